Background: an optimization exercise with open tools, aiming at a short achievable clock period and few clock cycles. Do not read the settings as production practice.
Where RTL was checked, it was by simulation tests only, not by an equivalence proof against the original.
The runs stand in the order in which they began. Some may have run side by side, so a run need not build on the results above it, and the first need not be the original design.
Some runs may be left out. An edit can pass the tests and still lose a function that they never use.
The RTL of runs 1 to 5 was laid out without a check of its function.
Power is estimated from default activity; no workload was simulated.

==> flow/design.v <==
`default_nettype none
package mips_pkg;
    localparam int xlen       = 32;
    localparam int reg_addr_w = 5;
    localparam logic [xlen-1:0] reset_pc = '0;
    localparam logic [5:0] op_special = 6'h00;
    localparam logic [5:0] op_addiu   = 6'h09;
    localparam logic [5:0] op_lw      = 6'h23;
    localparam logic [5:0] op_sw      = 6'h2b;
    localparam logic [5:0] op_beq     = 6'h04;
    localparam logic [5:0] fn_addu = 6'h21;
    localparam logic [5:0] fn_subu = 6'h23;
    localparam logic [5:0] fn_and  = 6'h24;
    localparam logic [5:0] fn_or   = 6'h25;
    localparam logic [5:0] fn_slt  = 6'h2a;
    typedef enum logic [2:0] {
        alu_add,
        alu_sub,
        alu_and,
        alu_or,
        alu_slt
    } alu_op_e;
    typedef struct packed {
        logic [xlen-1:0] instr;
        logic [xlen-1:0] pc4;
    } if_id_t;
    typedef struct packed {
        logic                  valid;
        alu_op_e               alu_op;
        logic                  imm_sel;
        logic                  memread;
        logic                  memwrite;
        logic                  regwrite;
        logic [reg_addr_w-1:0] rs;
        logic [reg_addr_w-1:0] rt;
        logic [reg_addr_w-1:0] dst;
        logic [xlen-1:0]       rs_data;
        logic [xlen-1:0]       rt_data;
        logic [xlen-1:0]       imm;
    } id_ex_t;
    typedef struct packed {
        logic                  valid;
        logic                  memread;
        logic                  memwrite;
        logic                  regwrite;
        logic [reg_addr_w-1:0] dst;
        logic [xlen-1:0]       result;
        logic [xlen-1:0]       store_data;
    } ex_mem_t;
    typedef struct packed {
        logic                  regwrite;
        logic                  memread;
        logic [reg_addr_w-1:0] dst;
        logic [xlen-1:0]       result;
        logic [xlen-1:0]       load_data;
    } mem_wb_t;
endpackage
`default_nettype wire
`timescale 1ns/1ps
`default_nettype none
module mips_core (
    input  logic                      clk,
    input  logic                      rst_n,
    input  logic                      i_cache_stall_n,
    input  logic                      d_cache_stall_n,
    output logic                      ireq,
    output logic [mips_pkg::xlen-1:0] iaddr,
    input  logic [mips_pkg::xlen-1:0] idata,
    output logic                      dreq,
    output logic                      dwrite,
    output logic [mips_pkg::xlen-1:0] daddr,
    output logic [mips_pkg::xlen-1:0] dwdata,
    input  logic [mips_pkg::xlen-1:0] drdata
);
    localparam int xlen = mips_pkg::xlen;
    logic freeze;
    assign freeze = !i_cache_stall_n || !d_cache_stall_n;
    logic            ireq_q;
    logic [xlen-1:0] fpc;
    logic            pend_q;
    logic [xlen-1:0] pend_tgt;
    logic            d_valid;
    logic [4:0]      d_rs;
    logic [4:0]      d_rt;
    logic [4:0]      d_dst;
    logic            d_wr;         
    logic            d_lw;
    logic            d_sw;
    logic            d_beq;        
    logic            d_jmp;        
    logic [5:0]      d_op;         
    logic            d_imm_b;      
    logic [xlen-1:0] d_imm;
    logic [xlen-1:0] d_tgt;
    logic            e_valid;
    logic [4:0]      e_dst;
    logic            e_wr;
    logic            e_lw;
    logic            e_sw;
    logic            e_beq;
    logic [5:0]      e_op;
    logic [xlen-1:0] e_imm;
    logic [xlen-1:0] e_tgt;
    logic [xlen-1:0] e_a_rf;
    logic [xlen-1:0] e_b_rf;
    logic [3:0]      e_a_sel;      
    logic [3:0]      e_b_sel;
    logic            m_wr;
    logic [4:0]      m_dst;
    logic            m_lw;
    logic [xlen-1:0] m_res;
    logic            dreq_q;
    logic            dwrite_q;
    logic [xlen-1:0] daddr_q;
    logic [xlen-1:0] dwdata_q;
    logic            w_wr;
    logic [4:0]      w_dst;
    logic [xlen-1:0] w_val;
    logic [xlen-1:0] rf [1:31];
    logic [5:0]      f_opc;
    logic [5:0]      f_fn;
    logic            f_rtype;
    logic            f_addiu;
    logic            f_lw;
    logic            f_sw;
    logic            f_beq;
    logic [4:0]      f_dst;
    logic [xlen-1:0] f_imm;
    logic [xlen-1:0] f_pc4;
    logic [5:0]      f_op;
    assign f_opc   = idata[31:26];
    assign f_fn    = idata[5:0];
    assign f_addiu = (f_opc == mips_pkg::op_addiu);
    assign f_lw    = (f_opc == mips_pkg::op_lw);
    assign f_sw    = (f_opc == mips_pkg::op_sw);
    assign f_beq   = (f_opc == mips_pkg::op_beq);
    assign f_op[0] = f_addiu;
    assign f_op[1] = (f_opc == mips_pkg::op_special) && (f_fn == mips_pkg::fn_addu);
    assign f_op[2] = (f_opc == mips_pkg::op_special) && (f_fn == mips_pkg::fn_subu);
    assign f_op[3] = (f_opc == mips_pkg::op_special) && (f_fn == mips_pkg::fn_and);
    assign f_op[4] = (f_opc == mips_pkg::op_special) && (f_fn == mips_pkg::fn_or);
    assign f_op[5] = (f_opc == mips_pkg::op_special) && (f_fn == mips_pkg::fn_slt);
    assign f_rtype = |f_op[5:1];
    assign f_dst   = f_rtype ? idata[15:11] : idata[20:16];
    assign f_imm   = {{16{idata[15]}}, idata[15:0]};
    assign f_pc4   = fpc + xlen'(4);
    always_ff @(posedge clk) begin
        if (w_wr) begin
            rf[w_dst] <= w_val;
        end
    end
    logic [xlen-1:0] d_a_rf;
    logic [xlen-1:0] d_b_rf;
    assign d_a_rf = (w_wr && w_dst == d_rs) ? w_val : (d_rs == '0) ? '0 : rf[d_rs];
    assign d_b_rf = (w_wr && w_dst == d_rt) ? w_val : (d_rt == '0) ? '0 : rf[d_rt];
    logic       d_a_e;
    logic       d_b_e;
    logic       d_a_m;
    logic       d_b_m;
    logic [3:0] d_a_sel;
    logic [3:0] d_b_sel;
    assign d_a_e   = e_wr && (e_dst == d_rs);
    assign d_b_e   = e_wr && (e_dst == d_rt);
    assign d_a_m   = m_wr && (m_dst == d_rs);
    assign d_b_m   = m_wr && (m_dst == d_rt);
    assign d_a_sel = {!d_a_e && d_a_m, d_a_e && e_lw, d_a_e && !e_lw, !d_a_e && !d_a_m};
    assign d_b_sel = {!d_b_e && d_b_m, d_b_e && e_lw, d_b_e && !e_lw, !d_b_e && !d_b_m};
    logic [xlen-1:0] a;
    logic [xlen-1:0] b;
    logic [xlen-1:0] sum_i;
    logic [xlen-1:0] sum_r;
    logic [xlen-1:0] diff;
    logic            lt;
    logic [xlen-1:0] result;
    logic            e_taken;
    assign a = ({xlen{e_a_sel[0]}} & e_a_rf) | ({xlen{e_a_sel[1]}} & m_res) |
               ({xlen{e_a_sel[2]}} & drdata) | ({xlen{e_a_sel[3]}} & w_val);
    assign b = ({xlen{e_b_sel[0]}} & e_b_rf) | ({xlen{e_b_sel[1]}} & m_res) |
               ({xlen{e_b_sel[2]}} & drdata) | ({xlen{e_b_sel[3]}} & w_val);
    assign sum_i = a + e_imm;
    assign sum_r = a + b;
    assign diff  = a - b;
    assign lt    = (a[xlen-1] != b[xlen-1]) ? a[xlen-1] : diff[xlen-1];
    assign result = ({xlen{e_op[0]}} & sum_i) | ({xlen{e_op[1]}} & sum_r) |
                    ({xlen{e_op[2]}} & diff)  | ({xlen{e_op[3]}} & (a & b)) |
                    ({xlen{e_op[4]}} & (a | b)) | {{(xlen-1){1'b0}}, e_op[5] & lt};
    assign e_taken = e_valid && e_beq && (a == b);
    logic            d_take;
    logic [xlen-1:0] fpc_next;
    assign d_take   = d_valid && d_jmp;
    assign fpc_next = e_taken ? e_tgt :
                      pend_q  ? pend_tgt :
                      d_take  ? d_tgt : f_pc4;
    always_ff @(posedge clk) begin
        ireq_q <= rst_n;
    end
    always_ff @(posedge clk) begin
        if (!rst_n) begin
            fpc      <= mips_pkg::reset_pc;
            pend_q   <= 1'b0;
            d_valid  <= 1'b0;
            e_valid  <= 1'b0;
            e_wr     <= 1'b0;
            m_wr     <= 1'b0;
            dreq_q   <= 1'b0;
            dwrite_q <= 1'b0;
            w_wr     <= 1'b0;
        end else if (!freeze) begin
            if (ireq_q) begin
                fpc <= fpc_next;
            end
            d_valid <= ireq_q && !(e_taken && d_valid);
            pend_q  <= e_taken && d_take;
            e_valid <= d_valid;
            e_wr    <= d_valid && d_wr;
            m_wr     <= e_wr;
            dreq_q   <= e_valid && (e_lw || e_sw);
            dwrite_q <= e_valid && e_sw;
            w_wr     <= m_wr;
        end
    end
    always_ff @(posedge clk) begin
        if (!freeze) begin
            d_rs    <= idata[25:21];
            d_rt    <= idata[20:16];
            d_dst   <= f_dst;
            d_wr    <= (f_rtype || f_addiu || f_lw) && (f_dst != '0);
            d_lw    <= f_lw;
            d_sw    <= f_sw;
            d_beq   <= f_beq && (idata[25:21] != idata[20:16]);
            d_jmp   <= f_beq && (idata[25:21] == idata[20:16]);
            d_op    <= f_op;
            d_imm_b <= f_addiu;
            d_imm   <= f_imm;
            d_tgt   <= f_pc4 + {f_imm[xlen-3:0], 2'b00};
            pend_tgt <= d_tgt;
            e_dst   <= d_dst;
            e_lw    <= d_lw;
            e_sw    <= d_sw;
            e_beq   <= d_beq;
            e_op    <= d_op;
            e_imm   <= d_imm;
            e_tgt   <= d_tgt;
            e_a_rf  <= d_a_rf;
            e_b_rf  <= d_b_rf;
            e_a_sel <= d_a_sel;
            e_b_sel <= d_b_sel;
            m_dst    <= e_dst;
            m_lw     <= e_lw;
            m_res    <= result;
            daddr_q  <= sum_i;
            dwdata_q <= b;
            w_dst    <= m_dst;
            w_val    <= m_lw ? drdata : m_res;
        end
    end
    assign ireq   = ireq_q;
    assign iaddr  = fpc;
    assign dreq   = dreq_q;
    assign dwrite = dwrite_q;
    assign daddr  = daddr_q;
    assign dwdata = dwdata_q;
endmodule
`default_nettype wire
==> flow/run.sh <==
#!/bin/bash
# synth_recipe.tcl (not shown) runs the flow's synth.tcl, then flattens the netlist and writes it again
# the make line also repeats each setting of config.mk as NAME=value (left out here)
make -C /OpenROAD-flow-scripts/flow DESIGN_CONFIG=/design/flow/config.mk WORK_HOME=/design/flow/orfs CLKGATE_MAP_FILE= SYNTH_SCRIPT=/design/flow/synth_recipe.tcl finish
==> flow/config.mk <==
export PLATFORM = sky130hd
export DESIGN_NAME = mips_core
export DESIGN_NICKNAME = mips_core
export VERILOG_FILES = /design/flow/design.v
export SDC_FILE = /design/flow/constraint.sdc
export NUM_CORES = 4
export LEC_CHECK = 0
export ABC_CLOCK_PERIOD_IN_PS = 2500
export CAP_MARGIN = 20
export CORE_MARGIN = 2
export CORE_UTILIZATION = 40
export SETUP_SLACK_MARGIN = 3.4
export SLEW_MARGIN = 20
==> flow/constraint.sdc <==
create_clock -name core_clock -period 6.0 [get_ports {clk}]
set_input_delay 1.2000 -clock core_clock [delete_from_list [all_inputs] [get_ports {clk}]]
set_output_delay 1.2000 -clock core_clock [all_outputs]
set_load 0.01 [all_outputs]
==> summary.md, run 1 <==
| Metric | Value |
|---|---|
| Tcrit/Tclk final | `0.7372` |
| Vias in the first global route | `46067` |
| DRC Markers | `0` |
| Antenna violations before repair | `7` |
| RSZ-0062 raised after global routing | `true` |
| Seq/Total Area, Yosys | `0.5927` |
| Slowest CP cell | `fa_2` |
| CP dominant cell by count | `a211oi_2` |
| Internal Dissipation | `18110 µW` |
| Clock skew | `40.17 ps` |
| NetSw | `6514 µW` |
| Gr usage total | `0.2592` |
| DRT Pass-1 Iters | `6` |
| Vias per cell | `6.240` |
| Status | `timing/DRC/antenna clean` |
| Synth unique cells | `81` |
| Die W | `421.0 µm` |
| Primary FF master, synth | `edfxtp_1` |
| Post-synth EDFFs | `1339` |
| Setup slack at placement | `241.5 ps` |
| Total gr overflow | `0` |
| Wire length of the first global-routing pass | `332900 µm` |
| Synth top area cells | `edfxtp_1 58%, mux4_2 18%, ha_1 2.9%` |
| Fmax | `0.2261 GHz` |
| Met3 Usage GRT | `0.04340` |
| Yosys warns | `1` |
| Clock Power Share | `0.380` |
| Final ANT Viol Nets | `0` |
| Family with the most delay on the worst path | `compound AO/OA/AOI/OAI gates` |
| Avg WL per Cell | `31.51 µm` |
| Share of the synthesized area in the top cell type | `0.5781` |
| Die ar. | `177200 µm²` |
| # IOs | `167` |
| Worst EP required | `6550 ps` |
| Core area | `173200 µm²` |
| Layout cell share with drive strength beyond 1 | `0.4117` |
| Nets | `5375` |
| GR peak layer | `met2` |
| Gp weighted congestion | `0.9113` |
| Final Hold Violating Endpoints | `0` |
| Clock transition at the registers of the reported paths | `70 ps` |
| Rel. slew slack | `0.2068` |
| CP arrival | `4980 ps` |
| Cts hold-fix bufs | `0` |
| Largest net degree at the start of global routing | `130` |
| Slew @ Worst Pin | `1188 ps` |
| Post-synth top area cell | `edfxtp_1` |
| Critical Path End Type | `flop` |
| Pwr per Cell Area | `276.6 nW/µm²` |
| Post-Syn Area | `69560 µm²` |
| Leak pwr | `0.03025 µW` |
| DRT Wirelength | `239200 µm` |
| Clk root buf | `clkbuf_16` |
| Ys async rst share | `0` |
| CTS tree | `built` |
| Area grow syn2layout | `27.97%` |
| Initial DRC count | `6748` |
| CTS Buffer Depth | `3` |
| Port bufs | `166` |
| Row count | `153` |
| Die Ht | `421.0 µm` |
| CP Buf/Inv Count | `1` |
| Final core occ | `0.5138` |
| Clk latency of the worst-skew pair | `800 ps` |
| Htree depth | `4` |
| Worst IR Drop VDD | `0.2337 mV` |
| Sw Share | `0.2645` |
| Vias | `47381` |
| Max-slew violations | `0` |
| CP Launch Type | `primary input` |
| Max incr delay on CP | `490 ps` |
| Sink Count | `1390` |
| Setup ws final | `1577 ps` |
| Cts bufs inserted | `155` |
| Max-Cap Viols | `0` |
| Post-layout minimum cycle time | `4423 ps` |
| Mean post-synth cell area | `15.58 µm²` |
| Sequential fraction of design power | `0.446` |
| Critical Path Fanout Max | `6` |
| Hold crit path type | `flop to flop` |
| Sequence of cells on the critical path | `dlygate4sd2_1 -> a22oi_2 -> nand2_2 -> ha_4 -> or3_4 -> a2111oi_4 -> nor3_4 -> a211oi_2 -> nor3_2 -> a21oi_2 -> a211oi_2 -> o31ai_2 -> fa_2 -> nand2_1 -> o211ai_1 -> a221o_1` |
| Met2 Use GR | `0.4142` |
| M1 GR Usage | `0.3542` |
| Flops & latches, synth | `1390` |
| Kind of critical path | `primary input to flop` |
| Final setup violation count | `0` |
| Starting Density | `0.4015` |
| Total Neg Setup Slack | `0 ps` |
| Combinational share of power | `0.174` |
| Post-Synthesis Cells | `4465` |
| Post-detail-place hpwl | `131100 µm` |
## placed cells by master (no fill, tap or decap), drive strengths merged, types with 69 or more instances in the layout
| cell type | instances |
|---|---|
| ha | 160 |
| a22oi | 131 |
| mux2i | 134 |
| a211oi | 96 |
| xnor2 | 69 |
| mux4 | 551 |
| a21oi | 198 |
| nor2 | 257 |
| o21ai | 173 |
| edfxtp | 1339 |
| inv | 120 |
| buf | 718 |
| nand2 | 290 |
| clkbuf | 219 |
## logic make-up after synthesis
group                      Yosys count  share of synthesized area
DFF                               1390                     0.5927
and+or+nand+nor                    777                    0.05042
adders and majority gates          165                    0.03022
AOI/OAI and AO/OA                  861                    0.08260
muxes                              724                     0.2040
xor gates and xnor gates           137                    0.01725
buffers and inverters              411                    0.02277
## synth_stat cells, types with 12 or more instances
master / count
a31oi_1: 18
mux2_2: 39
xor2_1: 68
and3_1: 21
a21oi_1: 198
nor3_1: 36
o21ai_0: 170
and2_1: 24
inv_1: 114
o21bai_1: 34
dfxtp_1: 51
edfxtp_1: 1339
nor2_1: 251
a22oi_1: 131
a211oi_1: 96
or3_1: 12
clkbuf_1: 213
nand3_1: 35
a221o_1: 14
mux2i_1: 134
nand4_1: 13
nor2b_1: 22
nand2b_1: 16
a221oi_1: 14
mux4_2: 551
ha_1: 160
buf_2: 21
buf_1: 59
xnor2_1: 69
o211ai_1: 20
a21o_1: 44
nand2_1: 290
## sequential cells by signal, summed over array words and instances, names as in the netlist, 6 cells and up, named ones only
name,cells
d_tgt,32
w_val,32
daddr_q,32
fpc,32
e_a_rf,32
e_imm,16
e_b_rf,32
dwdata_q,32
pend_tgt,32
d_op,6
m_res,32
d_imm,16
rf,992
e_op,6
## final cells by class
class / instances / area (µm²)
fill: 14006 / 84230
timing repair buffer: 806 / 8611
antenna: 2 / 5.005
clock inverter: 83 / 847.1
inverter: 115 / 451.7
sequential: 1390 / 41370
multi-input combinational: 2674 / 30730
tap: 2325 / 2909
clock buffer: 198 / 4081
## power by group through the flow
stage          logic, µW  registers (µW)  clock network (µW)
3_3_place_gp        3060           11300                   0
3_5_place_dp        3070           11300                   0
2_1_floorplan       2150           11100                   0
6_report            4300           11000                9350
5_1_grt             4500           11000                9860
4_1_cts             3860           11000                9460
## routing by layer
metal  up-vias  routed length, µm
li1      19508                  -
met1     24860              92930
met2      2553             113800
met3       452              21850
met4         8              10570
met5         -                 52
## final timing paths
| check | from | end | slack, ps | depth (start not counted) |
|---|---|---|---|---|
| hold reg to reg | d_imm[1] | e_imm[1] | 410 | 0 |
| setup reg to reg | e_a_sel[1] | m_res[31] | 1590 | 17 |
| hold / removal | d_imm[1] | e_imm[1] | 410 | 0 |
| setup / recovery | drdata[7] | m_res[31] | 1580 | 16 |
## repair_timing
| item | CTS | global route |
|---|---|---|
| pin swaps | 160 | 194 |
| resized for setup | 1008 | 295 |
| endpoints found under the setup margin | 1128 | 623 |
| gates cloned | 34 | 23 |
| setup buffers | 297 | 167 |
## through the flow
step	std cells	hold WS [ps]	cell area, µm²	power, µW
6_report	7593	413.1	89010	24620
5_1_grt	7592	424.7	89010	25340
4_1_cts	7401	417.2	85850	24310
3_5_place_dp	6789	404.5	75340	14350
3_3_place_gp	6786	401.0	75280	14340
2_1_floorplan	4465	400.3	70560	13280
==> inputs of run 2 (changes only) <==
--- a/flow/design.v
+++ b/flow/design.v
@@ -58,6 +58,65 @@
 `default_nettype wire
 `timescale 1ns/1ps
 `default_nettype none
+module mips_add #(
+    parameter int width = 32
+) (
+    input  logic [width-1:0] x,
+    input  logic [width-1:0] y,
+    input  logic             cin,
+    output logic [width-1:0] s
+);
+    localparam int levels = $clog2(width);
+    logic [width-1:0] g [0:levels];
+    logic [width-1:0] p [0:levels];
+    logic [width-1:0] h;
+    assign h    = x ^ y;
+    assign g[0] = (x & y) | {{(width-1){1'b0}}, h[0] & cin};
+    assign p[0] = h;
+    for (genvar l = 0; l < levels; l++) begin : g_lvl
+        for (genvar i = 0; i < width; i++) begin : g_bit
+            if (i >= (1 << l)) begin : g_op
+                assign g[l+1][i] = g[l][i] | (p[l][i] & g[l][i-(1<<l)]);
+                assign p[l+1][i] = p[l][i] & p[l][i-(1<<l)];
+            end else begin : g_pass
+                assign g[l+1][i] = g[l][i];
+                assign p[l+1][i] = p[l][i];
+            end
+        end
+    end
+    assign s = h ^ {g[levels][width-2:0], cin};
+endmodule
+`default_nettype wire
+`default_nettype none
+module mips_ult #(
+    parameter int width = 32
+) (
+    input  logic [width-1:0] x,
+    input  logic [width-1:0] y,
+    output logic             lt
+);
+    localparam int levels = $clog2(width);
+    logic [width-1:0] l [0:levels];
+    logic [width-1:0] e [0:levels];
+    assign l[0] = ~x & y;
+    assign e[0] = ~(x ^ y);
+    for (genvar k = 0; k < levels; k++) begin : g_lvl
+        for (genvar i = 0; i < width; i++) begin : g_bit
+            if ((i >> k) % 2 == 1) begin : g_op
+                localparam int j = ((i >> k) << k) - 1;
+                assign l[k+1][i] = l[k][i] | (e[k][i] & l[k][j]);
+                assign e[k+1][i] = e[k][i] & e[k][j];
+            end else begin : g_pass
+                assign l[k+1][i] = l[k][i];
+                assign e[k+1][i] = e[k][i];
+            end
+        end
+    end
+    assign lt = l[levels][width-1];
+endmodule
+`default_nettype wire
+`timescale 1ns/1ps
+`default_nettype none
 module mips_core (
     input  logic                      clk,
     input  logic                      rst_n,
@@ -77,8 +136,7 @@
     assign freeze = !i_cache_stall_n || !d_cache_stall_n;
     logic            ireq_q;
     logic [xlen-1:0] fpc;
-    logic            pend_q;
-    logic [xlen-1:0] pend_tgt;
+    logic            pend_q;       
     logic            d_valid;
     logic [4:0]      d_rs;
     logic [4:0]      d_rt;
@@ -128,6 +186,7 @@
     logic [xlen-1:0] f_imm;
     logic [xlen-1:0] f_pc4;
     logic [5:0]      f_op;
+    logic [xlen-1:0] f_tgt;
     assign f_opc   = idata[31:26];
     assign f_fn    = idata[5:0];
     assign f_addiu = (f_opc == mips_pkg::op_addiu);
@@ -143,7 +202,10 @@
     assign f_rtype = |f_op[5:1];
     assign f_dst   = f_rtype ? idata[15:11] : idata[20:16];
     assign f_imm   = {{16{idata[15]}}, idata[15:0]};
-    assign f_pc4   = fpc + xlen'(4);
+    mips_add #(.width(xlen)) u_pc4 (.x(fpc), .y(xlen'(4)), .cin(1'b0), .s(f_pc4));
+    logic [xlen-3:0] f_imm1;
+    mips_add #(.width(xlen-2)) u_imm1 (.x(f_imm[xlen-3:0]), .y('0), .cin(1'b1), .s(f_imm1));
+    mips_add #(.width(xlen)) u_tgt (.x(fpc), .y({f_imm1, 2'b00}), .cin(1'b0), .s(f_tgt));
     always_ff @(posedge clk) begin
         if (w_wr) begin
             rf[w_dst] <= w_val;
@@ -177,10 +239,10 @@
                ({xlen{e_a_sel[2]}} & drdata) | ({xlen{e_a_sel[3]}} & w_val);
     assign b = ({xlen{e_b_sel[0]}} & e_b_rf) | ({xlen{e_b_sel[1]}} & m_res) |
                ({xlen{e_b_sel[2]}} & drdata) | ({xlen{e_b_sel[3]}} & w_val);
-    assign sum_i = a + e_imm;
-    assign sum_r = a + b;
-    assign diff  = a - b;
-    assign lt    = (a[xlen-1] != b[xlen-1]) ? a[xlen-1] : diff[xlen-1];
+    mips_add #(.width(xlen)) u_add_i (.x(a), .y(e_imm), .cin(1'b0), .s(sum_i));
+    mips_add #(.width(xlen)) u_add_r (.x(a), .y(b),     .cin(1'b0), .s(sum_r));
+    mips_add #(.width(xlen)) u_sub   (.x(a), .y(~b),    .cin(1'b1), .s(diff));
+    mips_ult #(.width(xlen)) u_lt (.x({~a[xlen-1], a[xlen-2:0]}), .y({~b[xlen-1], b[xlen-2:0]}), .lt(lt));
     assign result = ({xlen{e_op[0]}} & sum_i) | ({xlen{e_op[1]}} & sum_r) |
                     ({xlen{e_op[2]}} & diff)  | ({xlen{e_op[3]}} & (a & b)) |
                     ({xlen{e_op[4]}} & (a | b)) | {{(xlen-1){1'b0}}, e_op[5] & lt};
@@ -189,7 +251,7 @@
     logic [xlen-1:0] fpc_next;
     assign d_take   = d_valid && d_jmp;
     assign fpc_next = e_taken ? e_tgt :
-                      pend_q  ? pend_tgt :
+                      pend_q  ? e_tgt :
                       d_take  ? d_tgt : f_pc4;
     always_ff @(posedge clk) begin
         ireq_q <= rst_n;
@@ -232,8 +294,7 @@
             d_op    <= f_op;
             d_imm_b <= f_addiu;
             d_imm   <= f_imm;
-            d_tgt   <= f_pc4 + {f_imm[xlen-3:0], 2'b00};
-            pend_tgt <= d_tgt;
+            d_tgt   <= f_tgt;
             e_dst   <= d_dst;
             e_lw    <= d_lw;
             e_sw    <= d_sw;
--- a/flow/config.mk
+++ b/flow/config.mk
@@ -11,3 +11,5 @@
 export CORE_UTILIZATION = 40
 export SETUP_SLACK_MARGIN = 3.4
 export SLEW_MARGIN = 20
+export SYNTH_HIERARCHICAL = 1
+export SYNTH_MINIMUM_KEEP_SIZE = 0
==> run 2 against run 1 <==
Clock power about the same. Cell count increased by 16%. Wire length increased by 11%. Flip-flop and latch count unchanged. Total power increased by 5.6%. Clock-buffer cell count decreased by 2. Die area increased by 8.8%. First-iteration DRC count increased by 1.1%. Still clean.
==> summary.md, run 2 <==
| Metric | Value |
|---|---|
| Critical Path End Type | `flop` |
| R2R Setup Slk | `2260 ps (+670 ps)` |
| Die Ht | `439.1 µm (+4.3%)` |
| Hold crit path type | `flop to flop` |
| Clock transition at the registers of the reported paths | `60 ps (about the same)` |
| FF-to-FF path depth | `14 (-3)` |
| Post-synth top area cell | `edfxtp_1` |
| Starting Density | `0.4027 (+0.001220)` |
| Port bufs | `166 (unchanged)` |
| Worst EP required | `6530 ps (-20 ps)` |
| Total Neg Setup Slack | `0 ps (unchanged)` |
| Row count | `159 (+3.9%)` |
| CP startpoint | `idata[8]` |
| Clock skew | `69.82 ps (+29.65 ps)` |
| Die ar. | `192800 µm² (+8.8%)` |
| RSZ-0062 raised after global routing | `true` |
| Cts hold-fix bufs | `0 (unchanged)` |
| Most frequent cells in the layout | `1339 x edfxtp_1, 485 x buf_4, 431 x mux4_2, 287 x nand2_1, 220 x mux2i_1` |
| Max-slew violations | `0 (unchanged)` |
| Flops & latches, synth | `1390 (unchanged)` |
| Leak pwr | `0.03424 µW (+13%)` |
| Final Hold Violating Endpoints | `0 (unchanged)` |
| Gp weighted congestion | `0.9156 (+0.47%)` |
| Synth top area cells | `edfxtp_1 53%, mux4_2 13%, ha_1 4.5%` |
| Post-synth top cells | `1339 x edfxtp_1, 431 x mux4_2, 384 x nand2_1, 273 x ha_1, 239 x nor2_1` |
| Largest net degree at the start of global routing | `106 (-18%)` |
| Vias in the first global route | `53707 (+17%)` |
| Mean post-synth cell area | `13.96 µm² (-10%)` |
| Area grow syn2layout | `27.58%` |
| Critical Path Fanout Max | `8 (+2)` |
| DRT Pass-1 Iters | `6 (unchanged)` |
| DRT Wirelength | `264600 µm (+11%)` |
| Final Instance Area | `96590 µm² (+8.5%)` |
| Yosys warns | `16 (+15)` |
| Final setup violation count | `0 (unchanged)` |
| Layout cell share with drive strength beyond 1 | `0.3738 (-0.03785)` |
| Synth unique cells | `93 (+15%)` |
| Kind of critical path | `primary input to flop` |
| Vias | `55007 (+16%)` |
| Post-Syn Area | `75710 µm² (+8.8%)` |
| Ys async rst share | `0 (unchanged)` |
| Vias per cell | `6.246 (about the same)` |
| CP endpoint | `d_tgt[31]` |
| Core area | `188000 µm² (+8.5%)` |
| Gr usage total | `0.2662 (+0.006958)` |
| CP Launch Type | `primary input` |
| Die W | `439.1 µm (+4.3%)` |
| Slew @ Worst Pin | `1041 ps (-147.6 ps)` |
| Status | `timing/DRC/antenna clean` |
| Max-Cap Viols | `0 (unchanged)` |
| Cts bufs inserted | `155 (unchanged)` |
| Primary FF master, synth | `edfxtp_1` |
| Post-synth EDFFs | `1339 (unchanged)` |
| Tcrit/Tclk final | `0.7435 (+0.006325)` |
| Post-layout minimum cycle time | `4461 ps (+37.95 ps)` |
| Largest Register | `rf` |
| Post-Synthesis Cells | `5422 (+21%)` |
| Seq/Total Area, Yosys | `0.5446 (-0.04817)` |
| Max reg flops | `992 (unchanged)` |
| Start of the worst register-to-register path | `e_a_sel[0]` |
| Wire length of the first global-routing pass | `374100 µm (+12%)` |
| Top-count cell post-synth | `edfxtp_1` |
| CTS Buffer Depth | `3 (unchanged)` |
| Post-place instance area | `81960 µm² (+8.8%)` |
| Post-detail-place hpwl | `159000 µm (+21%)` |
| Nets | `6535 (+22%)` |
| CP arrival | `4990 ps (about the same)` |
| # IOs | `167 (unchanged)` |
| Htree depth | `4 (unchanged)` |
| Worst IR Drop VDD | `0.2134 mV (-8.7%)` |
| Rel. slew slack | `0.3054 (+0.09852)` |
| Fmax | `0.2242 GHz (-0.85%)` |
| Total gr overflow | `0 (unchanged)` |
| Antenna violations before repair | `27 (+20)` |
| Pwr per Cell Area | `269.3 nW/µm² (-2.7%)` |
| Clk root buf | `clkbuf_16` |
| Avg WL per Cell | `30.04 µm (-4.7%)` |
| Final ANT Viol Nets | `0 (unchanged)` |
| CTS tree | `built` |
| Share of the synthesized area in the top cell type | `0.5311 (-0.04697)` |
| Sink Count | `1390 (unchanged)` |
| Clk latency of the worst-skew pair | `830 ps (+30 ps)` |
| DRC Markers | `0 (unchanged)` |
| Worst reg2reg path endpoint | `m_res[24]` |
| Total Power | `26010 µW (+5.6%)` |
| Initial DRC count | `6823 (+1.1%)` |
| Commonest non-fill, non-tap cell in the layout | `edfxtp_1` |
## run 2: power by group
group,switching [µW],internal (µW)
combinational,3160,2520
clock,4150,5210
sequential,148,10800
total,7450,18600
## run 2: metal layers
metal / global-route usage / vias up / share of wire / routed length, µm
met4: 0.1237 / 8 / 0.048 / 12730
met5: 0 / - / 0.00019 / 49
met3: 0.04318 / 540 / 0.080 / 21280
met2: 0.4209 / 2761 / 0.47 / 123800
met1: 0.3597 / 28240 / 0.40 / 106700
li1: - / 23458 / - / -
## run 2: final cells by class
cell class / count / area (µm²)
fillers: 15521 / 91410
repair buffers: 870 / 8711
flip-flops and latches: 1390 / 41380
clock buffers: 196 / 4104
multi-input cells: 3613 / 37810
clock inverters: 81 / 845.8
well taps: 2495 / 3122
inverters: 152 / 595.6
diodes: 10 / 25.02
## run 2: worst max-delay path, stage by stage
cell,delay [ps]
clkdlybuf4s50_1,460
ha_1,420
and3_4,230
and3_4,200
a32oi_2,200
nand3_2,140
a21oi_2,210
o21ai_1,100
xor2_1,170
ha_1,350
a21o_2,240
o311a_1,370
or4b_1,520
a21oi_1,130
nor3_1,70
## run 2: how the worst min path moves through the flow
stage                         start         to  slack (ps)  cells past startpoint
after detailed placement   d_imm[3]   e_imm[3]         400                      0
after global placement         d_lw       e_lw         400                      0
final                       d_op[4]    e_op[4]         410                      0
after CTS                 d_imm[12]  e_imm[12]         410                      0
after floorplan               d_beq      e_beq         400                      0
after global routing      d_imm[11]  e_imm[11]         420                      0
## run 2: kinds of logic (layout without fill, tap and decap cells)
family | Yosys count | after routing | share of synthesized area
DFF | 1390 | 1390 | 0.5446
AOI/OAI and AO/OA | 1265 | 1265 | 0.1177
and+or+nand+nor | 1055 | 1062 | 0.06599
muxes | 729 | 729 | 0.1688
buffers and inverters | 497 | 1299 | 0.03153
adders and majority gates | 285 | 285 | 0.04829
xor gates and xnor gates | 199 | 199 | 0.02302
other | 2 | 83 | 0.00009919
## run 2: what timing repair did
action                                   CTS  global route
resized for setup                       1175           257
pin swaps                                263           262
gates cloned                              34             6
setup buffers                            346           173
endpoints found under the setup margin   840           288
## run 2: stage by stage
step	utilization	cells	setup slack (ps)	hold WS, ps
after detailed placement	0.4360	7959	207.9	404.5
after CTS	0.4989	8616	1573	409.3
after global routing	0.5138	8807	1439	415.2
after floorplan	-	5493	1451	400.3
after global placement	0.4357	7957	187.1	401.4
final	0.5138	8807	1539	406.7
==> inputs of run 3 (changes only) <==
==> flow/flow/run.sh (new file) <==
#!/bin/bash
set -euo pipefail
W=$(pwd)
export OWN_ABC_SCRIPT=$W/flow/abc.script
bash standard.sh SYNTH_SCRIPT=$W/flow/synth.tcl finish > $W/standard.log 2>&1
==> flow/flow/abc.script (new file) <==
strash
dch
map -D 1500
buffer
upsize -D 1500
dnsize -D 1500
==> flow/flow/synth.tcl (new file) <==
proc synth {args} { yosys synth -nofsm -noshare {*}$args }
proc extract_fa {args} { puts "own flow: extract_fa skipped" }
proc abc {args} {
  set i [lsearch -exact $args -script]
  if { $i >= 0 } {
    set args [lreplace $args [expr {$i + 1}] [expr {$i + 1}] $::env(OWN_ABC_SCRIPT)]
  }
  puts "own flow: abc $args"
  yosys abc {*}$args
}
source $::env(SCRIPTS_DIR)/synth.tcl
# left out here: clear keep_hierarchy, flatten, clean up, hide names made inside functions, write 1_2_yosys.v
==> flow/standard.sh (new file) <==
#!/bin/bash
# synth_recipe.tcl (not shown) runs the flow's synth.tcl, then flattens the netlist and writes it again
# the make line also repeats each setting of config.mk as NAME=value (left out here)
make -C /OpenROAD-flow-scripts/flow DESIGN_CONFIG=/design/flow/config.mk WORK_HOME=/design/flow/orfs CLKGATE_MAP_FILE= SYNTH_SCRIPT=/design/flow/synth_recipe.tcl "${@:-finish}"
==> flow/config.mk (replaced) <==
export PLATFORM = sky130hd
export DESIGN_NAME = mips_core
export DESIGN_NICKNAME = mips_core
export VERILOG_FILES = /design/flow/design.v
export SDC_FILE = /design/flow/constraint.sdc
export NUM_CORES = 4
export LEC_CHECK = 0
export CAP_MARGIN = 20
export CORE_MARGIN = 2
export CORE_UTILIZATION = 40
export SETUP_SLACK_MARGIN = 3.4
export SLEW_MARGIN = 20
removed: flow/run.sh
==> run 3 against run 2 <==
Maximum frequency grew 34%. Sequential power is essentially flat. Register-to-register slack gained 410 ps. Die area shrank 3.5%. Non-clock buffer count grew 29. Flip-flop and latch count is the same. Combinational power shrank 7.2%. Largest power group unchanged. Utilization grew 1.3 points. Critical path depth grew 6. Total power is essentially flat.
==> summary.md, run 3 <==
| Metric | Value |
|---|---|
| Status | `timing/DRC/antenna clean` |
| CTS tree | `built` |
| Post-synth top cells | `1339 x edfxtp_1, 1277 x o21ai_0, 1225 x nor2_1, 856 x nand2_1, 468 x clkbuf_1` |
| Reg area | `41380 µm² (about the same)` |
| Wire length of the first global-routing pass | `460900 µm (+23%)` |
| CP Launch Type | `flop` |
| Highest Signal Layer | `met5` |
| Die Ht | `431.3 µm (-1.8%)` |
| Clock transition at the registers of the reported paths | `60 ps (about the same)` |
| Clock Power Share | `0.377 (+0.017)` |
| Gp weighted congestion | `1.001 (+9.4%)` |
| Slew @ Worst Pin | `1017 ps (-23.51 ps)` |
| Vias | `70579 (+28%)` |
| Sw Share | `0.3021 (+0.01568)` |
| Cts bufs inserted | `157 (+1.3%)` |
| Final Instance Area | `95400 µm² (-1.2%)` |
| Final setup violation count | `0 (unchanged)` |
| Die ar. | `186000 µm² (-3.5%)` |
| Flops & latches, synth | `1390 (unchanged)` |
| Sequence of cells on the critical path | `buf_12 -> buf_6 -> buf_6 -> buf_6 -> buf_8 -> nand2_4 -> o21ai_4 -> a21oi_2 -> o21ai_2 -> nand2_2 -> nand2_4 -> nor2_4 -> nand3_4 -> nor2_4 -> nand2_4 -> nor2_4 -> nor2_4 -> buf_12 -> o311ai_1 -> o211ai_1 -> a21oi_1` |
| Row count | `156 (-1.9%)` |
| DRT Pass-1 Iters | `10 (+4)` |
| Worst IR Drop VDD | `0.2590 mV (+21%)` |
| Share of the synthesized area in the top cell type | `0.5505 (+0.01939)` |
| Sequential fraction of design power | `0.421 (about the same)` |
| # fillers | `15655 (+0.86%)` |
| Gr usage total | `0.3392 (+0.07307)` |
| Area of the multi-input gates | `35010 µm² (-7.4%)` |
| Tcrit/Tclk final | `0.5542 (-0.1893)` |
| Post-synth top area cell | `edfxtp_1` |
| Post-place instance area | `78040 µm² (-4.8%)` |
| Seq/Total Area, Yosys | `0.5644 (+0.01988)` |
| Sink Count | `1390 (unchanged)` |
| RSZ-0062 raised after global routing | `true` |
| Internal Dissipation | `18140 µW (-2.3%)` |
| Post-detail-place hpwl | `186700 µm (+17%)` |
| Post-synth EDFFs | `1339 (unchanged)` |
| Family with the most delay on the worst path | `simple AND/OR/NAND/NOR gates` |
| Critical Path Fanout Max | `25 (+17)` |
| Total Neg Setup Slack | `0 ps (unchanged)` |
| Rel. slew slack | `0.3218 (+0.01642)` |
| Max incr delay on CP | `420 ps (-100 ps)` |
| Post-layout minimum cycle time | `3325 ps (-1136 ps)` |
| Cts hold-fix bufs | `0 (unchanged)` |
| Max-Cap Viols | `0 (unchanged)` |
| Die W | `431.3 µm (-1.8%)` |
| Max reg flops | `992 (unchanged)` |
| CP arrival | `4050 ps (-940 ps)` |
| Synth unique cells | `82 (-12%)` |
| Clock skew | `39.27 ps (-30.54 ps)` |
| Max-slew violations | `0 (unchanged)` |
| Primary FF master, synth | `edfxtp_1` |
| Post-Syn Area | `73040 µm² (-3.5%)` |
| CP Buf/Inv Count | `6 (+5)` |
| Clk latency of the worst-skew pair | `830 ps (about the same)` |
| Layout cell share with drive strength beyond 1 | `0.2767 (-0.09711)` |
| # IOs | `167 (unchanged)` |
| Initial DRC count | `11042 (+62%)` |
| Fmax | `0.3007 GHz (+34%)` |
| Avg WL per Cell | `31.14 µm (+3.7%)` |
| Worst EP required | `6720 ps (+190 ps)` |
| Top-count cell post-synth | `edfxtp_1` |
| DRT Wirelength | `337000 µm (+27%)` |
| Final Hold Violating Endpoints | `0 (unchanged)` |
| Post-Synthesis Cells | `7763 (+43%)` |
| Most frequent cells in the layout | `1339 x edfxtp_1, 1106 x o21ai_0, 989 x nor2_1, 576 x nand2_1, 486 x buf_4` |
| Mean post-synth cell area | `9.409 µm² (-33%)` |
| NetSw | `7852 µW (+5.4%)` |
| Port bufs | `166 (unchanged)` |
| Largest net degree at the start of global routing | `139 (+31%)` |
| Combinational share of power | `0.202 (-0.016)` |
| Htree depth | `4 (unchanged)` |
| Critical Path End Type | `flop` |
| DRC Markers | `0 (unchanged)` |
| Non-filler cells, final | `10821 (+23%)` |
| Area grow syn2layout | `30.61%` |
| Slowest CP cell | `edfxtp_1` |
| Antenna violations before repair | `16 (-41%)` |
| Met2 WL | `145700 µm (+18%)` |
| Yosys warns | `10 (-6)` |
| Final ANT Viol Nets | `0 (unchanged)` |
| Starting Density | `0.4033 (+0.0005436)` |
| DR WL met3 | `41610 µm (+96%)` |
| Leak pwr | `0.03325 µW (-2.9%)` |
| Total gr overflow | `0 (unchanged)` |
| CTS Buffer Depth | `3 (unchanged)` |
| Largest Register | `rf` |
| Vias per cell | `6.522 (+4.4%)` |
| Ys async rst share | `0 (unchanged)` |
| Hold crit path type | `flop to flop` |
| CP dominant cell by count | `nor2_4` |
| Commonest non-fill, non-tap cell in the layout | `edfxtp_1` |
| Core area | `181100 µm² (-3.7%)` |
| Routed metal-1 wirelength | `126700 µm (+19%)` |
| Kind of critical path | `flop to flop` |
| Nets | `8387 (+28%)` |
| Dpl cells | `9924 (+25%)` |
| Vias in the first global route | `66053 (+23%)` |
| Pwr per Cell Area | `272.4 nW/µm² (+1.2%)` |
| Clk root buf | `clkbuf_16` |
| Synth top area cells | `edfxtp_1 55%, o21ai_0 8.7%, nor2_1 6.3%` |
run 3: cell count changes in the layout (fill, tap and decap cells not counted), sizes merged, moves of 93 or more:
| cell | previous run | this run |
|---|---|---|
| a21oi | 217 | 426 |
| a22oi | 234 | 32 |
| ha | 273 | 0 |
| inv | 159 | 453 |
| mux2i | 227 | 0 |
| mux4 | 431 | 0 |
| nand2 | 384 | 881 |
| nand3 | 86 | 362 |
| nor2 | 246 | 1243 |
| o21ai | 145 | 1351 |
| o221ai | 11 | 277 |
| xnor2 | 103 | 10 |
run 3: routing by layer:
metal,global-route usage,vias up
met3,0.08336,1170
met1,0.4481,34276
met5,0,-
met2,0.5050,5366
li1,-,29757
met4,0.2012,10
run 3: power groups by stage:
stage               Sequential (µW)  Clock [µW]  Combinational, µW
finish                        10900        9800               5260
global route                  10900       10200               5480
CTS                           10900        9840               4630
detailed placement            11200           0               3700
global placement              11200           0               3660
floorplan                     11100           0               2290
run 3: final timing paths:
kind,cells after the start,endpoint,start,slack (ps)
max,21,fpc[4],e_a_sel[0],2670
min,0,e_imm[4],d_imm[4],410
max reg2reg,21,fpc[4],e_a_sel[0],2670
min reg2reg,0,e_imm[4],d_imm[4],410
run 3: cell families (layout without fill, tap and decap cells):
family | count (synthesis) | in the layout | synth area share
simple gates | 2648 | 2652 | 0.1504
xor+xnor | 67 | 67 | 0.008034
compound gates | 2694 | 2696 | 0.2255
buf+inv | 964 | 1636 | 0.05156
other cells | 0 | 10 | 0
flops | 1390 | 1390 | 0.5644
run 3: stage by stage:
step / hold WS [ps] / setup WS [ps] / power [µW] / util
final: 413.8 / 2675 / 25990 / 0.5267
after global routing: 425.7 / 2601 / 26630 / 0.5267
after CTS: 413.9 / 2770 / 25400 / 0.5068
after detailed placement: 405.2 / 1139 / 14900 / 0.4309
after global placement: 402.4 / 1114 / 14870 / 0.4302
after floorplan: 400.3 / 2855 / 13410 / -
run 3: worst reg2reg max path, delay by kind of cell (launching register included):
kind	cells	cell delay, ps
simple gates	9	1180
buf+inv	6	860
compound gates	6	760
flops	1	420
run 3: final cells by class:
type                       instances  share of cell area
inverter                         450             0.02064
timing repair inverter             6           0.0005639
sequential                      1390              0.4338
timing repair buffer             899             0.09329
antenna                           10           0.0002623
clock inverter                    85             0.01010
clock buffer                     196             0.04336
tap                             2370             0.03108
multi-input combinational       5415              0.3670
run 3: what timing repair did:
action / CTS / global route
gates resized for setup: 1873 / 486
cloned: 20 / 18
setup endpoints to repair: 1180 / 392
setup buffers: 415 / 153
pin swaps: 342 / 243
==> inputs of run 4 (changes only) <==
--- a/flow/design.v
+++ b/flow/design.v
@@ -138,31 +138,42 @@
     logic [xlen-1:0] fpc;
     logic            pend_q;       
     logic            d_valid;
-    logic [4:0]      d_rs;
-    logic [4:0]      d_rt;
+    logic [31:0]     d_rs_oh;      
+    logic [31:0]     d_rt_oh;
     logic [4:0]      d_dst;
     logic            d_wr;         
     logic            d_lw;
     logic            d_sw;
     logic            d_beq;        
     logic            d_jmp;        
-    logic [5:0]      d_op;         
+    logic [4:0]      d_op;         
     logic            d_imm_b;      
     logic [xlen-1:0] d_imm;
     logic [xlen-1:0] d_tgt;
+    logic            d_a_m;
+    logic            d_a_w;
+    logic            d_b_m;
+    logic            d_b_w;
+    logic            d_a_e;
+    logic            d_b_e;
     logic            e_valid;
     logic [4:0]      e_dst;
     logic            e_wr;
     logic            e_lw;
     logic            e_sw;
     logic            e_beq;
-    logic [5:0]      e_op;
-    logic [xlen-1:0] e_imm;
+    logic [4:0]      e_op;
     logic [xlen-1:0] e_tgt;
-    logic [xlen-1:0] e_a_rf;
-    logic [xlen-1:0] e_b_rf;
-    logic [3:0]      e_a_sel;      
-    logic [3:0]      e_b_sel;
+    logic [xlen-1:0] e_a_val;
+    logic [xlen-1:0] e_b_val;
+    logic [xlen-1:0] e_imm;
+    logic [2:0]      e_a_sel;      
+    logic [2:0]      e_b_sel;      
+    logic [3:0]      e_o_sel;      
+    logic [2:0]      e_a_sel_n;
+    logic [2:0]      e_b_sel_n;
+    logic [3:0]      e_o_sel_n;
+    logic [4:0]      e_op_n;
     logic            m_wr;
     logic [4:0]      m_dst;
     logic            m_lw;
@@ -171,12 +182,14 @@
     logic            dwrite_q;
     logic [xlen-1:0] daddr_q;
     logic [xlen-1:0] dwdata_q;
-    logic            w_wr;
-    logic [4:0]      w_dst;
+    logic [31:1]     w_we;         
     logic [xlen-1:0] w_val;
-    logic [xlen-1:0] rf [1:31];
+    logic [31:1][xlen-1:0] rf;
     logic [5:0]      f_opc;
     logic [5:0]      f_fn;
+    logic [4:0]      f_rs;
+    logic [4:0]      f_rt;
+    logic            f_special;
     logic            f_rtype;
     logic            f_addiu;
     logic            f_lw;
@@ -185,68 +198,124 @@
     logic [4:0]      f_dst;
     logic [xlen-1:0] f_imm;
     logic [xlen-1:0] f_pc4;
-    logic [5:0]      f_op;
+    logic [4:0]      f_op;
     logic [xlen-1:0] f_tgt;
-    assign f_opc   = idata[31:26];
-    assign f_fn    = idata[5:0];
-    assign f_addiu = (f_opc == mips_pkg::op_addiu);
-    assign f_lw    = (f_opc == mips_pkg::op_lw);
-    assign f_sw    = (f_opc == mips_pkg::op_sw);
-    assign f_beq   = (f_opc == mips_pkg::op_beq);
-    assign f_op[0] = f_addiu;
-    assign f_op[1] = (f_opc == mips_pkg::op_special) && (f_fn == mips_pkg::fn_addu);
-    assign f_op[2] = (f_opc == mips_pkg::op_special) && (f_fn == mips_pkg::fn_subu);
-    assign f_op[3] = (f_opc == mips_pkg::op_special) && (f_fn == mips_pkg::fn_and);
-    assign f_op[4] = (f_opc == mips_pkg::op_special) && (f_fn == mips_pkg::fn_or);
-    assign f_op[5] = (f_opc == mips_pkg::op_special) && (f_fn == mips_pkg::fn_slt);
-    assign f_rtype = |f_op[5:1];
-    assign f_dst   = f_rtype ? idata[15:11] : idata[20:16];
-    assign f_imm   = {{16{idata[15]}}, idata[15:0]};
-    mips_add #(.width(xlen)) u_pc4 (.x(fpc), .y(xlen'(4)), .cin(1'b0), .s(f_pc4));
     logic [xlen-3:0] f_imm1;
+    assign f_opc     = idata[31:26];
+    assign f_fn      = idata[5:0];
+    assign f_rs      = idata[25:21];
+    assign f_rt      = idata[20:16];
+    assign f_special = (f_opc == mips_pkg::op_special);
+    assign f_addiu   = (f_opc == mips_pkg::op_addiu);
+    assign f_lw      = (f_opc == mips_pkg::op_lw);
+    assign f_sw      = (f_opc == mips_pkg::op_sw);
+    assign f_beq     = (f_opc == mips_pkg::op_beq);
+    assign f_op[0]   = (f_special && f_fn == mips_pkg::fn_addu) || f_addiu || f_lw || f_sw;
+    assign f_op[1]   = f_special && (f_fn == mips_pkg::fn_subu);
+    assign f_op[2]   = f_special && (f_fn == mips_pkg::fn_and);
+    assign f_op[3]   = f_special && (f_fn == mips_pkg::fn_or);
+    assign f_op[4]   = f_special && (f_fn == mips_pkg::fn_slt);
+    assign f_rtype   = f_special && (f_fn == mips_pkg::fn_addu || f_fn == mips_pkg::fn_subu ||
+                                     f_fn == mips_pkg::fn_and  || f_fn == mips_pkg::fn_or ||
+                                     f_fn == mips_pkg::fn_slt);
+    assign f_dst     = f_rtype ? idata[15:11] : f_rt;
+    assign f_imm     = {{16{idata[15]}}, idata[15:0]};
+    mips_add #(.width(xlen)) u_pc4 (.x(fpc), .y(xlen'(4)), .cin(1'b0), .s(f_pc4));
     mips_add #(.width(xlen-2)) u_imm1 (.x(f_imm[xlen-3:0]), .y('0), .cin(1'b1), .s(f_imm1));
     mips_add #(.width(xlen)) u_tgt (.x(fpc), .y({f_imm1, 2'b00}), .cin(1'b0), .s(f_tgt));
+    logic f_a_e;
+    logic f_b_e;
+    logic f_a_m;
+    logic f_b_m;
+    logic f_a_w;
+    logic f_b_w;
+    assign f_a_e = d_valid && d_wr && (d_dst == f_rs);
+    assign f_b_e = d_valid && d_wr && (d_dst == f_rt);
+    assign f_a_m = e_wr && (e_dst == f_rs);
+    assign f_b_m = e_wr && (e_dst == f_rt);
+    assign f_a_w = m_wr && (m_dst == f_rs);
+    assign f_b_w = m_wr && (m_dst == f_rt);
     always_ff @(posedge clk) begin
-        if (w_wr) begin
-            rf[w_dst] <= w_val;
+        for (int i = 1; i < 32; i++) begin
+            if (w_we[i]) begin
+                rf[i] <= w_val;
+            end
         end
     end
     logic [xlen-1:0] d_a_rf;
     logic [xlen-1:0] d_b_rf;
-    assign d_a_rf = (w_wr && w_dst == d_rs) ? w_val : (d_rs == '0) ? '0 : rf[d_rs];
-    assign d_b_rf = (w_wr && w_dst == d_rt) ? w_val : (d_rt == '0) ? '0 : rf[d_rt];
-    logic       d_a_e;
-    logic       d_b_e;
-    logic       d_a_m;
-    logic       d_b_m;
-    logic [3:0] d_a_sel;
-    logic [3:0] d_b_sel;
-    assign d_a_e   = e_wr && (e_dst == d_rs);
-    assign d_b_e   = e_wr && (e_dst == d_rt);
-    assign d_a_m   = m_wr && (m_dst == d_rs);
-    assign d_b_m   = m_wr && (m_dst == d_rt);
-    assign d_a_sel = {!d_a_e && d_a_m, d_a_e && e_lw, d_a_e && !e_lw, !d_a_e && !d_a_m};
-    assign d_b_sel = {!d_b_e && d_b_m, d_b_e && e_lw, d_b_e && !e_lw, !d_b_e && !d_b_m};
+    logic [xlen-1:0] w_next;
+    logic [xlen-1:0] d_a_val;
+    logic [xlen-1:0] d_b_val;
+    always_comb begin
+        d_a_rf = '0;
+        d_b_rf = '0;
+        for (int i = 1; i < 32; i++) begin
+            d_a_rf = d_a_rf | ({xlen{d_rs_oh[i]}} & rf[i]);
+            d_b_rf = d_b_rf | ({xlen{d_rt_oh[i]}} & rf[i]);
+        end
+    end
+    assign w_next  = m_lw ? drdata : m_res;
+    assign d_a_val = d_a_m ? w_next : d_a_w ? w_val : d_a_rf;
+    assign d_b_val = d_b_m ? w_next : d_b_w ? w_val : d_b_rf;
     logic [xlen-1:0] a;
     logic [xlen-1:0] b;
-    logic [xlen-1:0] sum_i;
-    logic [xlen-1:0] sum_r;
+    logic [xlen-1:0] b_op;
+    logic [xlen-1:0] sum;
     logic [xlen-1:0] diff;
     logic            lt;
     logic [xlen-1:0] result;
     logic            e_taken;
-    assign a = ({xlen{e_a_sel[0]}} & e_a_rf) | ({xlen{e_a_sel[1]}} & m_res) |
-               ({xlen{e_a_sel[2]}} & drdata) | ({xlen{e_a_sel[3]}} & w_val);
-    assign b = ({xlen{e_b_sel[0]}} & e_b_rf) | ({xlen{e_b_sel[1]}} & m_res) |
-               ({xlen{e_b_sel[2]}} & drdata) | ({xlen{e_b_sel[3]}} & w_val);
-    mips_add #(.width(xlen)) u_add_i (.x(a), .y(e_imm), .cin(1'b0), .s(sum_i));
-    mips_add #(.width(xlen)) u_add_r (.x(a), .y(b),     .cin(1'b0), .s(sum_r));
-    mips_add #(.width(xlen)) u_sub   (.x(a), .y(~b),    .cin(1'b1), .s(diff));
+    localparam int half = xlen / 2;
+    logic [2:0] a_sel_hi;
+    logic [2:0] b_sel_hi;
+    logic [3:0] o_sel_hi;
+    logic [4:0] op_hi;
+    assign a_sel_hi = ~e_a_sel_n;
+    assign b_sel_hi = ~e_b_sel_n;
+    assign o_sel_hi = ~e_o_sel_n;
+    assign op_hi    = ~e_op_n;
+    assign a[half-1:0]    = ({half{e_a_sel[0]}} & e_a_val[half-1:0]) | ({half{e_a_sel[1]}} & m_res[half-1:0]) |
+                            ({half{e_a_sel[2]}} & drdata[half-1:0]);
+    assign a[xlen-1:half] = ({half{a_sel_hi[0]}} & e_a_val[xlen-1:half]) | ({half{a_sel_hi[1]}} & m_res[xlen-1:half]) |
+                            ({half{a_sel_hi[2]}} & drdata[xlen-1:half]);
+    assign b[half-1:0]    = ({half{e_b_sel[0]}} & e_b_val[half-1:0]) | ({half{e_b_sel[1]}} & m_res[half-1:0]) |
+                            ({half{e_b_sel[2]}} & drdata[half-1:0]);
+    assign b[xlen-1:half] = ({half{b_sel_hi[0]}} & e_b_val[xlen-1:half]) | ({half{b_sel_hi[1]}} & m_res[xlen-1:half]) |
+                            ({half{b_sel_hi[2]}} & drdata[xlen-1:half]);
+    assign b_op[half-1:0]    = ({half{e_o_sel[0]}} & e_b_val[half-1:0]) | ({half{e_o_sel[1]}} & m_res[half-1:0]) |
+                               ({half{e_o_sel[2]}} & drdata[half-1:0])  | ({half{e_o_sel[3]}} & e_imm[half-1:0]);
+    assign b_op[xlen-1:half] = ({half{o_sel_hi[0]}} & e_b_val[xlen-1:half]) | ({half{o_sel_hi[1]}} & m_res[xlen-1:half]) |
+                               ({half{o_sel_hi[2]}} & drdata[xlen-1:half])  | ({half{o_sel_hi[3]}} & e_imm[xlen-1:half]);
+    mips_add #(.width(xlen)) u_add (.x(a), .y(b_op), .cin(1'b0), .s(sum));
+    mips_add #(.width(xlen)) u_sub (.x(a), .y(~b),   .cin(1'b1), .s(diff));
     mips_ult #(.width(xlen)) u_lt (.x({~a[xlen-1], a[xlen-2:0]}), .y({~b[xlen-1], b[xlen-2:0]}), .lt(lt));
-    assign result = ({xlen{e_op[0]}} & sum_i) | ({xlen{e_op[1]}} & sum_r) |
-                    ({xlen{e_op[2]}} & diff)  | ({xlen{e_op[3]}} & (a & b)) |
-                    ({xlen{e_op[4]}} & (a | b)) | {{(xlen-1){1'b0}}, e_op[5] & lt};
-    assign e_taken = e_valid && e_beq && (a == b);
+    assign result[half-1:0]    = ({half{e_op[0]}} & sum[half-1:0]) | ({half{e_op[1]}} & diff[half-1:0]) |
+                                 ({half{e_op[2]}} & (a[half-1:0] & b[half-1:0])) |
+                                 ({half{e_op[3]}} & (a[half-1:0] | b[half-1:0])) |
+                                 {{(half-1){1'b0}}, e_op[4] & lt};
+    assign result[xlen-1:half] = ({half{op_hi[0]}} & sum[xlen-1:half]) | ({half{op_hi[1]}} & diff[xlen-1:half]) |
+                                 ({half{op_hi[2]}} & (a[xlen-1:half] & b[xlen-1:half])) |
+                                 ({half{op_hi[3]}} & (a[xlen-1:half] | b[xlen-1:half]));
+    logic eq_vv;
+    logic eq_vm;
+    logic eq_mv;
+    logic eq_vd;
+    logic eq_dv;
+    logic e_eq;
+    assign eq_vv = (e_a_val == e_b_val);
+    assign eq_vm = (e_a_val == m_res);
+    assign eq_mv = (m_res == e_b_val);
+    assign eq_vd = (e_a_val == drdata);
+    assign eq_dv = (drdata == e_b_val);
+    assign e_eq  = (e_a_sel[0] && e_b_sel[0] && eq_vv) ||
+                   (e_a_sel[0] && e_b_sel[1] && eq_vm) ||
+                   (e_a_sel[1] && e_b_sel[0] && eq_mv) ||
+                   (e_a_sel[0] && e_b_sel[2] && eq_vd) ||
+                   (e_a_sel[2] && e_b_sel[0] && eq_dv) ||
+                   (e_a_sel[1] && e_b_sel[1]) ||
+                   (e_a_sel[2] && e_b_sel[2]);
+    assign e_taken = e_valid && e_beq && e_eq;
     logic            d_take;
     logic [xlen-1:0] fpc_next;
     assign d_take   = d_valid && d_jmp;
@@ -266,7 +335,7 @@
             m_wr     <= 1'b0;
             dreq_q   <= 1'b0;
             dwrite_q <= 1'b0;
-            w_wr     <= 1'b0;
+            w_we     <= '0;
         end else if (!freeze) begin
             if (ireq_q) begin
                 fpc <= fpc_next;
@@ -278,23 +347,31 @@
             m_wr     <= e_wr;
             dreq_q   <= e_valid && (e_lw || e_sw);
             dwrite_q <= e_valid && e_sw;
-            w_wr     <= m_wr;
+            for (int i = 1; i < 32; i++) begin
+                w_we[i] <= m_wr && (m_dst == 5'(i));
+            end
         end
     end
     always_ff @(posedge clk) begin
         if (!freeze) begin
-            d_rs    <= idata[25:21];
-            d_rt    <= idata[20:16];
+            d_rs_oh <= 32'(1) << f_rs;
+            d_rt_oh <= 32'(1) << f_rt;
             d_dst   <= f_dst;
             d_wr    <= (f_rtype || f_addiu || f_lw) && (f_dst != '0);
             d_lw    <= f_lw;
             d_sw    <= f_sw;
-            d_beq   <= f_beq && (idata[25:21] != idata[20:16]);
-            d_jmp   <= f_beq && (idata[25:21] == idata[20:16]);
+            d_beq   <= f_beq && (f_rs != f_rt);
+            d_jmp   <= f_beq && (f_rs == f_rt);
             d_op    <= f_op;
-            d_imm_b <= f_addiu;
+            d_imm_b <= f_addiu || f_lw || f_sw;
             d_imm   <= f_imm;
             d_tgt   <= f_tgt;
+            d_a_e   <= f_a_e;
+            d_b_e   <= f_b_e;
+            d_a_m   <= f_a_m;
+            d_b_m   <= f_b_m;
+            d_a_w   <= f_a_w;
+            d_b_w   <= f_b_w;
             e_dst   <= d_dst;
             e_lw    <= d_lw;
             e_sw    <= d_sw;
@@ -302,17 +379,23 @@
             e_op    <= d_op;
             e_imm   <= d_imm;
             e_tgt   <= d_tgt;
-            e_a_rf  <= d_a_rf;
-            e_b_rf  <= d_b_rf;
-            e_a_sel <= d_a_sel;
-            e_b_sel <= d_b_sel;
+            e_a_val <= d_a_val;
+            e_b_val <= d_b_val;
+            e_a_sel <= {d_a_e && e_lw, d_a_e && !e_lw, !d_a_e};
+            e_b_sel <= {d_b_e && e_lw, d_b_e && !e_lw, !d_b_e};
+            e_o_sel <= {d_imm_b, d_b_e && e_lw && !d_imm_b, d_b_e && !e_lw && !d_imm_b,
+                        !d_b_e && !d_imm_b};
+            e_a_sel_n <= ~{d_a_e && e_lw, d_a_e && !e_lw, !d_a_e};
+            e_b_sel_n <= ~{d_b_e && e_lw, d_b_e && !e_lw, !d_b_e};
+            e_o_sel_n <= ~{d_imm_b, d_b_e && e_lw && !d_imm_b, d_b_e && !e_lw && !d_imm_b,
+                           !d_b_e && !d_imm_b};
+            e_op_n  <= ~d_op;
             m_dst    <= e_dst;
             m_lw     <= e_lw;
             m_res    <= result;
-            daddr_q  <= sum_i;
+            daddr_q  <= sum;
             dwdata_q <= b;
-            w_dst    <= m_dst;
-            w_val    <= m_lw ? drdata : m_res;
+            w_val    <= w_next;
         end
     end
     assign ireq   = ireq_q;
==> flow/flow/run.sh (replaced) <==
#!/bin/bash
set -euo pipefail
W=$(pwd)
export OWN_ABC_SCRIPT=$W/flow/abc.script
export BUFFER_PORTS_ARGS="-buffer_cell sky130_fd_sc_hd__buf_4"
bash standard.sh SYNTH_SCRIPT=$W/flow/synth.tcl finish > $W/standard.log 2>&1
==> flow/flow/abc.script (replaced) <==
strash
&get -n
&b
&put
dch
map -D 1500
buffer
upsize -D 1500
dnsize -D 1500
==> run 4 against run 3 <==
Still clean. Clock skew up 12 ps. Via count decreased by 7.1%. Register-to-register slack better by 100 ps. Final area down 1.9%. Maximum frequency rose by 3.2%. Sequential share of layout area rose by 3.5 points. Synthesized area decreased by 3.1%. Combinational power fell by about 30%. Critical path depth shrank 8. Non-clock buffer count grew 58. Worst setup slack improved by 100 ps. Total power shrank 3.0%. Critical path type unchanged. Largest power group unchanged.
==> summary.md, run 4 <==
| Metric | Value |
|---|---|
| Met2 Use GR | `0.5392 (+0.03421)` |
| Area grow syn2layout | `32.27%` |
| Max reg flops | `992 (unchanged)` |
| Cts bufs inserted | `160 (+1.9%)` |
| Most frequent cells in the layout | `1407 x edfxtp_1, 699 x a22oi_1, 692 x buf_4, 644 x nand2_1, 452 x inv_1` |
| Post-synth top area cell | `edfxtp_1` |
| # IOs | `167 (unchanged)` |
| CP Launch Type | `flop` |
| Largest Register | `rf` |
| Starting Density | `0.4023 (-0.0009888)` |
| Die ar. | `180300 µm² (-3.1%)` |
| Clock skew | `51.38 ps (+12.11 ps)` |
| Final setup violation count | `0 (unchanged)` |
| CTS Buffer Depth | `3 (unchanged)` |
| Htree depth | `4 (unchanged)` |
| Max-slew violations | `0 (unchanged)` |
| Critical Path End Type | `flop` |
| RSZ-0062 raised after global routing | `true` |
| Primary FF master, synth | `edfxtp_1` |
| # fillers | `15120 (-3.4%)` |
| Row count | `154 (-1.3%)` |
| Antenna violations before repair | `27 (+11)` |
| Max-Cap Viols | `0 (unchanged)` |
| Sink Count | `1478 (+6.3%)` |
| Largest net degree at the start of global routing | `156 (+12%)` |
| Final Hold Violating Endpoints | `0 (unchanged)` |
| Post-Synthesis Cells | `6507 (-16%)` |
| Die W | `424.6 µm (-1.6%)` |
| Met3 Usage GRT | `0.1203 (+0.03692)` |
| Synth unique cells | `75 (-8.5%)` |
| Layout cell share with drive strength beyond 1 | `0.3145 (+0.03773)` |
| DRT Pass-1 Iters | `8 (-2)` |
| Vias in the first global route | `61527 (-6.9%)` |
| Nets | `7412 (-12%)` |
| Post-synth EDFFs | `1407 (+5.1%)` |
| Post-detail-place hpwl | `220600 µm (+18%)` |
| Leak pwr | `0.03343 µW (+0.54%)` |
| Worst EP required | `6590 ps (-130 ps)` |
| Gp weighted congestion | `1.027 (+2.5%)` |
| Kind of critical path | `flop to flop` |
| Dpl cells | `8888 (-10%)` |
| DRT Wirelength | `351700 µm (+4.4%)` |
| Seq/Total Area, Yosys | `0.6171 (+0.05267)` |
| Share of the synthesized area in the top cell type | `0.5970 (+0.04656)` |
| Port bufs | `166 (unchanged)` |
| Mean post-synth cell area | `10.88 µm² (+16%)` |
| Hold Startpoint | `d_sw` |
| Pwr per Cell Area | `269.3 nW/µm² (-1.1%)` |
| Cts hold-fix bufs | `0 (unchanged)` |
| Yosys warns | `10 (unchanged)` |
| Final core occ | `0.5321 (+0.005364)` |
| Hold crit path type | `flop to flop` |
| Total gr overflow | `0 (unchanged)` |
| Status | `timing/DRC/antenna clean` |
| CP arrival | `3810 ps (-240 ps)` |
| Ys async rst share | `0 (unchanged)` |
| Tcrit/Tclk final | `0.5369 (-0.01730)` |
| Vias per cell | `6.671 (+2.3%)` |
| DRC Markers | `0 (unchanged)` |
| Worst IR Drop VDD | `0.2169 mV (-16%)` |
| Core area | `175900 µm² (-2.9%)` |
| Non-filler cells, final | `9828 (-9.2%)` |
| Top-count cell post-synth | `edfxtp_1` |
| Clock transition at the registers of the reported paths | `80 ps (+20 ps)` |
| Post-Syn Area | `70770 µm² (-3.1%)` |
| M1 GR Usage | `0.4778 (+0.02978)` |
| Rel. slew slack | `0.1842 (-0.1375)` |
| Gr usage total | `0.3707 (+0.03145)` |
| Vias | `65567 (-7.1%)` |
| Synth top area cells | `edfxtp_1 60%, a22oi_1 7.7%, nand2_1 4.2%` |
| Post-layout minimum cycle time | `3222 ps (-103.8 ps)` |
| Flops & latches, synth | `1478 (+6.3%)` |
| Start of the worst register-to-register path | `e_b_val[11]` |
| Wire length of the first global-routing pass | `470800 µm (+2.1%)` |
| CP startpoint | `e_b_val[11]` |
| Slew @ Worst Pin | `1224 ps (+206.3 ps)` |
| Final ANT Viol Nets | `0 (unchanged)` |
| GR peak layer | `met2` |
| Critical Path Fanout Max | `6 (-76%)` |
| Fmax | `0.3104 GHz (+3.2%)` |
| Avg WL per Cell | `35.79 µm (+15%)` |
| Commonest non-fill, non-tap cell in the layout | `edfxtp_1` |
| Total Neg Setup Slack | `0 ps (unchanged)` |
| Clk root buf | `clkbuf_16` |
| Post-synth top cells | `1407 x edfxtp_1, 792 x nand2_1, 727 x a22oi_1, 565 x inv_1, 565 x nor2_1` |
| Clk latency of the worst-skew pair | `860 ps (+30 ps)` |
| Initial DRC count | `11262 (+2.0%)` |
| Die Ht | `424.6 µm (-1.6%)` |
| CTS tree | `built` |
## run 4: per-layer routing
layer,wire (µm),share of wire
met5,186,0.00053
met4,26560,0.076
met3,47390,0.13
met2,148800,0.42
met1,128700,0.37
## run 4: path summary, 6_finish.rpt
kind / end / slack [ps] / cells after the start
max reg2reg: m_res[0] / 2780 / 13
min: e_sw / 420 / 0
max: m_res[0] / 2780 / 13
min reg2reg: e_sw / 420 / 0
## run 4: cell families (layout without fill, tap and decap cells)
kind of cell | after synthesis | in the layout | synth area share
flip-flops | 1478 | 1478 | 0.6171
XOR/XNOR | 110 | 110 | 0.01361
other | 0 | 12 | 0
AND/OR/NAND/NOR | 1956 | 1965 | 0.1237
AO/OA/AOI/OAI | 2089 | 2089 | 0.1982
buffers and inverters | 874 | 1834 | 0.04738
## run 4: per-stage QoR
stage / setup slack, ps / total power (µW) / area, µm² / hold WS, ps
after floorplan: 2767 / 13130 / 71640 / 400.3
after global placement: 1353 / 14310 / 75960 / 400.2
after detailed placement: 1448 / 14310 / 76010 / 404.5
after CTS: 2974 / 24700 / 89560 / 419.1
after global routing: 2789 / 25720 / 93590 / 426.7
final: 2778 / 25210 / 93600 / 417.3
## run 4: repair_timing
action | 4_1_cts | 5_1_grt
gates cloned | 18 | 9
endpoints found under the setup margin | 273 | 246
resized for setup | 1170 | 480
setup buffers | 422 | 169
hold endpoints to repair | 0 | 0
pin swaps | 271 | 212
## run 4: area by class of cell
type / count / area (µm²) / share of cell area
diodes: 12 / 30.03 / 0.0003208
clock buffers: 191 / 4141 / 0.04425
clock inverters: 103 / 1031 / 0.01101
inverters: 580 / 2396 / 0.02560
multi-input cells: 4164 / 29910 / 0.3195
flip-flops and latches: 1478 / 43830 / 0.4683
well taps: 2340 / 2928 / 0.03128
repair buffers: 957 / 9314 / 0.09951
repair inverters: 3 / 22.52 / 0.0002406
## run 4: where the power goes
group          switching [µW]  total [µW]  internal [µW]
Sequential                189       11600          11400
Clock                    4440        9900           5460
Combinational            2440        3680           1230
## run 4: critical path, stage by stage (launching register included)
cell and delay [ps]:
edfxtp_1 350, buf_4 220, inv_1 200, o21ai_2 440, nor2_4 120, nor2_4 220
nand2_4 120, o21ai_4 220, a21oi_4 100, nand4_1 220, nand3_2 180, a31oi_4 310
buf_6 170, o221ai_2 80
==> inputs of run 5 (changes only) <==
--- a/flow/design.v
+++ b/flow/design.v
@@ -66,7 +66,7 @@
     input  logic             cin,
     output logic [width-1:0] s
 );
-    localparam int levels = $clog2(width);
+    localparam int levels = (width > 16) ? 5 : (width > 8) ? 4 : (width > 4) ? 3 : (width > 2) ? 2 : 1;
     logic [width-1:0] g [0:levels];
     logic [width-1:0] p [0:levels];
     logic [width-1:0] h;
@@ -95,7 +95,7 @@
     input  logic [width-1:0] y,
     output logic             lt
 );
-    localparam int levels = $clog2(width);
+    localparam int levels = (width > 16) ? 5 : (width > 8) ? 4 : (width > 4) ? 3 : (width > 2) ? 2 : 1;
     logic [width-1:0] l [0:levels];
     logic [width-1:0] e [0:levels];
     assign l[0] = ~x & y;
@@ -132,11 +132,13 @@
     input  logic [mips_pkg::xlen-1:0] drdata
 );
     localparam int xlen = mips_pkg::xlen;
+    localparam int half = xlen / 2;
     logic freeze;
     assign freeze = !i_cache_stall_n || !d_cache_stall_n;
     logic            ireq_q;
     logic [xlen-1:0] fpc;
     logic            pend_q;       
+    logic            pend_m;       
     logic            d_valid;
     logic [31:0]     d_rs_oh;      
     logic [31:0]     d_rt_oh;
@@ -149,7 +151,8 @@
     logic [4:0]      d_op;         
     logic            d_imm_b;      
     logic [xlen-1:0] d_imm;
-    logic [xlen-1:0] d_tgt;
+    logic [xlen-1:0] d_pc4;        
+    logic [xlen-1:0] d_tgt;        
     logic            d_a_m;
     logic            d_a_w;
     logic            d_b_m;
@@ -162,22 +165,28 @@
     logic            e_lw;
     logic            e_sw;
     logic            e_beq;
+    logic            e_jmp;
     logic [4:0]      e_op;
     logic [xlen-1:0] e_tgt;
     logic [xlen-1:0] e_a_val;
     logic [xlen-1:0] e_b_val;
     logic [xlen-1:0] e_imm;
-    logic [2:0]      e_a_sel;      
-    logic [2:0]      e_b_sel;      
-    logic [3:0]      e_o_sel;      
-    logic [2:0]      e_a_sel_n;
-    logic [2:0]      e_b_sel_n;
-    logic [3:0]      e_o_sel_n;
-    logic [4:0]      e_op_n;
+    logic [5:0]      e_a_sel;
+    logic [5:0]      e_b_sel;
+    logic [6:0]      e_o_sel;
+    logic [5:0]      e_a_sel_n;
+    logic [5:0]      e_b_sel_n;
+    logic [6:0]      e_o_sel_n;
     logic            m_wr;
     logic [4:0]      m_dst;
     logic            m_lw;
-    logic [xlen-1:0] m_res;
+    logic [3:0]      m_op;         
+    logic [xlen-1:0] m_sum;
+    logic [xlen-1:0] m_diff;
+    logic [xlen-1:0] m_log;
+    logic            m_lt;
+    logic            m_taken;      
+    logic [xlen-1:0] m_tgt;
     logic            dreq_q;
     logic            dwrite_q;
     logic [xlen-1:0] daddr_q;
@@ -199,8 +208,6 @@
     logic [xlen-1:0] f_imm;
     logic [xlen-1:0] f_pc4;
     logic [4:0]      f_op;
-    logic [xlen-1:0] f_tgt;
-    logic [xlen-3:0] f_imm1;
     assign f_opc     = idata[31:26];
     assign f_fn      = idata[5:0];
     assign f_rs      = idata[25:21];
@@ -221,8 +228,7 @@
     assign f_dst     = f_rtype ? idata[15:11] : f_rt;
     assign f_imm     = {{16{idata[15]}}, idata[15:0]};
     mips_add #(.width(xlen)) u_pc4 (.x(fpc), .y(xlen'(4)), .cin(1'b0), .s(f_pc4));
-    mips_add #(.width(xlen-2)) u_imm1 (.x(f_imm[xlen-3:0]), .y('0), .cin(1'b1), .s(f_imm1));
-    mips_add #(.width(xlen)) u_tgt (.x(fpc), .y({f_imm1, 2'b00}), .cin(1'b0), .s(f_tgt));
+    mips_add #(.width(xlen)) u_tgt (.x(d_pc4), .y({d_imm[xlen-3:0], 2'b00}), .cin(1'b0), .s(d_tgt));
     logic f_a_e;
     logic f_b_e;
     logic f_a_m;
@@ -244,6 +250,7 @@
     end
     logic [xlen-1:0] d_a_rf;
     logic [xlen-1:0] d_b_rf;
+    logic [xlen-1:0] m_res;
     logic [xlen-1:0] w_next;
     logic [xlen-1:0] d_a_val;
     logic [xlen-1:0] d_b_val;
@@ -255,6 +262,8 @@
             d_b_rf = d_b_rf | ({xlen{d_rt_oh[i]}} & rf[i]);
         end
     end
+    assign m_res   = ({xlen{m_op[0]}} & m_sum) | ({xlen{m_op[1]}} & m_diff) |
+                     ({xlen{m_op[2]}} & m_log) | {{(xlen-1){1'b0}}, m_op[3] & m_lt};
     assign w_next  = m_lw ? drdata : m_res;
     assign d_a_val = d_a_m ? w_next : d_a_w ? w_val : d_a_rf;
     assign d_b_val = d_b_m ? w_next : d_b_w ? w_val : d_b_rf;
@@ -264,63 +273,57 @@
     logic [xlen-1:0] sum;
     logic [xlen-1:0] diff;
     logic            lt;
-    logic [xlen-1:0] result;
+    logic [xlen-1:0] log_res;
     logic            e_taken;
-    localparam int half = xlen / 2;
-    logic [2:0] a_sel_hi;
-    logic [2:0] b_sel_hi;
-    logic [3:0] o_sel_hi;
-    logic [4:0] op_hi;
+    logic [5:0] a_sel_hi;
+    logic [5:0] b_sel_hi;
+    logic [6:0] o_sel_hi;
     assign a_sel_hi = ~e_a_sel_n;
     assign b_sel_hi = ~e_b_sel_n;
     assign o_sel_hi = ~e_o_sel_n;
-    assign op_hi    = ~e_op_n;
-    assign a[half-1:0]    = ({half{e_a_sel[0]}} & e_a_val[half-1:0]) | ({half{e_a_sel[1]}} & m_res[half-1:0]) |
-                            ({half{e_a_sel[2]}} & drdata[half-1:0]);
-    assign a[xlen-1:half] = ({half{a_sel_hi[0]}} & e_a_val[xlen-1:half]) | ({half{a_sel_hi[1]}} & m_res[xlen-1:half]) |
-                            ({half{a_sel_hi[2]}} & drdata[xlen-1:half]);
-    assign b[half-1:0]    = ({half{e_b_sel[0]}} & e_b_val[half-1:0]) | ({half{e_b_sel[1]}} & m_res[half-1:0]) |
-                            ({half{e_b_sel[2]}} & drdata[half-1:0]);
-    assign b[xlen-1:half] = ({half{b_sel_hi[0]}} & e_b_val[xlen-1:half]) | ({half{b_sel_hi[1]}} & m_res[xlen-1:half]) |
-                            ({half{b_sel_hi[2]}} & drdata[xlen-1:half]);
-    assign b_op[half-1:0]    = ({half{e_o_sel[0]}} & e_b_val[half-1:0]) | ({half{e_o_sel[1]}} & m_res[half-1:0]) |
-                               ({half{e_o_sel[2]}} & drdata[half-1:0])  | ({half{e_o_sel[3]}} & e_imm[half-1:0]);
-    assign b_op[xlen-1:half] = ({half{o_sel_hi[0]}} & e_b_val[xlen-1:half]) | ({half{o_sel_hi[1]}} & m_res[xlen-1:half]) |
-                               ({half{o_sel_hi[2]}} & drdata[xlen-1:half])  | ({half{o_sel_hi[3]}} & e_imm[xlen-1:half]);
+    assign a[half-1:0] =
+        ({half{e_a_sel[0]}} & e_a_val[half-1:0]) | ({half{e_a_sel[1]}} & m_sum[half-1:0]) |
+        ({half{e_a_sel[2]}} & m_diff[half-1:0])  | ({half{e_a_sel[3]}} & m_log[half-1:0]) |
+        {{(half-1){1'b0}}, e_a_sel[4] & m_lt}    | ({half{e_a_sel[5]}} & drdata[half-1:0]);
+    assign a[xlen-1:half] =
+        ({half{a_sel_hi[0]}} & e_a_val[xlen-1:half]) | ({half{a_sel_hi[1]}} & m_sum[xlen-1:half]) |
+        ({half{a_sel_hi[2]}} & m_diff[xlen-1:half])  | ({half{a_sel_hi[3]}} & m_log[xlen-1:half]) |
+        ({half{a_sel_hi[5]}} & drdata[xlen-1:half]);
+    assign b[half-1:0] =
+        ({half{e_b_sel[0]}} & e_b_val[half-1:0]) | ({half{e_b_sel[1]}} & m_sum[half-1:0]) |
+        ({half{e_b_sel[2]}} & m_diff[half-1:0])  | ({half{e_b_sel[3]}} & m_log[half-1:0]) |
+        {{(half-1){1'b0}}, e_b_sel[4] & m_lt}    | ({half{e_b_sel[5]}} & drdata[half-1:0]);
+    assign b[xlen-1:half] =
+        ({half{b_sel_hi[0]}} & e_b_val[xlen-1:half]) | ({half{b_sel_hi[1]}} & m_sum[xlen-1:half]) |
+        ({half{b_sel_hi[2]}} & m_diff[xlen-1:half])  | ({half{b_sel_hi[3]}} & m_log[xlen-1:half]) |
+        ({half{b_sel_hi[5]}} & drdata[xlen-1:half]);
+    assign b_op[half-1:0] =
+        ({half{e_o_sel[0]}} & e_b_val[half-1:0]) | ({half{e_o_sel[1]}} & m_sum[half-1:0]) |
+        ({half{e_o_sel[2]}} & m_diff[half-1:0])  | ({half{e_o_sel[3]}} & m_log[half-1:0]) |
+        {{(half-1){1'b0}}, e_o_sel[4] & m_lt}    | ({half{e_o_sel[5]}} & drdata[half-1:0]) |
+        ({half{e_o_sel[6]}} & e_imm[half-1:0]);
+    assign b_op[xlen-1:half] =
+        ({half{o_sel_hi[0]}} & e_b_val[xlen-1:half]) | ({half{o_sel_hi[1]}} & m_sum[xlen-1:half]) |
+        ({half{o_sel_hi[2]}} & m_diff[xlen-1:half])  | ({half{o_sel_hi[3]}} & m_log[xlen-1:half]) |
+        ({half{o_sel_hi[5]}} & drdata[xlen-1:half])  | ({half{o_sel_hi[6]}} & e_imm[xlen-1:half]);
     mips_add #(.width(xlen)) u_add (.x(a), .y(b_op), .cin(1'b0), .s(sum));
     mips_add #(.width(xlen)) u_sub (.x(a), .y(~b),   .cin(1'b1), .s(diff));
     mips_ult #(.width(xlen)) u_lt (.x({~a[xlen-1], a[xlen-2:0]}), .y({~b[xlen-1], b[xlen-2:0]}), .lt(lt));
-    assign result[half-1:0]    = ({half{e_op[0]}} & sum[half-1:0]) | ({half{e_op[1]}} & diff[half-1:0]) |
-                                 ({half{e_op[2]}} & (a[half-1:0] & b[half-1:0])) |
-                                 ({half{e_op[3]}} & (a[half-1:0] | b[half-1:0])) |
-                                 {{(half-1){1'b0}}, e_op[4] & lt};
-    assign result[xlen-1:half] = ({half{op_hi[0]}} & sum[xlen-1:half]) | ({half{op_hi[1]}} & diff[xlen-1:half]) |
-                                 ({half{op_hi[2]}} & (a[xlen-1:half] & b[xlen-1:half])) |
-                                 ({half{op_hi[3]}} & (a[xlen-1:half] | b[xlen-1:half]));
-    logic eq_vv;
-    logic eq_vm;
-    logic eq_mv;
-    logic eq_vd;
-    logic eq_dv;
-    logic e_eq;
-    assign eq_vv = (e_a_val == e_b_val);
-    assign eq_vm = (e_a_val == m_res);
-    assign eq_mv = (m_res == e_b_val);
-    assign eq_vd = (e_a_val == drdata);
-    assign eq_dv = (drdata == e_b_val);
-    assign e_eq  = (e_a_sel[0] && e_b_sel[0] && eq_vv) ||
-                   (e_a_sel[0] && e_b_sel[1] && eq_vm) ||
-                   (e_a_sel[1] && e_b_sel[0] && eq_mv) ||
-                   (e_a_sel[0] && e_b_sel[2] && eq_vd) ||
-                   (e_a_sel[2] && e_b_sel[0] && eq_dv) ||
-                   (e_a_sel[1] && e_b_sel[1]) ||
-                   (e_a_sel[2] && e_b_sel[2]);
-    assign e_taken = e_valid && e_beq && e_eq;
+    assign log_res = e_op[2] ? (a & b) : (a | b);
+    assign e_taken = e_valid && e_beq && (a == b);
+    logic            slot_e;
+    logic            slot_d;
+    logic            kill_d;
+    logic            kill_f;
     logic            d_take;
     logic [xlen-1:0] fpc_next;
+    assign slot_e   = e_valid;
+    assign slot_d   = !e_valid && d_valid;
+    assign kill_d   = m_taken && slot_e;
+    assign kill_f   = m_taken && (slot_e || slot_d);
     assign d_take   = d_valid && d_jmp;
-    assign fpc_next = e_taken ? e_tgt :
-                      pend_q  ? e_tgt :
+    assign fpc_next = m_taken ? m_tgt :
+                      pend_q  ? (pend_m ? m_tgt : e_tgt) :
                       d_take  ? d_tgt : f_pc4;
     always_ff @(posedge clk) begin
         ireq_q <= rst_n;
@@ -333,6 +336,7 @@
             e_valid  <= 1'b0;
             e_wr     <= 1'b0;
             m_wr     <= 1'b0;
+            m_taken  <= 1'b0;
             dreq_q   <= 1'b0;
             dwrite_q <= 1'b0;
             w_we     <= '0;
@@ -340,11 +344,12 @@
             if (ireq_q) begin
                 fpc <= fpc_next;
             end
-            d_valid <= ireq_q && !(e_taken && d_valid);
-            pend_q  <= e_taken && d_take;
-            e_valid <= d_valid;
-            e_wr    <= d_valid && d_wr;
+            d_valid <= ireq_q && !kill_f;
+            pend_q  <= m_taken && ((slot_e && e_jmp) || (slot_d && d_jmp));
+            e_valid <= d_valid && !kill_d;
+            e_wr    <= d_valid && d_wr && !kill_d;
             m_wr     <= e_wr;
+            m_taken  <= e_taken;
             dreq_q   <= e_valid && (e_lw || e_sw);
             dwrite_q <= e_valid && e_sw;
             for (int i = 1; i < 32; i++) begin
@@ -352,6 +357,14 @@
             end
         end
     end
+    logic [5:0] d_a_sel;
+    logic [5:0] d_b_sel;
+    logic [6:0] d_o_sel;
+    assign d_a_sel = {d_a_e && e_lw, d_a_e && e_op[4], d_a_e && (e_op[2] || e_op[3]),
+                      d_a_e && e_op[1], d_a_e && e_op[0] && !e_lw, !d_a_e};
+    assign d_b_sel = {d_b_e && e_lw, d_b_e && e_op[4], d_b_e && (e_op[2] || e_op[3]),
+                      d_b_e && e_op[1], d_b_e && e_op[0] && !e_lw, !d_b_e};
+    assign d_o_sel = d_imm_b ? 7'b1000000 : {1'b0, d_b_sel};
     always_ff @(posedge clk) begin
         if (!freeze) begin
             d_rs_oh <= 32'(1) << f_rs;
@@ -365,36 +378,41 @@
             d_op    <= f_op;
             d_imm_b <= f_addiu || f_lw || f_sw;
             d_imm   <= f_imm;
-            d_tgt   <= f_tgt;
+            d_pc4   <= f_pc4;
             d_a_e   <= f_a_e;
             d_b_e   <= f_b_e;
             d_a_m   <= f_a_m;
             d_b_m   <= f_b_m;
             d_a_w   <= f_a_w;
             d_b_w   <= f_b_w;
-            e_dst   <= d_dst;
-            e_lw    <= d_lw;
-            e_sw    <= d_sw;
-            e_beq   <= d_beq;
-            e_op    <= d_op;
-            e_imm   <= d_imm;
-            e_tgt   <= d_tgt;
-            e_a_val <= d_a_val;
-            e_b_val <= d_b_val;
-            e_a_sel <= {d_a_e && e_lw, d_a_e && !e_lw, !d_a_e};
-            e_b_sel <= {d_b_e && e_lw, d_b_e && !e_lw, !d_b_e};
-            e_o_sel <= {d_imm_b, d_b_e && e_lw && !d_imm_b, d_b_e && !e_lw && !d_imm_b,
-                        !d_b_e && !d_imm_b};
-            e_a_sel_n <= ~{d_a_e && e_lw, d_a_e && !e_lw, !d_a_e};
-            e_b_sel_n <= ~{d_b_e && e_lw, d_b_e && !e_lw, !d_b_e};
-            e_o_sel_n <= ~{d_imm_b, d_b_e && e_lw && !d_imm_b, d_b_e && !e_lw && !d_imm_b,
-                           !d_b_e && !d_imm_b};
-            e_op_n  <= ~d_op;
+            e_dst     <= d_dst;
+            e_lw      <= d_lw;
+            e_sw      <= d_sw;
+            e_beq     <= d_beq;
+            e_jmp     <= d_jmp;
+            e_op      <= d_op;
+            e_imm     <= d_imm;
+            e_tgt     <= d_tgt;
+            e_a_val   <= d_a_val;
+            e_b_val   <= d_b_val;
+            e_a_sel   <= d_a_sel;
+            e_b_sel   <= d_b_sel;
+            e_o_sel   <= d_o_sel;
+            e_a_sel_n <= ~d_a_sel;
+            e_b_sel_n <= ~d_b_sel;
+            e_o_sel_n <= ~d_o_sel;
             m_dst    <= e_dst;
             m_lw     <= e_lw;
-            m_res    <= result;
-            daddr_q  <= sum;
-            dwdata_q <= b;
+            m_op     <= {e_op[4], e_op[2] || e_op[3], e_op[1], e_op[0]};
+            m_sum    <= sum;
+            m_diff   <= diff;
+            m_log    <= log_res;
+            m_lt     <= lt;
+            m_tgt    <= e_tgt;
+            if (e_lw || e_sw) begin
+                daddr_q  <= sum;
+                dwdata_q <= b;
+            end
             w_val    <= w_next;
         end
     end
==> flow/flow/run.sh (replaced) <==
#!/bin/bash
set -euo pipefail
W=$(pwd)
export OWN_ABC_SCRIPT=$W/flow/abc.script
export BUFFER_PORTS_ARGS="-buffer_cell sky130_fd_sc_hd__buf_4"
bash standard.sh SYNTH_SCRIPT=$W/flow/synth.tcl MATCH_CELL_FOOTPRINT=0 finish > $W/standard.log 2>&1
==> flow/flow/abc.script (replaced) <==
strash
&get -n
&b -d
&put
dch -f
map -D 1000
buffer
upsize -D 1000
dnsize -D 1000
--- a/flow/config.mk
+++ b/flow/config.mk
@@ -7,6 +7,6 @@
 export LEC_CHECK = 0
 export CAP_MARGIN = 20
 export CORE_MARGIN = 2
-export CORE_UTILIZATION = 40
+export CORE_UTILIZATION = 55
 export SETUP_SLACK_MARGIN = 3.4
 export SLEW_MARGIN = 20
==> run 5 against run 4 <==
Still clean on timing, DRC and antenna. Final area fell by 0.73%. Critical path depth rose by 1. Total power rose by 5.5%.
==> summary.md, run 5 <==
| Metric | Value |
|---|---|
| Status | `timing/DRC/antenna clean` |
| Top-count cell post-synth | `edfxtp_1` |
| Hold Path Cell Cnt | `0 (unchanged)` |
| Antenna violations before repair | `10 (-63%)` |
| Die ar. | `140600 µm² (-22%)` |
| Commonest non-fill, non-tap cell in the layout | `edfxtp_1` |
| Post-synth top cells | `1520 x edfxtp_1, 1295 x nand2_1, 765 x a22oi_1, 479 x nor2_1, 444 x inv_1` |
| Post-layout minimum cycle time | `2855 ps (-366.8 ps)` |
| Slew @ Worst Pin | `1189 ps (-34.49 ps)` |
| Tcrit/Tclk final | `0.4758 (-0.06113)` |
| Post-Syn Area | `75700 µm² (+7.0%)` |
| Max reg flops | `992 (unchanged)` |
| Worst EP required | `6580 ps (about the same)` |
| Fmax | `0.3503 GHz (+13%)` |
| Row count | `136 (-12%)` |
| Final Hold Violating Endpoints | `0 (unchanged)` |
| DRT Pass-1 Iters | `12 (+4)` |
| Clock transition at the registers of the reported paths | `60 ps (-20 ps)` |
| Vias | `67146 (+2.4%)` |
| DRT Wirelength | `313500 µm (-11%)` |
| Hold crit path type | `flop to flop` |
| Sequential fraction of design power | `0.477 (+0.016)` |
| Vias in the first global route | `62303 (+1.3%)` |
| Combinational share of power | `0.133 (-0.013)` |
| Total gr overflow | `0 (unchanged)` |
| Initial DRC count | `11788 (+4.7%)` |
| RSZ-0062 raised after global routing | `true` |
| Yosys warns | `8 (-2)` |
| Post-place instance area | `79590 µm² (+4.7%)` |
| Critical Path Fanout Max | `5 (-1)` |
| Largest Register | `rf` |
| Max-slew violations | `0 (unchanged)` |
| Post-detail-place hpwl | `201800 µm (-8.5%)` |
| Clk root buf | `clkbuf_16` |
| R2R Setup Slk | `3150 ps (+370 ps)` |
| Starting Density | `0.5526 (+0.1504)` |
| Htree depth | `4 (unchanged)` |
| Rel. slew slack | `0.2072 (+0.02299)` |
| Area grow syn2layout | `22.75%` |
| Total Neg Setup Slack | `0 ps (unchanged)` |
| Gp weighted congestion | `0.9974 (-2.8%)` |
| CTS tree | `built` |
| Largest net degree at the start of global routing | `156 (unchanged)` |
| FF-to-FF path depth | `14 (+1)` |
| CP Launch Type | `flop` |
| Max-Cap Viols | `0 (unchanged)` |
| Leak pwr | `0.03341 µW (about the same)` |
| Critical Path End Type | `flop` |
| Share of the synthesized area in the top cell type | `0.6029 (+0.005916)` |
| Post-Synthesis Cells | `6977 (+7.2%)` |
| Internal Dissipation | `19320 µW (+6.5%)` |
| Pwr per Cell Area | `286.3 nW/µm² (+6.3%)` |
| Port bufs | `166 (unchanged)` |
| Gr usage total | `0.4297 (+0.05899)` |
| Final setup violation count | `0 (unchanged)` |
| Mean post-synth cell area | `10.85 µm² (-0.23%)` |
| # IOs | `167 (unchanged)` |
| Die Ht | `375.0 µm (-12%)` |
| NetSw | `7278 µW (+2.9%)` |
| Seq/Total Area, Yosys | `0.6220 (+0.004871)` |
| Wire length of the first global-routing pass | `434000 µm (-7.8%)` |
| DRC Markers | `0 (unchanged)` |
| Vias per cell | `7.067 (+5.9%)` |
| CP arrival | `3430 ps (-380 ps)` |
| Post-synth EDFFs | `1520 (+8.0%)` |
| Avg WL per Cell | `33.00 µm (-7.8%)` |
| Flops & latches, synth | `1592 (+7.7%)` |
| Layout cell share with drive strength beyond 1 | `0.2358 (-0.07866)` |
| Clk latency of the worst-skew pair | `860 ps (about the same)` |
| Sw Share | `0.2736 (-0.006948)` |
| Core area | `137000 µm² (-22%)` |
| Primary FF master, synth | `edfxtp_1` |
| Final Instance Area | `92920 µm² (-0.73%)` |
| Clock Power Share | `0.390 (-0.003)` |
| Clock skew | `63.11 ps (+11.73 ps)` |
| Final ANT Viol Nets | `0 (unchanged)` |
| Synth top area cells | `edfxtp_1 60%, a22oi_1 7.6%, nand2_1 6.4%` |
| Post-synth top area cell | `edfxtp_1` |
| Worst IR Drop VDD | `0.2898 mV (+34%)` |
| Cts bufs inserted | `167 (+4.4%)` |
| Kind of critical path | `flop to flop` |
| Nets | `7629 (+2.9%)` |
| Ys async rst share | `0 (unchanged)` |
| Synth unique cells | `80 (+6.7%)` |
| Die W | `375.0 µm (-12%)` |
| CTS Buffer Depth | `3 (unchanged)` |
| Sink Count | `1592 (+7.7%)` |
| Most frequent cells in the layout | `1520 x edfxtp_1, 1133 x nand2_1, 730 x a22oi_1, 587 x buf_4, 397 x inv_1` |
-- run 5: cell count changes in the layout (fill, tap and decap cells not counted), moves of 54 or more --
cell and delta:
nand2_1 +489, nand4_1 +135, edfxtp_1 +113, buf_4 -105, o21ai_0 +78, nor2_4 -65, inv_2 -57, inv_1 -55
nor2_2 -55, buf_6 -54
-- run 5: worst paths after layout --
check / startpoint / to
worst min register to register: d_beq / e_beq
worst max register to register: e_a_sel[0] / m_diff[27]
worst max-delay path: e_a_sel[0] / m_diff[27]
worst min-delay path: d_beq / e_beq
-- run 5: per-layer routing --
layer  track usage  vias to the layer above  part of all wire
met5             0                        -          0.000083
met4        0.2712                        4             0.072
met3        0.1182                     1088              0.15
met2        0.6129                     5748              0.42
met1        0.5819                    32464              0.36
li1              -                    27842                 -
-- run 5: critical path: stages, from the launching register on --
cell and delay (ps):
edfxtp_1 450, buf_6 180, buf_6 140, nand2_4 90, nand3_4 90, nand3b_1 270, nand2_2 150, nand4_1 100
buf_6 150, nor2_4 130, nand4_1 240, buf_4 230, a21oi_4 190, nand3b_1 130, nand2_1 60
-- run 5: through the flow --
stage	hold slack, ps	instances	total power [µW]	util	worst slack (ps)
3_5_place_dp	414.3	8779	15490	0.5810	2269
5_1_grt	420.9	9500	27170	0.6783	3110
4_1_cts	420.2	9321	26040	0.6514	3236
6_report	423.9	9501	26600	0.6784	3145
3_3_place_gp	402.2	8778	15480	0.5808	2314
2_1_floorplan	400.3	6977	14380	-	-3308
-- run 5: what timing repair did --
action	4_1_cts	5_1_grt
hold buffers	0	0
gates resized for setup	562	491
cloned	4	7
pin swaps	116	216
setup endpoints to repair	233	172
setup buffers	229	159
-- run 5: power by group through the flow --
stage               registers, µW  logic, µW  clock network, µW
finish                      12700       3540              10400
global route                12700       3670              10800
global placement            13000       2530                  0
CTS                         12700       2980              10400
floorplan                   12900       1520                  0
detailed placement          13000       2540                  0
-- run 5: cells by family (layout without fill, tap and decap cells) --
group | after synthesis | in the layout | share of synthesized area
other | 0 | 6 | 0
buffers and inverters | 774 | 1498 | 0.03998
AO/OA/AOI/OAI | 2007 | 2007 | 0.1802
multiplexers | 1 | 1 | 0.0001322
XOR/XNOR | 57 | 57 | 0.006694
AND/OR/NAND/NOR | 2546 | 2546 | 0.1510
flip-flops | 1592 | 1592 | 0.6220
-- run 5: cell type report --
cell class	instances	area, µm²
Antenna cell	6	15.01
Inverter	458	1902
Fill cell	10143	44060
Multi-Input combinational cell	4611	29630
Tap cell	1794	2245
Timing Repair inverter	2	10.01
Timing Repair Buffer	729	6486
Clock buffer	204	4358
Clock inverter	105	1085
Sequential cell	1592	47190
==> inputs of run 6 (changes only) <==
--- a/flow/design.v
+++ b/flow/design.v
@@ -332,6 +332,7 @@
         if (!rst_n) begin
             fpc      <= mips_pkg::reset_pc;
             pend_q   <= 1'b0;
+            pend_m   <= 1'b0;
             d_valid  <= 1'b0;
             e_valid  <= 1'b0;
             e_wr     <= 1'b0;
@@ -346,6 +347,7 @@
             end
             d_valid <= ireq_q && !kill_f;
             pend_q  <= m_taken && ((slot_e && e_jmp) || (slot_d && d_jmp));
+            pend_m  <= slot_e;
             e_valid <= d_valid && !kill_d;
             e_wr    <= d_valid && d_wr && !kill_d;
             m_wr     <= e_wr;
--- a/flow/config.mk
+++ b/flow/config.mk
@@ -7,6 +7,6 @@
 export LEC_CHECK = 0
 export CAP_MARGIN = 20
 export CORE_MARGIN = 2
-export CORE_UTILIZATION = 55
+export CORE_UTILIZATION = 40
 export SETUP_SLACK_MARGIN = 3.4
 export SLEW_MARGIN = 20
==> run 6 against run 5 <==
Wire length up 8.2%. Clock skew up 2.5 ps. Flip-flop and latch count up 1. Clock power about the same. Sequential share of layout area down 0.88 points. Cell count up 6.5%. Final area up 1.8%. Non-clock buffer count down 44. Via count about the same. Worst setup slack better by 39 ps.
==> summary.md, run 6 <==
| Metric | Value |
|---|---|
| Commonest non-fill, non-tap cell in the layout | `edfxtp_1` |
| Post-synth top area cell | `edfxtp_1` |
| Antenna violations before repair | `19 (+9)` |
| Largest net degree at the start of global routing | `192 (+23%)` |
| Htree depth | `4 (unchanged)` |
| Critical Path End Type | `flop` |
| Cts hold-fix bufs | `0 (unchanged)` |
| Setup ws final | `3184 ps (+38.87 ps)` |
| Wire length of the first global-routing pass | `466800 µm (+7.6%)` |
| Die ar. | `194700 µm² (+38%)` |
| Fmax | `0.3551 GHz (+1.4%)` |
| Sink Count | `1593 (+0.063%)` |
| Clk latency of the worst-skew pair | `850 ps (about the same)` |
| Most frequent cells in the layout | `1520 x edfxtp_1, 1064 x nand2_1, 798 x a22oi_1, 496 x buf_4, 364 x inv_1` |
| Clock skew | `65.58 ps (+2.472 ps)` |
| Post-Synthesis Cells | `6940 (-0.53%)` |
| Worst IR Drop VDD | `0.3088 mV (+6.6%)` |
| Kind of critical path | `flop to flop` |
| CP Launch Type | `flop` |
| Adder-cell area share of the yosys netlist | `0.0001309 (+0.0001309)` |
| Die W | `441.3 µm (+18%)` |
| Hold Slack | `412.2 ps (-11.68 ps)` |
| Final Hold Violating Endpoints | `0 (unchanged)` |
| CP arrival | `3340 ps (-90 ps)` |
| Layout cell share with drive strength beyond 1 | `0.2310 (-0.004852)` |
| Combinational share of power | `0.137 (+0.004)` |
| Sw Share | `0.2762 (+0.002561)` |
| RSZ-0062 raised after global routing | `true` |
| Mean post-synth cell area | `11.02 µm² (+1.6%)` |
| CTS tree | `built` |
| Clock transition at the registers of the reported paths | `60 ps (about the same)` |
| Tcrit/Tclk final | `0.4693 (-0.006478)` |
| DRT Wirelength | `339300 µm (+8.2%)` |
| Final ANT Viol Nets | `0 (unchanged)` |
| Clk root buf | `clkbuf_16` |
| Simple-gate share of the synthesized area | `0.1506 (-0.0003397)` |
| Clock Power Share | `0.393 (+0.003)` |
| Area grow syn2layout | `23.74%` |
| Setup slack at placement | `2087 ps (-182.1 ps)` |
| Post-detail-place hpwl | `213600 µm (+5.8%)` |
| Starting Density | `0.4026 (-0.1501)` |
| Total Neg Setup Slack | `0 ps (unchanged)` |
| Total gr overflow | `0 (unchanged)` |
| CTS Buffer Depth | `3 (unchanged)` |
| Primary FF master, synth | `edfxtp_1` |
| Start of the worst register-to-register path | `e_a_sel_n[0]` |
| Die Ht | `441.3 µm (+18%)` |
| Max-slew violations | `0 (unchanged)` |
| Leak pwr | `0.03334 µW (-0.22%)` |
| Final setup violation count | `0 (unchanged)` |
| Avg WL per Cell | `33.52 µm (+1.6%)` |
| Post-Syn Area | `76480 µm² (+1.0%)` |
| Gp weighted congestion | `1.018 (+2.0%)` |
| Largest Register | `rf` |
| Vias | `67122 (-0.036%)` |
| Top-count cell post-synth | `edfxtp_1` |
| Max reg flops | `992 (unchanged)` |
| Post-place instance area | `81470 µm² (+2.4%)` |
| Row count | `160 (+18%)` |
| Port bufs | `166 (unchanged)` |
| Ys async rst share | `0 (unchanged)` |
| NetSw | `7476 µW (+2.7%)` |
| Sequential fraction of design power | `0.470 (-0.007)` |
| Max-Cap Viols | `0 (unchanged)` |
| DRT Pass-1 Iters | `12 (unchanged)` |
| Status | `timing/DRC/antenna clean` |
| Nets | `7538 (-1.2%)` |
| Vias per cell | `6.631 (-6.2%)` |
| Final Instance Area | `94630 µm² (+1.8%)` |
| Yosys warns | `7 (-1)` |
| Largest family of logic cells by synthesized area | `compound AO/OA/AOI/OAI gates` |
| Rel. slew slack | `0.2043 (-0.002920)` |
| Hold Startpoint | `d_op[3]` |
| Core area | `190000 µm² (+39%)` |
| Post-layout minimum cycle time | `2816 ps (-38.87 ps)` |
| CP startpoint | `e_a_sel_n[0]` |
| Post-synth EDFFs | `1520 (unchanged)` |
| Worst EP required | `6520 ps (-60 ps)` |
| XOR/XNOR share of the synthesized area | `0.009391 (+0.002697)` |
| Synth unique cells | `77 (-3.8%)` |
| Gr usage total | `0.3367 (-0.09303)` |
| # IOs | `167 (unchanged)` |
| Cts bufs inserted | `172 (+3.0%)` |
| Flops & latches, synth | `1593 (+0.063%)` |
| Seq/Total Area, Yosys | `0.6159 (-0.006057)` |
| Internal Dissipation | `19590 µW (+1.4%)` |
| Post-synth top cells | `1520 x edfxtp_1, 1196 x nand2_1, 839 x a22oi_1, 427 x nor2_1, 398 x inv_1` |
| Hold crit path type | `flop to flop` |
| Initial DRC count | `10296 (-13%)` |
| Pwr per Cell Area | `286.1 nW/µm² (about the same)` |
| Slew @ Worst Pin | `1194 ps (+4.380 ps)` |
| DRC Markers | `0 (unchanged)` |
| Vias in the first global route | `62950 (+1.0%)` |
| Share of the synthesized area in the top cell type | `0.5968 (-0.006126)` |
| Compound-Gate Fraction of Synth Area | `0.1853 (+0.005106)` |
| Mux share of post-synthesis cell area | `0 (-0.0001322)` |
| Synth top area cells | `edfxtp_1 60%, a22oi_1 8.2%, nand2_1 5.9%` |
| Critical Path Fanout Max | `8 (+3)` |
run 6: changes by cell type in the layout (fill, tap and decap cells not counted), moves of 22 or more:
cell / change
nor2_1: -42
inv_1: -33
o22ai_1: -31
buf_4: -91
a21oi_1: +71
o21ai_1: +30
a22oi_2: +22
nand3_1: +39
and2_1: +23
a22oi_1: +68
nand2_1: -69
o21ai_0: -44
run 6: cells by family (layout without fill, tap and decap cells):
group / count (synthesis) / count (layout)
AO/OA/AOI/OAI: 2063 / 2063
AND/OR/NAND/NOR: 2459 / 2459
buffers and inverters: 742 / 1405
flip-flops: 1593 / 1593
other: 0 / 8
adder cells (fa/ha/maj): 1 / 1
XOR/XNOR: 82 / 82
run 6: power groups by stage:
stage          Combinational [µW]  Clock, µW  Sequential, µW
6_report                     3710      10600           12700
5_1_grt                      3850      11100           12700
4_1_cts                      3280      10700           12700
3_5_place_dp                 2810          0           13000
3_3_place_gp                 2800          0           13000
2_1_floorplan                1670          0           12900
run 6: final timing paths:
kind | to | slack (ps) | depth (start not counted)
worst max-delay path | m_lt | 3180 | 10
worst min-delay path | e_op[3] | 410 | 0
worst max register to register | m_lt | 3180 | 10
worst min register to register | e_op[3] | 410 | 0
run 6: area by class of cell:
| class | instances | area [µm²] |
|---|---|---|
| diodes | 8 | 20.02 |
| repair inverters | 1 | 7.507 |
| flip-flops and latches | 1593 | 47220 |
| fillers | 16688 | 95350 |
| repair buffers | 685 | 6626 |
| multi-input cells | 4605 | 30380 |
| clock inverters | 89 | 902.1 |
| clock buffers | 218 | 4643 |
| well taps | 2511 | 3142 |
| inverters | 412 | 1695 |
run 6: metrics by stage:
step,instances,util,total power (µW)
2_1_floorplan,6940,-,14570
3_3_place_gp,9453,0.4283,15810
3_5_place_dp,9457,0.4288,15810
4_1_cts,9996,0.4836,26700
5_1_grt,10118,0.4981,27690
6_report,10122,0.4981,27070
run 6: worst max-delay path, stage by stage (launching register included):
cell and delay (ps):
edfxtp_1 530, clkinv_4 190, buf_12 190, nand2_1 130, nand3_1 130, nor2_4 150
o21ai_2 160, nand4_4 220, o221ai_1 250, a21oi_1 330, nand3_1 190
run 6: what timing repair did:
action                     in CTS  in global routing
pin swaps                     157                190
setup buffers                 226                 99
setup endpoints to repair     330                201
gates resized for setup       707                366
cloned                          6                  7
run 6: per-layer routing:
metal  track usage  up-vias  wire length, µm
li1              -    27800                -
met1        0.4468    32987           125400
met2        0.4943     5221           145200
met3       0.08035     1108            42670
met4        0.2156        6            25970
met5             0        -               42
Testbench counts for the RTL of run 6, summed over its fixed seeds: cycles 37,029.
==> inputs of run 7 (changes only) <==
--- a/flow/design.v
+++ b/flow/design.v
@@ -132,13 +132,11 @@
     input  logic [mips_pkg::xlen-1:0] drdata
 );
     localparam int xlen = mips_pkg::xlen;
-    localparam int half = xlen / 2;
     logic freeze;
     assign freeze = !i_cache_stall_n || !d_cache_stall_n;
     logic            ireq_q;
     logic [xlen-1:0] fpc;
     logic            pend_q;       
-    logic            pend_m;       
     logic            d_valid;
     logic [31:0]     d_rs_oh;      
     logic [31:0]     d_rt_oh;
@@ -148,35 +146,29 @@
     logic            d_sw;
     logic            d_beq;        
     logic            d_jmp;        
+    logic            d_ub;         
     logic [4:0]      d_op;         
     logic            d_imm_b;      
     logic [xlen-1:0] d_imm;
     logic [xlen-1:0] d_pc4;        
     logic [xlen-1:0] d_tgt;        
+    logic            d_a_e;
+    logic            d_b_e;
     logic            d_a_m;
-    logic            d_a_w;
     logic            d_b_m;
+    logic            d_a_w;
     logic            d_b_w;
-    logic            d_a_e;
-    logic            d_b_e;
     logic            e_valid;
     logic [4:0]      e_dst;
     logic            e_wr;
     logic            e_lw;
     logic            e_sw;
     logic            e_beq;
-    logic            e_jmp;
     logic [4:0]      e_op;
     logic [xlen-1:0] e_tgt;
-    logic [xlen-1:0] e_a_val;
-    logic [xlen-1:0] e_b_val;
-    logic [xlen-1:0] e_imm;
-    logic [5:0]      e_a_sel;
-    logic [5:0]      e_b_sel;
-    logic [6:0]      e_o_sel;
-    logic [5:0]      e_a_sel_n;
-    logic [5:0]      e_b_sel_n;
-    logic [6:0]      e_o_sel_n;
+    logic [xlen-1:0] e_a;          
+    logic [xlen-1:0] e_b;          
+    logic [xlen-1:0] e_o;          
     logic            m_wr;
     logic [4:0]      m_dst;
     logic            m_lw;
@@ -185,12 +177,12 @@
     logic [xlen-1:0] m_diff;
     logic [xlen-1:0] m_log;
     logic            m_lt;
-    logic            m_taken;      
-    logic [xlen-1:0] m_tgt;
     logic            dreq_q;
     logic            dwrite_q;
-    logic [xlen-1:0] daddr_q;
-    logic [xlen-1:0] dwdata_q;
+    logic [xlen-1:0] m_addr;
+    logic [xlen-1:0] m_wdata;
+    logic [xlen-1:0] daddr_q;      
+    logic [xlen-1:0] dwdata_q;     
     logic [31:1]     w_we;         
     logic [xlen-1:0] w_val;
     logic [31:1][xlen-1:0] rf;
@@ -267,63 +259,44 @@
     assign w_next  = m_lw ? drdata : m_res;
     assign d_a_val = d_a_m ? w_next : d_a_w ? w_val : d_a_rf;
     assign d_b_val = d_b_m ? w_next : d_b_w ? w_val : d_b_rf;
-    logic [xlen-1:0] a;
-    logic [xlen-1:0] b;
-    logic [xlen-1:0] b_op;
     logic [xlen-1:0] sum;
     logic [xlen-1:0] diff;
     logic            lt;
     logic [xlen-1:0] log_res;
     logic            e_taken;
-    logic [5:0] a_sel_hi;
-    logic [5:0] b_sel_hi;
-    logic [6:0] o_sel_hi;
-    assign a_sel_hi = ~e_a_sel_n;
-    assign b_sel_hi = ~e_b_sel_n;
-    assign o_sel_hi = ~e_o_sel_n;
-    assign a[half-1:0] =
-        ({half{e_a_sel[0]}} & e_a_val[half-1:0]) | ({half{e_a_sel[1]}} & m_sum[half-1:0]) |
-        ({half{e_a_sel[2]}} & m_diff[half-1:0])  | ({half{e_a_sel[3]}} & m_log[half-1:0]) |
-        {{(half-1){1'b0}}, e_a_sel[4] & m_lt}    | ({half{e_a_sel[5]}} & drdata[half-1:0]);
-    assign a[xlen-1:half] =
-        ({half{a_sel_hi[0]}} & e_a_val[xlen-1:half]) | ({half{a_sel_hi[1]}} & m_sum[xlen-1:half]) |
-        ({half{a_sel_hi[2]}} & m_diff[xlen-1:half])  | ({half{a_sel_hi[3]}} & m_log[xlen-1:half]) |
-        ({half{a_sel_hi[5]}} & drdata[xlen-1:half]);
-    assign b[half-1:0] =
-        ({half{e_b_sel[0]}} & e_b_val[half-1:0]) | ({half{e_b_sel[1]}} & m_sum[half-1:0]) |
-        ({half{e_b_sel[2]}} & m_diff[half-1:0])  | ({half{e_b_sel[3]}} & m_log[half-1:0]) |
-        {{(half-1){1'b0}}, e_b_sel[4] & m_lt}    | ({half{e_b_sel[5]}} & drdata[half-1:0]);
-    assign b[xlen-1:half] =
-        ({half{b_sel_hi[0]}} & e_b_val[xlen-1:half]) | ({half{b_sel_hi[1]}} & m_sum[xlen-1:half]) |
-        ({half{b_sel_hi[2]}} & m_diff[xlen-1:half])  | ({half{b_sel_hi[3]}} & m_log[xlen-1:half]) |
-        ({half{b_sel_hi[5]}} & drdata[xlen-1:half]);
-    assign b_op[half-1:0] =
-        ({half{e_o_sel[0]}} & e_b_val[half-1:0]) | ({half{e_o_sel[1]}} & m_sum[half-1:0]) |
-        ({half{e_o_sel[2]}} & m_diff[half-1:0])  | ({half{e_o_sel[3]}} & m_log[half-1:0]) |
-        {{(half-1){1'b0}}, e_o_sel[4] & m_lt}    | ({half{e_o_sel[5]}} & drdata[half-1:0]) |
-        ({half{e_o_sel[6]}} & e_imm[half-1:0]);
-    assign b_op[xlen-1:half] =
-        ({half{o_sel_hi[0]}} & e_b_val[xlen-1:half]) | ({half{o_sel_hi[1]}} & m_sum[xlen-1:half]) |
-        ({half{o_sel_hi[2]}} & m_diff[xlen-1:half])  | ({half{o_sel_hi[3]}} & m_log[xlen-1:half]) |
-        ({half{o_sel_hi[5]}} & drdata[xlen-1:half])  | ({half{o_sel_hi[6]}} & e_imm[xlen-1:half]);
-    mips_add #(.width(xlen)) u_add (.x(a), .y(b_op), .cin(1'b0), .s(sum));
-    mips_add #(.width(xlen)) u_sub (.x(a), .y(~b),   .cin(1'b1), .s(diff));
-    mips_ult #(.width(xlen)) u_lt (.x({~a[xlen-1], a[xlen-2:0]}), .y({~b[xlen-1], b[xlen-2:0]}), .lt(lt));
-    assign log_res = e_op[2] ? (a & b) : (a | b);
-    assign e_taken = e_valid && e_beq && (a == b);
-    logic            slot_e;
-    logic            slot_d;
-    logic            kill_d;
-    logic            kill_f;
+    mips_add #(.width(xlen)) u_add (.x(e_a), .y(e_o),  .cin(1'b0), .s(sum));
+    mips_add #(.width(xlen)) u_sub (.x(e_a), .y(~e_b), .cin(1'b1), .s(diff));
+    mips_ult #(.width(xlen)) u_lt (.x({~e_a[xlen-1], e_a[xlen-2:0]}), .y({~e_b[xlen-1], e_b[xlen-2:0]}),
+                                   .lt(lt));
+    assign log_res = e_op[2] ? (e_a & e_b) : (e_a | e_b);
+    assign e_taken = e_valid && e_beq && (e_a == e_b);
+    logic ld_stall;
+    assign ld_stall = d_valid && e_valid && e_lw && ((d_a_e && !d_jmp) || (d_b_e && d_ub));
+    logic [4:0]      a_sel;
+    logic [4:0]      b_sel;
+    logic [5:0]      o_sel;
+    logic [xlen-1:0] a_next;
+    logic [xlen-1:0] b_next;
+    logic [xlen-1:0] o_next;
+    assign a_sel = {d_a_e && e_op[4], d_a_e && (e_op[2] || e_op[3]), d_a_e && e_op[1], d_a_e && e_op[0],
+                    !d_a_e};
+    assign b_sel = {d_b_e && e_op[4], d_b_e && (e_op[2] || e_op[3]), d_b_e && e_op[1], d_b_e && e_op[0],
+                    !d_b_e};
+    assign o_sel = d_imm_b ? 6'b100000 : {1'b0, b_sel};
+    assign a_next = ({xlen{a_sel[0]}} & d_a_val) | ({xlen{a_sel[1]}} & sum) |
+                    ({xlen{a_sel[2]}} & diff)    | ({xlen{a_sel[3]}} & log_res) |
+                    {{(xlen-1){1'b0}}, a_sel[4] & lt};
+    assign b_next = ({xlen{b_sel[0]}} & d_b_val) | ({xlen{b_sel[1]}} & sum) |
+                    ({xlen{b_sel[2]}} & diff)    | ({xlen{b_sel[3]}} & log_res) |
+                    {{(xlen-1){1'b0}}, b_sel[4] & lt};
+    assign o_next = ({xlen{o_sel[0]}} & d_b_val) | ({xlen{o_sel[1]}} & sum) |
+                    ({xlen{o_sel[2]}} & diff)    | ({xlen{o_sel[3]}} & log_res) |
+                    {{(xlen-1){1'b0}}, o_sel[4] & lt} | ({xlen{o_sel[5]}} & d_imm);
     logic            d_take;
     logic [xlen-1:0] fpc_next;
-    assign slot_e   = e_valid;
-    assign slot_d   = !e_valid && d_valid;
-    assign kill_d   = m_taken && slot_e;
-    assign kill_f   = m_taken && (slot_e || slot_d);
     assign d_take   = d_valid && d_jmp;
-    assign fpc_next = m_taken ? m_tgt :
-                      pend_q  ? (pend_m ? m_tgt : e_tgt) :
+    assign fpc_next = e_taken ? e_tgt :
+                      pend_q  ? e_tgt :
                       d_take  ? d_tgt : f_pc4;
     always_ff @(posedge clk) begin
         ireq_q <= rst_n;
@@ -332,26 +305,24 @@
         if (!rst_n) begin
             fpc      <= mips_pkg::reset_pc;
             pend_q   <= 1'b0;
-            pend_m   <= 1'b0;
             d_valid  <= 1'b0;
             e_valid  <= 1'b0;
             e_wr     <= 1'b0;
             m_wr     <= 1'b0;
-            m_taken  <= 1'b0;
             dreq_q   <= 1'b0;
             dwrite_q <= 1'b0;
             w_we     <= '0;
         end else if (!freeze) begin
-            if (ireq_q) begin
+            if (ireq_q && !ld_stall) begin
                 fpc <= fpc_next;
             end
-            d_valid <= ireq_q && !kill_f;
-            pend_q  <= m_taken && ((slot_e && e_jmp) || (slot_d && d_jmp));
-            pend_m  <= slot_e;
-            e_valid <= d_valid && !kill_d;
-            e_wr    <= d_valid && d_wr && !kill_d;
+            if (!ld_stall) begin
+                d_valid <= ireq_q && !(e_taken && d_valid);
+            end
+            pend_q  <= e_taken && d_take;
+            e_valid <= d_valid && !ld_stall;
+            e_wr    <= d_valid && d_wr && !ld_stall;
             m_wr     <= e_wr;
-            m_taken  <= e_taken;
             dreq_q   <= e_valid && (e_lw || e_sw);
             dwrite_q <= e_valid && e_sw;
             for (int i = 1; i < 32; i++) begin
@@ -359,50 +330,45 @@
             end
         end
     end
-    logic [5:0] d_a_sel;
-    logic [5:0] d_b_sel;
-    logic [6:0] d_o_sel;
-    assign d_a_sel = {d_a_e && e_lw, d_a_e && e_op[4], d_a_e && (e_op[2] || e_op[3]),
-                      d_a_e && e_op[1], d_a_e && e_op[0] && !e_lw, !d_a_e};
-    assign d_b_sel = {d_b_e && e_lw, d_b_e && e_op[4], d_b_e && (e_op[2] || e_op[3]),
-                      d_b_e && e_op[1], d_b_e && e_op[0] && !e_lw, !d_b_e};
-    assign d_o_sel = d_imm_b ? 7'b1000000 : {1'b0, d_b_sel};
     always_ff @(posedge clk) begin
         if (!freeze) begin
-            d_rs_oh <= 32'(1) << f_rs;
-            d_rt_oh <= 32'(1) << f_rt;
-            d_dst   <= f_dst;
-            d_wr    <= (f_rtype || f_addiu || f_lw) && (f_dst != '0);
-            d_lw    <= f_lw;
-            d_sw    <= f_sw;
-            d_beq   <= f_beq && (f_rs != f_rt);
-            d_jmp   <= f_beq && (f_rs == f_rt);
-            d_op    <= f_op;
-            d_imm_b <= f_addiu || f_lw || f_sw;
-            d_imm   <= f_imm;
-            d_pc4   <= f_pc4;
-            d_a_e   <= f_a_e;
-            d_b_e   <= f_b_e;
-            d_a_m   <= f_a_m;
-            d_b_m   <= f_b_m;
-            d_a_w   <= f_a_w;
-            d_b_w   <= f_b_w;
-            e_dst     <= d_dst;
-            e_lw      <= d_lw;
-            e_sw      <= d_sw;
-            e_beq     <= d_beq;
-            e_jmp     <= d_jmp;
-            e_op      <= d_op;
-            e_imm     <= d_imm;
-            e_tgt     <= d_tgt;
-            e_a_val   <= d_a_val;
-            e_b_val   <= d_b_val;
-            e_a_sel   <= d_a_sel;
-            e_b_sel   <= d_b_sel;
-            e_o_sel   <= d_o_sel;
-            e_a_sel_n <= ~d_a_sel;
-            e_b_sel_n <= ~d_b_sel;
-            e_o_sel_n <= ~d_o_sel;
+            if (ld_stall) begin
+                d_a_e <= 1'b0;
+                d_b_e <= 1'b0;
+                d_a_m <= d_a_e;
+                d_b_m <= d_b_e;
+                d_a_w <= d_a_m;
+                d_b_w <= d_b_m;
+            end else begin
+                d_rs_oh <= 32'(1) << f_rs;
+                d_rt_oh <= 32'(1) << f_rt;
+                d_dst   <= f_dst;
+                d_wr    <= (f_rtype || f_addiu || f_lw) && (f_dst != '0);
+                d_lw    <= f_lw;
+                d_sw    <= f_sw;
+                d_beq   <= f_beq && (f_rs != f_rt);
+                d_jmp   <= f_beq && (f_rs == f_rt);
+                d_ub    <= f_rtype || f_sw || f_beq;
+                d_op    <= f_op;
+                d_imm_b <= f_addiu || f_lw || f_sw;
+                d_imm   <= f_imm;
+                d_pc4   <= f_pc4;
+                d_a_e   <= f_a_e;
+                d_b_e   <= f_b_e;
+                d_a_m   <= f_a_m;
+                d_b_m   <= f_b_m;
+                d_a_w   <= f_a_w;
+                d_b_w   <= f_b_w;
+            end
+            e_dst   <= d_dst;
+            e_lw    <= d_lw;
+            e_sw    <= d_sw;
+            e_beq   <= d_beq;
+            e_op    <= d_op;
+            e_tgt   <= d_tgt;
+            e_a     <= a_next;
+            e_b     <= b_next;
+            e_o     <= o_next;
             m_dst    <= e_dst;
             m_lw     <= e_lw;
             m_op     <= {e_op[4], e_op[2] || e_op[3], e_op[1], e_op[0]};
@@ -410,14 +376,19 @@
             m_diff   <= diff;
             m_log    <= log_res;
             m_lt     <= lt;
-            m_tgt    <= e_tgt;
             if (e_lw || e_sw) begin
-                daddr_q  <= sum;
-                dwdata_q <= b;
+                m_addr  <= sum;
+                m_wdata <= e_b;
             end
             w_val    <= w_next;
         end
     end
+    logic bus_load;
+    assign bus_load = !freeze && (e_lw || e_sw);
+    always_ff @(posedge clk) begin
+        daddr_q  <= bus_load ? sum : m_addr;
+        dwdata_q <= bus_load ? e_b : m_wdata;
+    end
     assign ireq   = ireq_q;
     assign iaddr  = fpc;
     assign dreq   = dreq_q;
==> run 7 against run 6 <==
Largest power group unchanged. Critical endpoint is now e_o[23]. Final area is 0.10% higher. Critical path type unchanged. Wire length increased by 1.2%. Synthesized area shrank 1.8%.
==> summary.md, run 7 <==
| Metric | Value |
|---|---|
| Status | `timing/DRC/antenna clean` |
| Largest net degree at the start of global routing | `85 (-56%)` |
| Final Instance Area | `94730 µm² (+0.10%)` |
| Fmax | `0.3440 GHz (-3.1%)` |
| Internal Dissipation | `19630 µW (+0.16%)` |
| Pwr per Cell Area | `285.2 nW/µm² (-0.30%)` |
| Clk latency of the worst-skew pair | `870 ps (+20 ps)` |
| Critical Path Fanout Max | `13 (+5)` |
| NetSw | `7390 µW (-1.1%)` |
| Largest family of logic cells by synthesized area | `compound AO/OA/AOI/OAI gates` |
| CTS tree | `built` |
| Post-synth EDFFs | `1469 (-3.4%)` |
| Worst reg2reg path endpoint | `e_o[23]` |
| Seq/Total Area, Yosys | `0.6236 (+0.007703)` |
| Max-Cap Viols | `0 (unchanged)` |
| Hold Startpoint | `d_op[1]` |
| Sw Share | `0.2736 (-0.002608)` |
| # fillers | `16352 (-2.0%)` |
| Post-synth top cells | `1469 x edfxtp_1, 973 x nand2_1, 739 x a22oi_1, 502 x nor2_1, 478 x inv_1` |
| Vias in the first global route | `61372 (-2.5%)` |
| Ys async rst share | `0 (unchanged)` |
| Clock skew | `60.32 ps (-5.263 ps)` |
| Kind of critical path | `flop to flop` |
| CTS Buffer Depth | `3 (unchanged)` |
| Rel. slew slack | `0.1921 (-0.01219)` |
| Share of the synthesized area in the top cell type | `0.5876 (-0.009190)` |
| Max reg flops | `992 (unchanged)` |
| Synth top area cells | `edfxtp_1 59%, a22oi_1 7.4%, nand2_1 4.9%` |
| XOR/XNOR share of the synthesized area | `0.01262 (+0.003227)` |
| Post-Synthesis Cells | `6876 (-0.92%)` |
| Avg WL per Cell | `33.84 µm (+0.95%)` |
| Final ANT Viol Nets | `0 (unchanged)` |
| Largest Register | `rf` |
| Hold crit path type | `flop to flop` |
| Leak pwr | `0.03382 µW (+1.4%)` |
| Vias | `66595 (-0.79%)` |
| Die ar. | `191200 µm² (-1.8%)` |
| Hold Path Cell Cnt | `0 (unchanged)` |
| Max-slew violations | `0 (unchanged)` |
| Gp weighted congestion | `1.013 (-0.43%)` |
| Port bufs | `166 (unchanged)` |
| Mean post-synth cell area | `10.92 µm² (-0.93%)` |
| Tcrit/Tclk final | `0.4845 (+0.01512)` |
| Mux share of post-synthesis cell area | `0 (unchanged)` |
| Vias per cell | `6.562 (-1.0%)` |
| Commonest non-fill, non-tap cell in the layout | `edfxtp_1` |
| Combinational share of power | `0.129 (-0.008)` |
| Post-detail-place hpwl | `218400 µm (+2.3%)` |
| R2R Setup Slk | `3090 ps (-90 ps)` |
| Core area | `187200 µm² (-1.5%)` |
| Worst IR Drop VDD | `0.2965 mV (-4.0%)` |
| Final core occ | `0.5060 (+0.007902)` |
| Layout cell share with drive strength beyond 1 | `0.2461 (+0.01518)` |
| Antenna violations before repair | `8 (-11)` |
| Htree depth | `4 (unchanged)` |
| Slew @ Worst Pin | `1212 ps (+18.28 ps)` |
| Synth unique cells | `73 (-5.2%)` |
| DRT Pass-1 Iters | `7 (-5)` |
| Sequential fraction of design power | `0.469 (about the same)` |
| Final Hold Violating Endpoints | `0 (unchanged)` |
| Sink Count | `1604 (+0.69%)` |
| Post-layout minimum cycle time | `2907 ps (+90.71 ps)` |
| Critical Path End Type | `flop` |
| Worst hold path endpoint | `e_op[1]` |
| Final setup violation count | `0 (unchanged)` |
| Flops & latches, synth | `1604 (+0.69%)` |
| Start of the worst register-to-register path | `d_rt_oh[30]` |
| Top-count cell post-synth | `edfxtp_1` |
| Yosys warns | `7 (unchanged)` |
| Post-place instance area | `79890 µm² (-1.9%)` |
| Non-filler cells, final | `10149 (+0.27%)` |
| Total gr overflow | `0 (unchanged)` |
| CP Launch Type | `flop` |
| Total Neg Setup Slack | `0 ps (unchanged)` |
| Initial DRC count | `10736 (+4.3%)` |
| Die W | `437.2 µm (-0.92%)` |
| Row count | `159 (-0.63%)` |
| Worst EP required | `6560 ps (+40 ps)` |
| Adder-cell area share of the yosys netlist | `0 (-0.0001309)` |
| CP arrival | `3460 ps (+120 ps)` |
| Clk root buf | `clkbuf_16` |
| Die Ht | `437.2 µm (-0.92%)` |
| FF-to-FF path depth | `9 (-1)` |
| Simple-gate share of the synthesized area | `0.1410 (-0.009638)` |
| Dpl cells | `9416 (-0.43%)` |
| Clock transition at the registers of the reported paths | `60 ps (about the same)` |
| # IOs | `167 (unchanged)` |
| Primary FF master, synth | `edfxtp_1` |
| Hold Slack | `409.8 ps (-2.370 ps)` |
| Most frequent cells in the layout | `1469 x edfxtp_1, 913 x nand2_1, 652 x a22oi_1, 564 x buf_4, 451 x inv_1` |
| Wire length of the first global-routing pass | `461200 µm (-1.2%)` |
| DRT Wirelength | `343500 µm (+1.2%)` |
| Clock Power Share | `0.401 (+0.008)` |
| Cts hold-fix bufs | `0 (unchanged)` |
| Cts bufs inserted | `173 (+0.58%)` |
| Starting Density | `0.4010 (-0.001557)` |
| Post-synth top area cell | `edfxtp_1` |
| Area grow syn2layout | `26.19%` |
| Post-Syn Area | `75070 µm² (-1.8%)` |
| Gr usage total | `0.3387 (+0.002061)` |
| DRC Markers | `0 (unchanged)` |
| Compound-Gate Fraction of Synth Area | `0.1805 (-0.004869)` |
| RSZ-0062 raised after global routing | `true` |
| Nets | `7578 (+0.53%)` |
## run 7: changes by cell type after synthesis, sizes merged, moves of 36 or more
cell / previous run / this run
dfxtp: 73 / 135
inv: 412 / 502
nor2: 456 / 512
nand4: 410 / 256
nand2: 1215 / 982
a31oi: 31 / 67
a21oi: 369 / 294
edfxtp: 1520 / 1469
or2: 13 / 58
nand3: 201 / 335
a22oi: 863 / 739
## run 7: worst max path at each step
stage,startpoint,end,slack [ps],depth (start not counted)
6_report,d_rt_oh[30],e_o[23],3090,9
5_1_grt,d_rt_oh[28],e_o[23],3140,9
4_1_cts,d_rs_oh[24],e_a[25],3230,9
3_5_place_dp,i_cache_stall_n,m_diff[30],1550,6
3_3_place_gp,i_cache_stall_n,m_sum[30],1570,6
2_1_floorplan,i_cache_stall_n,m_addr[0],-620,5
## run 7: power by group through the flow
stage	Combinational (µW)	Clock [µW]	Sequential, µW
finish	3500	10800	12700
global route	3600	11300	12700
CTS	2970	10900	12700
detailed placement	2560	0	13000
global placement	2550	0	13000
floorplan	1410	0	12900
## run 7: timing repair
item | in CTS | in global routing
resized for setup | 716 | 568
cloned | 14 | 21
setup buffers | 191 | 176
pin swaps | 122 | 256
endpoints found under the setup margin | 604 | 399
## run 7: area by class of cell
type,count,area (µm²),share of cell area
timing repair inverter,1,5.005,0.00005283
tap,2495,3122,0.03296
clock inverter,83,1026,0.01083
sequential,1604,46950,0.4957
multi-input combinational,4445,29250,0.3088
inverter,509,2009,0.02121
clock buffer,228,4616,0.04873
timing repair buffer,776,7726,0.08156
antenna,8,20.02,0.0002113
## run 7: cell families after synthesis
kind of cell	after synthesis
simple gates	2333
xor+xnor	103
compound gates	2006
flops	1604
buf+inv	830
## run 7: metal layers
metal	track usage	up-vias	wire (µm)
met5	0.001008	-	142
met4	0.2031	6	25120
met2	0.4978	5413	145400
met3	0.08901	1089	46110
met1	0.4488	32674	126700
li1	-	27413	-
## run 7: worst max-delay path: stages (launching register included)
cell	delay (ps)
edfxtp_1	480
buf_12	210
a22oi_2	190
o221ai_2	150
nor4_4	620
nand4_1	360
o21ai_2	150
o21ai_1	100
a21oi_1	190
nand3_1	150
## run 7: per-stage QoR
stage          setup slack (ps)  total power, µW
6_report                   3093            27020
2_1_floorplan            -624.6            14300
5_1_grt                    3143            27580
3_3_place_gp               1572            15510
4_1_cts                    3235            26520
3_5_place_dp               1546            15530
Testbench counts for the RTL of run 7, summed over its fixed seeds: cycles 37,387.
==> inputs of run 8 (changes only) <==
--- a/flow/design.v
+++ b/flow/design.v
@@ -138,8 +138,8 @@
     logic [xlen-1:0] fpc;
     logic            pend_q;       
     logic            d_valid;
-    logic [31:0]     d_rs_oh;      
-    logic [31:0]     d_rt_oh;
+    logic [xlen-1:0] d_a_rf;       
+    logic [xlen-1:0] d_b_rf;
     logic [4:0]      d_dst;
     logic            d_wr;         
     logic            d_lw;
@@ -240,20 +240,32 @@
             end
         end
     end
-    logic [xlen-1:0] d_a_rf;
-    logic [xlen-1:0] d_b_rf;
+    logic [31:0]     f_rs_oh;
+    logic [31:0]     f_rt_oh;
+    logic [xlen-1:0] f_a_rf;
+    logic [xlen-1:0] f_b_rf;
+    logic            f_a_wb;
+    logic            f_b_wb;
+    logic [xlen-1:0] f_a_rd;
+    logic [xlen-1:0] f_b_rd;
     logic [xlen-1:0] m_res;
     logic [xlen-1:0] w_next;
     logic [xlen-1:0] d_a_val;
     logic [xlen-1:0] d_b_val;
+    assign f_rs_oh = 32'(1) << f_rs;
+    assign f_rt_oh = 32'(1) << f_rt;
     always_comb begin
-        d_a_rf = '0;
-        d_b_rf = '0;
+        f_a_rf = '0;
+        f_b_rf = '0;
         for (int i = 1; i < 32; i++) begin
-            d_a_rf = d_a_rf | ({xlen{d_rs_oh[i]}} & rf[i]);
-            d_b_rf = d_b_rf | ({xlen{d_rt_oh[i]}} & rf[i]);
+            f_a_rf = f_a_rf | ({xlen{f_rs_oh[i]}} & rf[i]);
+            f_b_rf = f_b_rf | ({xlen{f_rt_oh[i]}} & rf[i]);
         end
     end
+    assign f_a_wb = |(w_we & f_rs_oh[31:1]);
+    assign f_b_wb = |(w_we & f_rt_oh[31:1]);
+    assign f_a_rd = f_a_wb ? w_val : f_a_rf;
+    assign f_b_rd = f_b_wb ? w_val : f_b_rf;
     assign m_res   = ({xlen{m_op[0]}} & m_sum) | ({xlen{m_op[1]}} & m_diff) |
                      ({xlen{m_op[2]}} & m_log) | {{(xlen-1){1'b0}}, m_op[3] & m_lt};
     assign w_next  = m_lw ? drdata : m_res;
@@ -339,9 +351,15 @@
                 d_b_m <= d_b_e;
                 d_a_w <= d_a_m;
                 d_b_w <= d_b_m;
+                if (d_a_w) begin
+                    d_a_rf <= w_val;
+                end
+                if (d_b_w) begin
+                    d_b_rf <= w_val;
+                end
             end else begin
-                d_rs_oh <= 32'(1) << f_rs;
-                d_rt_oh <= 32'(1) << f_rt;
+                d_a_rf  <= f_a_rd;
+                d_b_rf  <= f_b_rd;
                 d_dst   <= f_dst;
                 d_wr    <= (f_rtype || f_addiu || f_lw) && (f_dst != '0);
                 d_lw    <= f_lw;
==> run 8 against run 7 <==
Still clean on timing, DRC and antenna. Sequential share of layout area down 1.4 points. Final area up 3.2%. Cell count up 7.0%. Register-to-register slack better by 200 ps. Clock power up 6%. Critical path type is now primary input to flop. Largest cell class unchanged. Highest routed layer unchanged.
==> summary.md, run 8 <==
| Metric | Value |
|---|---|
| Leak pwr | `0.03548 µW (+4.9%)` |
| Commonest non-fill, non-tap cell in the layout | `nand2_1` |
| Die ar. | `197300 µm² (+3.2%)` |
| Avg WL per Cell | `34.55 µm (+2.1%)` |
| Final Instance Area | `97730 µm² (+3.2%)` |
| Post-detail-place hpwl | `245900 µm (+13%)` |
| Kind of critical path | `primary input to flop` |
| DRT Pass-1 Iters | `10 (+3)` |
| Clk root buf | `clkbuf_16` |
| Internal Dissipation | `20140 µW (+2.6%)` |
| Clock skew | `70.87 ps (+10.55 ps)` |
| Gp weighted congestion | `1.044 (+3.0%)` |
| # IOs | `167 (unchanged)` |
| Setup ws final | `3270 ps (+176.4 ps)` |
| Slew @ Worst Pin | `1128 ps (-83.39 ps)` |
| Max-slew violations | `0 (unchanged)` |
| Die Ht | `444.1 µm (+1.6%)` |
| Critical Path Fanout Max | `7 (-6)` |
| Hold Slack | `418.9 ps (+9.085 ps)` |
| Max reg flops | `992 (unchanged)` |
| Row count | `161 (+1.3%)` |
| Sequential fraction of design power | `0.460 (-0.009)` |
| Hold crit path type | `flop to flop` |
| CTS tree | `built` |
| NetSw | `7435 µW (+0.61%)` |
| Layout cell share with drive strength beyond 1 | `0.2289 (-0.01720)` |
| Post-place instance area | `82670 µm² (+3.5%)` |
| Wire length of the first global-routing pass | `503100 µm (+9.1%)` |
| Cts hold-fix bufs | `0 (unchanged)` |
| Synth unique cells | `70 (-4.1%)` |
| DRC Markers | `0 (unchanged)` |
| Final Hold Violating Endpoints | `0 (unchanged)` |
| Vias in the first global route | `64207 (+4.6%)` |
| Seq/Total Area, Yosys | `0.6050 (-0.01868)` |
| Clock Power Share | `0.416 (+0.015)` |
| Nets | `8239 (+8.7%)` |
| Largest Register | `rf` |
| Antenna violations before repair | `26 (+18)` |
| Flops & latches, synth | `1606 (+0.12%)` |
| Post-synth top area cell | `edfxtp_1` |
| Area grow syn2layout | `26.12% (about the same)` |
| Clk latency of the worst-skew pair | `900 ps (+30 ps)` |
| # fillers | `17161 (+4.9%)` |
| Most frequent cells in the layout | `1489 x nand2_1, 1471 x edfxtp_1, 797 x a22oi_1, 558 x buf_4, 471 x nor2_1` |
| Vias | `70582 (+6.0%)` |
| Sw Share | `0.2696 (-0.003952)` |
| Top-count cell post-synth | `nand2_1` |
| Htree depth | `4 (unchanged)` |
| Yosys warns | `7 (unchanged)` |
| CP arrival | `3350 ps (-110 ps)` |
| Post-synth EDFFs | `1471 (+0.14%)` |
| DRT Wirelength | `375100 µm (+9.2%)` |
| Rel. slew slack | `0.2398 (+0.04764)` |
| Core area | `192600 µm² (+2.9%)` |
| Post-synth top cells | `1573 x nand2_1, 1471 x edfxtp_1, 848 x a22oi_1, 744 x nor2_1, 416 x inv_1` |
| Final ANT Viol Nets | `0 (unchanged)` |
| Post-Syn Area | `77490 µm² (+3.2%)` |
| Post-layout minimum cycle time | `2730 ps (-176.4 ps)` |
| Gr usage total | `0.3607 (+0.02201)` |
| Initial DRC count | `11971 (+12%)` |
| Fmax | `0.3663 GHz (+6.5%)` |
| Mean post-synth cell area | `10.25 µm² (-6.2%)` |
| Combinational share of power | `0.125 (-0.004)` |
| CP Launch Type | `primary input` |
| Worst IR Drop VDD | `0.2882 mV (-2.8%)` |
| Share of the synthesized area in the top cell type | `0.5701 (-0.01756)` |
| Critical Path End Type | `flop` |
| Sink Count | `1606 (+0.12%)` |
| RSZ-0062 raised after global routing | `true` |
| Starting Density | `0.4024 (+0.001357)` |
| Port bufs | `166 (unchanged)` |
| Dpl cells | `10104 (+7.3%)` |
| Largest net degree at the start of global routing | `133 (+56%)` |
| Setup slack at placement | `1075 ps (-471.4 ps)` |
| Worst EP required | `6620 ps (+60 ps)` |
| Cts bufs inserted | `177 (+2.3%)` |
| Final setup violation count | `0 (unchanged)` |
| Synth top area cells | `edfxtp_1 57%, a22oi_1 8.2%, nand2_1 7.6%` |
| Clock transition at the registers of the reported paths | `60 ps (about the same)` |
| Max-Cap Viols | `0 (unchanged)` |
| Pwr per Cell Area | `282.2 nW/µm² (-1.0%)` |
| Post-Synthesis Cells | `7563 (+10%)` |
| Primary FF master, synth | `edfxtp_1` |
| Total Neg Setup Slack | `0 ps (unchanged)` |
| Total gr overflow | `0 (unchanged)` |
| Status | `timing/DRC/antenna clean` |
| Non-filler cells, final | `10858 (+7.0%)` |
| Die W | `444.1 µm (+1.6%)` |
| CTS Buffer Depth | `3 (unchanged)` |
| Vias per cell | `6.500 (-0.93%)` |
| Ys async rst share | `0 (unchanged)` |
| Tcrit/Tclk final | `0.4551 (-0.02941)` |
==> run 8: cell count changes after synthesis, moves of 69 or more <==
| cell | change |
|---|---|
| nand2_1 | +600 |
| nor2_1 | +242 |
| a22oi_1 | +109 |
| o22ai_1 | -80 |
| o21ai_0 | -78 |
| nand3_1 | +69 |
==> run 8: worst paths after layout <==
check / startpoint / endpoint / slack, ps / cells past startpoint
worst min register to register: d_op[3] / e_op[3] / 420 / 0
worst min-delay path: d_op[3] / e_op[3] / 420 / 0
worst max register to register: e_a[1] / e_o[23] / 3290 / 11
worst max-delay path: idata[16] / d_b_rf[28] / 3270 / 13
==> run 8: power by group through the flow <==
stage / combinational, µW / clock [µW] / sequential, µW
floorplan: 1420 / 0 / 12900
global route: 3560 / 11900 / 12700
global placement: 2730 / 0 / 12900
finish: 3440 / 11500 / 12700
CTS: 3050 / 11500 / 12700
detailed placement: 2730 / 0 / 12900
==> run 8: cells by family (layout without fill, tap and decap cells) <==
family / Yosys count / count (layout) / synth area share
simple gates: 3187 / 3195 / 0.1765
compound gates: 1846 / 1847 / 0.1632
flops: 1606 / 1606 / 0.6050
buf+inv: 794 / 1543 / 0.03961
xor+xnor: 96 / 96 / 0.01095
mux: 32 / 32 / 0.004554
fa+ha+maj: 2 / 2 / 0.0002584
other cells: 0 / 11 / 0
==> run 8: worst max-delay path: stages <==
cell and delay (ps):
buf_12 140, nand2_8 80, inv_8 50, nand3_4 60, clkinvlp_4 280, buf_6 240, buf_8 140, nand2_4 60
o2111ai_4 100, nor2_4 190, nand4_1 420, nand3_1 260, a31oi_1 100
==> run 8: repair_timing <==
item                                   CTS  global route
cloned                                  18            25
resized for setup                      771           504
setup buffers                          225           146
setup endpoints to repair              658           402
pin swaps                              138           216
endpoints found under the hold margin    0             0
==> run 8: area by class of cell <==
cell class | count | area [µm²] | area share
well taps | 2526 | 3161 | 0.03234
inverters | 439 | 1837 | 0.01879
flip-flops and latches | 1606 | 47020 | 0.4812
repair inverters | 2 | 16.27 | 0.0001664
multi-input cells | 5172 | 31610 | 0.3235
clock buffers | 216 | 4676 | 0.04785
diodes | 11 | 27.53 | 0.0002817
repair buffers | 773 | 7984 | 0.08170
clock inverters | 113 | 1391 | 0.01424
==> run 8: per-layer routing <==
layer	share of wire	vias up	GRT usage
met3	0.14	1135	0.1260
met2	0.42	5287	0.5207
met5	0.0011	-	0.006593
met1	0.38	34839	0.4811
li1	-	29295	-
met4	0.060	26	0.1765
==> run 8: stage by stage <==
stage          utilization  total power (µW)
2_1_floorplan            -             14350
3_3_place_gp        0.4293             15640
3_5_place_dp        0.4293             15650
4_1_cts             0.4871             27230
5_1_grt             0.5073             28190
6_report            0.5075             27580
Testbench counts for the RTL of run 8, summed over its fixed seeds: cycles 37,387.

-- static timing again, ports no longer ideal --
No port has a modelled driver above. Below, the same layouts with a new extraction and two added sets of constraints. Step 1 assumes that a clkbuf_16 drives the clock port and a buf_2 every other input. Step 2, shift: input delay + t, output delay - t, t = (earliest + latest rising clock arrival at the registers) / 2. This alone moves slack from input paths to output paths. Three values: ideal, step 1, step 2; two values: the first two.
run	t, ns	slack for setup (ns)	worst setup path after step 2	worst register clock-pin slew, ns
run 1	0.877	1.577 / 1.589 / 0.764	input to register	0.07 / 0.07
run 2	0.888	1.539 / 1.584 / 0.696	input to register	0.08 / 0.08
run 3	0.893	2.675 / 2.675 / 1.822	input to register	0.07 / 0.07
run 4	0.933	2.778 / 2.778 / 2.062	input to register	0.08 / 0.08
run 5	0.904	3.145 / 3.145 / 2.402	input to register	0.07 / 0.07
run 6	0.908	3.184 / 3.184 / 2.560	input to register	0.07 / 0.07
run 7	0.933	3.093 / 3.093 / 2.679	input to register	0.07 / 0.07
run 8	0.959	3.270 / 2.968 / 2.010	input to register	0.07 / 0.07
After both steps setup and hold are still met in every run listed. The setup slack of run 8, which loses most, moves by -0.302 ns with the drivers and by -1.260 ns with both steps.
